Source: an optimization exercise on an open RTL-to-GDS flow (aim: a short achievable clock period). Production flows keep margins and buffers that such runs may drop. Function was checked by simulation only, so behaviour that the tests miss may differ from the original. The runs stand in the order in which they began. Some may have run side by side, so a run need not build on the results above it, and the first need not be the original design. Not every run is shown, and edits may drop behaviour that the tests do not exercise. Power is estimated from default activity; no workload was simulated.

===== run.sh =====
#!/bin/bash
# synth_recipe.tcl (not shown) runs the flow's synth.tcl, then flattens the netlist and writes it again
# the make line also repeats each setting of config.mk as NAME=value (left out here)
make -C /OpenROAD-flow-scripts/flow DESIGN_CONFIG=/design/flow/config.mk WORK_HOME=/design/flow/orfs CLKGATE_MAP_FILE= SYNTH_SCRIPT=/design/flow/synth_recipe.tcl finish

===== config.mk =====
export PLATFORM = sky130hd
export DESIGN_NAME = aipTop
export DESIGN_NICKNAME = aipTop
export VERILOG_FILES = /design/flow/design.v
export SDC_FILE = /design/flow/constraint.sdc
export NUM_CORES = 4
export LEC_CHECK = 0
export CAP_MARGIN = 20
export CORE_MARGIN = 2
export CORE_UTILIZATION = 40
export SETUP_SLACK_MARGIN = 2.5
export SLEW_MARGIN = 20
export SYNTH_HIERARCHICAL = 1
export SYNTH_MINIMUM_KEEP_SIZE = 0

===== constraint.sdc =====
create_clock -name core_clock -period 5.1 [get_ports {clk}]
set_input_delay 1.0200 -clock core_clock [delete_from_list [all_inputs] [get_ports {clk}]]
set_output_delay 1.0200 -clock core_clock [all_outputs]
set_load 0.01 [all_outputs]

===== design.v =====
`default_nettype none
package aipPkg;
  typedef enum logic [4:0] {
    MemIn0Data  = 5'd0,
    MemIn0Ptr   = 5'd1,
    MemIn1Data  = 5'd2,
    MemIn1Ptr   = 5'd3,
    MemOutData  = 5'd4,
    MemOutPtr   = 5'd5,
    ConfRegData = 5'd6,
    ConfRegPtr  = 5'd7,
    Status      = 5'd30,
    Id          = 5'd31
  } aipConfigE;
  typedef enum logic [1:0] {
    SelMemOut = 2'd0,
    SelZero   = 2'd1,
    SelStatus = 2'd2,
    SelId     = 2'd3
  } readSelE;
endpackage
`default_nettype wire
`default_nettype none
package memPkg;
  typedef logic [32-1:0] wordT;
  typedef logic [16-1:0] ptrT;
  localparam int StatBusyBit  = 0;
  localparam int StatDoneBit  = 8;
  localparam int StatIntEnBit = 16;
endpackage
`default_nettype wire
`default_nettype none
module aipInv (input logic a, output logic y);
  assign y = ~a;
endmodule
module aipNand2 (input logic a, input logic b, output logic y);
  assign y = ~(a & b);
endmodule
module aipNand3 (input logic a, input logic b, input logic c, output logic y);
  assign y = ~(a & b & c);
endmodule
module aipNand4 (input logic a, input logic b, input logic c, input logic d,
                 output logic y);
  assign y = ~(a & b & c & d);
endmodule
module aipNor2 (input logic a, input logic b, output logic y);
  assign y = ~(a | b);
endmodule
module aipAoi22 (input logic a1, input logic a2, input logic b1, input logic b2,
                 output logic y);
  assign y = ~((a1 & a2) | (b1 & b2));
endmodule
module aipDec32 (
  input  logic [4:0]  a,
  output logic [31:0] sel
);
  logic [4:0] an;
  logic [3:0] pn;
  logic [7:0] qn;
  for (genvar b = 0; b < 5; b++) begin : gInv
    aipInv uInv (.a(a[b]), .y(an[b]));
  end
  for (genvar k = 0; k < 4; k++) begin : gP
    aipNand2 uP (
      .a((k % 2) ? a[0] : an[0]),
      .b(((k / 2) % 2) ? a[1] : an[1]),
      .y(pn[k])
    );
  end
  for (genvar m = 0; m < 8; m++) begin : gQ
    aipNand3 uQ (
      .a((m % 2) ? a[2] : an[2]),
      .b(((m / 2) % 2) ? a[3] : an[3]),
      .c(((m / 4) % 2) ? a[4] : an[4]),
      .y(qn[m])
    );
  end
  for (genvar i = 0; i < 32; i++) begin : gSel
    aipNor2 uSel (.a(pn[i % 4]), .b(qn[i / 4]), .y(sel[i]));
  end
endmodule
module aipOr32 (
  input  logic [31:0] sel,
  input  logic [31:0] d,
  output logic        y
);
  logic [15:0] t;
  logic [3:0]  u;
  logic [1:0]  v;
  for (genvar i = 0; i < 16; i++) begin : gT
    aipAoi22 uT (.a1(sel[2*i]), .a2(d[2*i]), .b1(sel[2*i+1]), .b2(d[2*i+1]), .y(t[i]));
  end
  for (genvar i = 0; i < 4; i++) begin : gU
    aipNand4 uU (.a(t[4*i]), .b(t[4*i+1]), .c(t[4*i+2]), .d(t[4*i+3]), .y(u[i]));
  end
  for (genvar i = 0; i < 2; i++) begin : gV
    aipNor2 uV (.a(u[2*i]), .b(u[2*i+1]), .y(v[i]));
  end
  aipNand2 uY (.a(v[0]), .b(v[1]), .y(y));
endmodule
`default_nettype wire
`default_nettype none
module aipTop (
  input  logic                      clk,
  input  logic                      rst,
  input  logic                      en_i,
  input  logic [32-1:0] dataInAIP_i,
  output logic [32-1:0] dataOutAIP_o,
  input  logic [4:0]                configAIP_i,
  input  logic                      readAIP_i,
  input  logic                      writeAIP_i,
  input  logic                      startAIP_i,
  output logic                      intAIP_o,
  input  logic [16-1:0]  rdAddrMemIn0_i,
  input  logic [16-1:0]  rdAddrMemIn1_i,
  output logic [32-1:0] rdDataMemIn0_o,
  output logic [32-1:0] rdDataMemIn1_o,
  input  logic                      wrEnMemOut_i,
  input  logic [16-1:0]  wrAddrMemOut_i,
  input  logic [32-1:0] wrDataMemOut_i,
  output logic [32-1:0] rdDataConfigReg_o,
  input  logic                      statusBusy_i,
  input  logic                      coreDone_i,
  output logic                      startIPcore_o
);
  localparam int InWords  = 2**5;
  localparam int OutWords = 2**6;
  typedef logic [32-1:0] wordT;
  function automatic wordT rdOut(input logic [OutWords*32-1:0] m,
                                 input logic [6-1:0] a);
    wordT r;
    r = '0;
    for (int i = 0; i < OutWords; i++) begin
      r = r | (m[i*32 +: 32] & {32{a == i}});
    end
    rdOut = r;
  endfunction
  assign startIPcore_o = startAIP_i;    
  logic wrMemIn0, wrMemIn1, wrConf, setPtr0, setPtr1, setPtrOut, setConfPtr;
  logic rdMemOut, setStatus;
  assign wrMemIn0   = writeAIP_i && (configAIP_i == 5'd0);
  assign setPtr0    = writeAIP_i && (configAIP_i == 5'd1);
  assign wrMemIn1   = writeAIP_i && (configAIP_i == 5'd2);
  assign setPtr1    = writeAIP_i && (configAIP_i == 5'd3);
  assign rdMemOut   = readAIP_i  && (configAIP_i == 5'd4);
  assign setPtrOut  = writeAIP_i && (configAIP_i == 5'd5);
  assign wrConf     = writeAIP_i && (configAIP_i == 5'd6);
  assign setConfPtr = writeAIP_i && (configAIP_i == 5'd7);
  assign setStatus  = writeAIP_i && (configAIP_i == 5'd30);
  logic [5-1:0]  memIn0Ptr;
  logic [5-1:0]  memIn1Ptr;
  logic [6-1:0] memOutPtr;
  logic                             confPtr;
  always_ff @(posedge clk or negedge rst) begin
    if (!rst) begin
      memIn0Ptr <= '0;
      memIn1Ptr <= '0;
      memOutPtr <= '0;
      confPtr   <= 1'b0;
    end else if (en_i) begin
      if (setPtr0) begin
        memIn0Ptr <= dataInAIP_i[5-1:0];
      end else if (wrMemIn0) begin
        memIn0Ptr <= memIn0Ptr + 1'b1;
      end
      if (setPtr1) begin
        memIn1Ptr <= dataInAIP_i[5-1:0];
      end else if (wrMemIn1) begin
        memIn1Ptr <= memIn1Ptr + 1'b1;
      end
      if (setPtrOut) begin
        memOutPtr <= dataInAIP_i[6-1:0];
      end else if (rdMemOut) begin
        memOutPtr <= memOutPtr + 1'b1;
      end
      if (setConfPtr) begin
        confPtr <= dataInAIP_i[0];
      end else if (wrConf) begin
        confPtr <= 1'b0;
      end
    end
  end
  logic [InWords*32-1:0]  memIn0;
  logic [InWords*32-1:0]  memIn1;
  logic [OutWords*32-1:0] memOut;
  for (genvar i = 0; i < InWords; i++) begin : gIn
    always_ff @(posedge clk) begin
      if (wrMemIn0 && memIn0Ptr == i) begin
        memIn0[i*32 +: 32] <= dataInAIP_i;
      end
      if (wrMemIn1 && memIn1Ptr == i) begin
        memIn1[i*32 +: 32] <= dataInAIP_i;
      end
    end
  end
  for (genvar i = 0; i < OutWords; i++) begin : gOut
    always_ff @(posedge clk) begin
      if (wrEnMemOut_i && wrAddrMemOut_i[6-1:0] == i) begin
        memOut[i*32 +: 32] <= wrDataMemOut_i;
      end
    end
  end
  logic [InWords-1:0] selIn0;
  logic [InWords-1:0] selIn1;
  aipDec32 uDec0 (.a(rdAddrMemIn0_i[5-1:0]), .sel(selIn0));
  aipDec32 uDec1 (.a(rdAddrMemIn1_i[5-1:0]), .sel(selIn1));
  for (genvar b = 0; b < 32; b++) begin : gRd
    logic [InWords-1:0] col0;
    logic [InWords-1:0] col1;
    for (genvar i = 0; i < InWords; i++) begin : gCol
      assign col0[i] = memIn0[i*32 + b];
      assign col1[i] = memIn1[i*32 + b];
    end
    aipOr32 uRd0 (.sel(selIn0), .d(col0), .y(rdDataMemIn0_o[b]));
    aipOr32 uRd1 (.sel(selIn1), .d(col1), .y(rdDataMemIn1_o[b]));
  end
  logic [6-1:0] ptrNext;
  logic [6-1:0] wrAddrOut;
  wordT memRd;
  wordT rdNext;
  wordT rdReg;
  logic rdOk;
  assign wrAddrOut = wrAddrMemOut_i[6-1:0];
  assign memRd     = rdOk ? rdReg : memOut[32-1:0];
  always_comb begin
    if (en_i && setPtrOut) begin
      ptrNext = dataInAIP_i[6-1:0];
    end else if (en_i && rdMemOut) begin
      ptrNext = memOutPtr + 1'b1;
    end else begin
      ptrNext = memOutPtr;
    end
  end
  assign rdNext = (wrEnMemOut_i && wrAddrOut == ptrNext) ? wrDataMemOut_i
                                                           : rdOut(memOut, ptrNext);
  always_ff @(posedge clk) begin
    rdReg <= rdNext;
  end
  always_ff @(posedge clk or negedge rst) begin
    if (!rst) begin
      rdOk <= 1'b0;
    end else begin
      rdOk <= 1'b1;
    end
  end
  always_ff @(posedge clk or negedge rst) begin
    if (!rst) begin
      rdDataConfigReg_o <= '0;
    end else if (wrConf && !confPtr) begin
      rdDataConfigReg_o <= dataInAIP_i;
    end
  end
  logic doneQ;
  logic donePend;
  logic intEn;
  always_ff @(posedge clk or negedge rst) begin
    if (!rst) begin
      doneQ    <= 1'b0;
      donePend <= 1'b0;
      intEn    <= 1'b0;
    end else begin
      doneQ <= coreDone_i;
      if (coreDone_i && !doneQ) begin
        donePend <= 1'b1;    
      end else if (setStatus && dataInAIP_i[memPkg::StatDoneBit]) begin
        donePend <= 1'b0;
      end
      if (setStatus) begin
        intEn <= dataInAIP_i[memPkg::StatIntEnBit];
      end
    end
  end
  assign intAIP_o = donePend && intEn;
  logic cfgMemOut;
  logic cfgStatus;
  logic cfgIdN;
  logic selRdReg;
  logic selMem0;
  wordT statusWord;
  assign cfgMemOut = (configAIP_i == 5'd4);
  assign cfgStatus = (configAIP_i == 5'd30);
  assign cfgIdN    = !(configAIP_i == 5'd31);
  assign selRdReg  = cfgMemOut && rdOk;
  assign selMem0   = cfgMemOut && !rdOk;
  always_comb begin
    statusWord = '0;
    statusWord[memPkg::StatBusyBit]  = statusBusy_i;
    statusWord[memPkg::StatDoneBit]  = donePend;
    statusWord[memPkg::StatIntEnBit] = intEn;
  end
  for (genvar b = 0; b < 32; b++) begin : gOutBit
    logic memN;
    aipAoi22 uMem (.a1(selRdReg), .a2(rdReg[b]), .b1(selMem0), .b2(memOut[b]), .y(memN));
    if (b == memPkg::StatBusyBit || b == memPkg::StatDoneBit || b == memPkg::StatIntEnBit) begin : gSt
      logic stN;
      aipNand2 uSt (.a(cfgStatus), .b(statusWord[b]), .y(stN));
      aipNand2 uOut (.a(memN), .b(stN), .y(dataOutAIP_o[b]));
    end else if (((32'h1000500A >> b) & 1) == 1) begin : gId
      aipNand2 uOut (.a(memN), .b(cfgIdN), .y(dataOutAIP_o[b]));
    end else begin : gPlain
      aipInv uOut (.a(memN), .y(dataOutAIP_o[b]));
    end
  end
endmodule
`default_nettype wire

==> results.json, run 1 <==
{
  "status": "finished clean",
  "cts_made_buffers": 425,
  "port_buffers": 221,
  "finClkSkew_ps": 55.15,
  "p_sw_uw": 19160,
  "synth-seq-area-share": 0.7900,
  "worstMarginPinSlew_ps": 1265,
  "yosysTopAreaCellShare": 0.7775,
  "routed_wl_um": 629300,
  "htreeDepth": 5,
  "cap_violations": 0,
  "die_x_um": 632.9,
  "switching_share": 0.2449,
  "yosysMostFrequentCell": "edfxtp_1",
  "initial_core_util": 0.4024,
  "grt_pass1_wl_um": 825400,
  "synth.distinct_cells": 93,
  "gp_congestion": 0.9831,
  "dr_total_vias": 104282,
  "period_needed_ps": 4302,
  "cts_tree": "done",
  "cp_max_fo": 8,
  "finalNonFillerCells": 16393,
  "ant_nets": 0,
  "synthesis.area_um2": 158200,
  "synth_largest_area_cell": "edfxtp_1",
  "ios": 256,
  "postCtsHoldBufs": 0,
  "grt-ovfl-total": 0,
  "cp-start-kind": "input port",
  "max_slew_margin": 0.1564,
  "p_leak_uw": 0.06682,
  "vdd_ir_drop_max_uv": 342.6,
  "worst_ep_required_time_ps": 6000,
  "rows": 230,
  "path_clk_slew_ps": 60,
  "hold_viol": 0,
  "setup_viol": 0,
  "grt_max_degree": 66,
  "internal_power_uw": 59060,
  "dp_hpwl_um": 382200,
  "synth_edf_count": 4096,
  "cts-root-buf": "clkbuf_16",
  "clk_latency_ps": 1030,
  "synth.net_count": 8628,
  "yosysWarnings": 7,
  "period_share": 0.8435,
  "die_area_um2": 400500,
  "drtIter0Drc": 17235,
  "gr-usage-all-layers": 0.3002,
  "via_per_inst": 6.361,
  "routedWlPerCell_um": 38.39,
  "synth_area_per_cell_um2": 18.63,
  "antenna_found_initial": 46,
  "drive_above_1_share": 0.4142,
  "async_flop_share": 0.01268,
  "rsz0062_at_grt": "true",
  "p_per_area_nw_per_um2": 378.7,
  "p_seq_frac": 0.489,
  "pwr-share-clk": 0.397,
  "synth_common_cells": "4096 x edfxtp_1, 1056 x a22oi_2, 535 x a22oi_1",
  "setup-tns-final_ps": 0,
  "cp-end-kind": "flop",
  "synth.area.top_cells": "edfxtp_1 78%, a22oi_2 8.4%, a22oi_1 2.5%",
  "dr.pass1.iters": 6,
  "clock-sinks": 4181,
  "drc": 0,
  "hp-class": "in2async",
  "core_um2": 393100,
  "synth_seq_cells": 4181,
  "num-nets-final": 10925,
  "synth_cells": 8489,
  "fmax_mhz": 232.5,
  "die_h_um": 632.9,
  "grt_pass1_vias": 97539,
  "worstPathArrival_ps": 5200,
  "area_delta_synth_final_pct": 30.58,
  "criticalPathCategory": "in2reg",
  "clk_path_buf_depth": 4,
  "synth-main-ff-cell": "edfxtp_1",
  "slew_viol_final": 0,
  "dp.cells": 15008,
  "combPwrFrac": 0.114
}
## critical path: stages
cell	delay [ps]
buf_6	90
buf_6	120
or3b_4	460
buf_12	150
buf_12	130
nor3_4	180
buf_6	140
o221ai_4	120
inv_2	160
buf_12	150
a2111oi_4	60
buf_12	190
buf_6	170
a22o_1	210
a222oi_1	780
nand3_1	360
nor4_4	510
a31oi_1	150
## cell type report
class / instances / area, um^2
Sequential cell: 4181 / 125000
Tap cell: 5220 / 6531
Inverter: 59 / 281.5
Antenna cell: 25 / 62.56
Timing Repair Buffer: 2164 / 24350
Fill cell: 30927 / 186500
Clock inverter: 255 / 2396
Multi-Input combinational cell: 3955 / 36570
Clock buffer: 534 / 11390
## through the flow
stage,worst slack (ps),cell area (um^2),hold WS (ps),power [uW],utilization
final,798.2,206600,146.5,78220,0.5255
after global routing,903.9,206500,193.0,79600,0.5253
after CTS,758.4,199400,103.4,76940,0.5073
after detailed placement,-898.2,182200,428.3,46230,0.4635
after global placement,-907.4,182000,418.5,46160,0.4630
after floorplan,857.1,159000,399.6,41100,-
## path summary, 6_finish.rpt
path / slack (ps) / from / to / cells after the start
max: 800 / configAIP_i[3] / rdReg[10]$_DFF_P_ / 18
min: 150 / rst / rdDataConfigReg_o[7]$_DFFE_PN0P_ / 2
max reg2reg: 860 / memOutPtr[1]$_DFFE_PN0P_ / rdReg[10]$_DFF_P_ / 16
min reg2reg: 430 / doneQ$_DFF_PN0_ / donePend$_DFFE_PN0P_ / 1
max in group asynchronous: 4380 / rst / memOutPtr[1]$_DFFE_PN0P_ / 2
min in group core_clock: 310 / dataInAIP_i[1] / memIn0[737]$_DFFE_PP_ / 1
## per-layer routing
layer / wire length (um) / track usage / vias to the layer above
met5: 524 / 0.007850 / -
met4: 46450 / 0.1745 / 14
met3: 79510 / 0.07530 / 1945
met2: 279000 / 0.4581 / 8164
met1: 223800 / 0.3893 / 53517
li1: - / - / 40642
## cells by family (layout without fill, tap and decap cells)
family / count (synthesis) / in the layout / share of synthesized area
adder cells (fa/ha/maj): 13 / 13 / 0.001028
XOR/XNOR: 5 / 5 / 0.0002768
other: 1 / 26 / 0.00002371
buffers and inverters: 360 / 3012 / 0.009452
flip-flops: 4181 / 4181 / 0.7900
AND/OR/NAND/NOR: 1689 / 1696 / 0.05527
multiplexers: 101 / 101 / 0.006802
AO/OA/AOI/OAI: 2139 / 2139 / 0.1372
## cells in the final DEF (no fill, tap or decap), types with 29 or more instances in the layout
cell,instances
nand3_1,158
mux2i_1,48
nand4_1,454
nor2_4,235
dfrtp_1,49
clkinv_1,89
a22oi_1,497
a22oi_2,1094
a21oi_1,40
buf_12,459
clkbuf_1,82
nor3_2,30
dfxtp_1,32
and3_1,111
buf_6,284
nand2_1,205
a221oi_1,31
nand2_2,60
buf_4,1197
bufinv_16,36
nor2_1,124
buf_16,29
edfxtp_1,4096
a22o_1,74
buf_2,72
clkbuf_16,464
mux2_2,52
a222oi_1,33
buf_8,43
o21ai_0,31
clkbuf_2,32
a32oi_1,32
clkinv_2,88
nor2_2,49
o22ai_1,30
## Yosys stat by module, one instance, submodules excluded, a selection
module	cell area [um^2]	flops+latches	copies in the design
aipNand4	6.256	0	256
aipTop	142100	4181	1
aipNand2	3.754	0	83
aipNand3	5.005	0	16
aipInv	3.754	0	34
aipAoi22	12.51	0	1056
aipNor2	3.754	0	192
## power groups by stage
stage | Combinational [uW] | Clock, uW | Sequential [uW]
after global routing | 8820 | 32500 | 38300
after floorplan | 2180 | 0 | 38900
after CTS | 7480 | 31200 | 38200
after detailed placement | 7260 | 0 | 39000
final | 8880 | 31100 | 38300
after global placement | 7200 | 0 | 39000
## state kept, by name, indices dropped and copies added (netlist names)
name               cells
rdDataConfigReg_o     32
rdOk                   1
memIn1              1024
memIn0              1024
doneQ                  1
donePend               1
memOut              2048
intEn                  1
memOutPtr              6
rdReg                 32
memIn1Ptr              5
confPtr                1
memIn0Ptr              5
## timing repair
| item | 4_1_cts | 5_1_grt |
|---|---|---|
| pin swaps | 232 | 472 |
| resized for setup | 620 | 981 |
| cloned | 32 | 31 |
| setup buffers | 165 | 343 |
| endpoints found under the setup margin | 3226 | 3438 |
==> run 2, diff against run 1 <==
--- a/design.v
+++ b/design.v
@@ -100,6 +100,55 @@
 endmodule
 `default_nettype wire
 `default_nettype none
+module aipNor3 (input logic a, input logic b, input logic c, output logic y);
+  assign y = ~(a | b | c);
+endmodule
+module aipAnd3 (input logic a, input logic b, input logic c, output logic y);
+  assign y = a & b & c;
+endmodule
+module aipDec64 (
+  input  logic [5:0]  a,
+  output logic [63:0] sel
+);
+  logic [5:0] an;
+  logic [2:0][3:0] pn;
+  for (genvar b = 0; b < 6; b++) begin : gInv
+    aipInv uInv (.a(a[b]), .y(an[b]));
+  end
+  for (genvar g = 0; g < 3; g++) begin : gGrp
+    for (genvar k = 0; k < 4; k++) begin : gP
+      aipNand2 uP (
+        .a((k % 2) ? a[2*g] : an[2*g]),
+        .b(((k / 2) % 2) ? a[2*g+1] : an[2*g+1]),
+        .y(pn[g][k])
+      );
+    end
+  end
+  for (genvar i = 0; i < 64; i++) begin : gSel
+    aipNor3 uSel (.a(pn[0][i % 4]), .b(pn[1][(i / 4) % 4]), .c(pn[2][i / 16]), .y(sel[i]));
+  end
+endmodule
+module aipOr64 (
+  input  logic [63:0] sel,
+  input  logic [63:0] d,
+  output logic        y
+);
+  logic [31:0] t;
+  logic [7:0]  u;
+  logic [3:0]  v;
+  for (genvar i = 0; i < 32; i++) begin : gT
+    aipAoi22 uT (.a1(sel[2*i]), .a2(d[2*i]), .b1(sel[2*i+1]), .b2(d[2*i+1]), .y(t[i]));
+  end
+  for (genvar i = 0; i < 8; i++) begin : gU
+    aipNand4 uU (.a(t[4*i]), .b(t[4*i+1]), .c(t[4*i+2]), .d(t[4*i+3]), .y(u[i]));
+  end
+  for (genvar i = 0; i < 4; i++) begin : gV
+    aipNor2 uV (.a(u[2*i]), .b(u[2*i+1]), .y(v[i]));
+  end
+  aipNand4 uY (.a(v[0]), .b(v[1]), .c(v[2]), .d(v[3]), .y(y));
+endmodule
+`default_nettype wire
+`default_nettype none
 module aipTop (
   input  logic                      clk,
   input  logic                      rst,
@@ -126,15 +175,6 @@
   localparam int InWords  = 2**5;
   localparam int OutWords = 2**6;
   typedef logic [32-1:0] wordT;
-  function automatic wordT rdOut(input logic [OutWords*32-1:0] m,
-                                 input logic [6-1:0] a);
-    wordT r;
-    r = '0;
-    for (int i = 0; i < OutWords; i++) begin
-      r = r | (m[i*32 +: 32] & {32{a == i}});
-    end
-    rdOut = r;
-  endfunction
   assign startIPcore_o = startAIP_i;    
   logic wrMemIn0, wrMemIn1, wrConf, setPtr0, setPtr1, setPtrOut, setConfPtr;
   logic rdMemOut, setStatus;
@@ -216,7 +256,9 @@
   end
   logic [6-1:0] ptrNext;
   logic [6-1:0] wrAddrOut;
+  logic [OutWords-1:0] selNext;
   wordT memRd;
+  wordT memNext;
   wordT rdNext;
   wordT rdReg;
   logic rdOk;
@@ -231,8 +273,15 @@
       ptrNext = memOutPtr;
     end
   end
-  assign rdNext = (wrEnMemOut_i && wrAddrOut == ptrNext) ? wrDataMemOut_i
-                                                           : rdOut(memOut, ptrNext);
+  aipDec64 uDecNext (.a(ptrNext), .sel(selNext));
+  for (genvar b = 0; b < 32; b++) begin : gRdOut
+    logic [OutWords-1:0] col;
+    for (genvar i = 0; i < OutWords; i++) begin : gCol
+      assign col[i] = memOut[i*32 + b];
+    end
+    aipOr64 uRd (.sel(selNext), .d(col), .y(memNext[b]));
+  end
+  assign rdNext = (wrEnMemOut_i && wrAddrOut == ptrNext) ? wrDataMemOut_i : memNext;
   always_ff @(posedge clk) begin
     rdReg <= rdNext;
   end
@@ -277,11 +326,15 @@
   logic selRdReg;
   logic selMem0;
   wordT statusWord;
-  assign cfgMemOut = (configAIP_i == 5'd4);
-  assign cfgStatus = (configAIP_i == 5'd30);
-  assign cfgIdN    = !(configAIP_i == 5'd31);
-  assign selRdReg  = cfgMemOut && rdOk;
-  assign selMem0   = cfgMemOut && !rdOk;
+  logic cfgLowZero;
+  logic cfgHigh;
+  aipNor3 uCfgLow (.a(configAIP_i[4]), .b(configAIP_i[3]), .c(configAIP_i[1]), .y(cfgLowZero));
+  assign cfgMemOut = cfgLowZero && configAIP_i[2] && !configAIP_i[0];
+  aipAnd3 uSelRd (.a(cfgLowZero), .b(configAIP_i[2] && !configAIP_i[0]), .c(rdOk), .y(selRdReg));
+  aipAnd3 uSelM0 (.a(cfgLowZero), .b(configAIP_i[2] && !configAIP_i[0]), .c(!rdOk), .y(selMem0));
+  assign cfgHigh   = &configAIP_i[4:1];
+  assign cfgStatus = cfgHigh && !configAIP_i[0];
+  assign cfgIdN    = !(cfgHigh && configAIP_i[0]);
   always_comb begin
     statusWord = '0;
     statusWord[memPkg::StatBusyBit]  = statusBusy_i;
==> results.json, run 2 <==
{
  "synth-main-ff-cell": "edfxtp_1",
  "path_cells": "buf_6 > buf_8 > buf_12 > buf_8 > nand3_4 > buf_6 > buf_12 > nor2_4 > buf_12 > buf_16 > a22oi_2 > nand4_1 > nor2_4 > buf_6 > nand2_4 > buf_6",
  "synthesis.area_um2": 159500,
  "synth_edf_count": 4096,
  "gr-usage-all-layers": 0.2279,
  "dp_hpwl_um": 279900,
  "critPathMostFrequentCell": "buf_6",
  "area_delta_synth_final_pct": 27.72,
  "synth_seq_cells": 4181,
  "crit_path_top_delay_cell": "nor2_4",
  "clock-sinks": 4181,
  "p_leak_uw": 0.06356,
  "die_h_um": 635.5,
  "critPathMaxStageDelay_ps": 260,
  "grt_pass1_vias": 87993,
  "layout_commonest_cell": "edfxtp_1",
  "p_per_area_nw_per_um2": 373.0,
  "ios": 256,
  "top_regs": "memOut x2048, memIn0 x1024, memIn1 x1024",
  "hp-class": "in2async",
  "synth_cells": 7788,
  "dr.pass1.iters": 7,
  "finalNonFillerCells": 15623,
  "cts_made_buffers": 419,
  "die_area_um2": 403900,
  "r2r-start": "memOutPtr[1]$_DFFE_PN0P_",
  "timing.rr.end": "rdReg[23]$_DFF_P_",
  "cp_num_buf_inv": 10,
  "yosysMostFrequentCell": "edfxtp_1",
  "reg2reg_slack_ps": 1260,
  "setup_viol": 0,
  "vdd_ir_drop_max_uv": 290.8,
  "port_buffers": 221,
  "htreeDepth": 5,
  "routed_wl_um": 480600,
  "num-nets-final": 10145,
  "routedWlPerCell_um": 30.76,
  "layout_common_cells": "4096 x edfxtp_1, 2080 x a22oi_2, 864 x buf_4",
  "rows": 231,
  "gp_congestion": 0.8508,
  "worst_ep_required_time_ps": 4080,
  "cap_violations": 0,
  "period_needed_ps": 4102,
  "worstMarginPinSlew_ps": 1194,
  "drc": 0,
  "yosysTopAreaCellShare": 0.7710,
  "dp.cells": 14201,
  "drtIter0Drc": 10014,
  "slew_viol_final": 0,
  "synth_area_per_cell_um2": 20.48,
  "worstPathArrival_ps": 3080,
  "grt-ovfl-total": 0,
  "pwr-share-clk": 0.398,
  "setup-tns-final_ps": 0,
  "path_delay_family": "buffers and inverters",
  "antenna_found_initial": 34,
  "cp-end-kind": "output port",
  "hold_viol": 0,
  "largest_register_ffs": 2048,
  "combPwrFrac": 0.097,
  "status": "finished clean",
  "period_share": 0.8042,
  "largest-register": "memOut",
  "cts_tree": "done",
  "synth.area.top_cells": "edfxtp_1 77%, a22oi_2 16%, nand4_1 2.2%",
  "path_clk_slew_ps": 60,
  "synth.net_count": 7927,
  "criticalPathCategory": "in2out",
  "switching_share": 0.2326,
  "cp_max_fo": 7,
  "async_flop_share": 0.01268,
  "dr_total_vias": 90673,
  "grt_max_degree": 69,
  "rsz0062_at_grt": "true",
  "initial_core_util": 0.4023,
  "synth-seq-area-share": 0.7833,
  "finClkSkew_ps": 49.51,
  "yosysWarnings": 7,
  "cts-root-buf": "clkbuf_16",
  "fmax_mhz": 243.8,
  "p_seq_frac": 0.504,
  "clk_latency_ps": 980,
  "synth.distinct_cells": 55,
  "max_slew_margin": 0.2039,
  "p_sw_uw": 17680,
  "grt_pass1_wl_um": 665200,
  "synth_largest_area_cell": "edfxtp_1",
  "die_x_um": 635.5,
  "ant_nets": 0,
  "cp-start-kind": "input port",
  "rr_worst_depth": 17,
  "via_per_inst": 5.804,
  "synth_common_cells": "4096 x edfxtp_1, 2080 x a22oi_2, 549 x nand4_1",
  "core_um2": 396500,
  "clk_path_buf_depth": 4,
  "internal_power_uw": 58320,
  "drive_above_1_share": 0.4923
}
run 2: cell count changes in the layout (fill, tap and decap cells not counted), sizes merged, moves of 33 or more:
| cell | change |
|---|---|
| nand3 | -159 |
| a22o | -73 |
| nor2 | +60 |
| and3 | -114 |
| a2111oi | -54 |
| buf | -375 |
| a222oi | -33 |
| a221oi | -35 |
| a32oi | -35 |
| nand4 | +95 |
| mux2i | -49 |
| a22oi | +489 |
| nand2 | -145 |
run 2: final cells by class:
class | instances | area, um^2
fillers | 31235 | 192800
flip-flops and latches | 4181 | 125000
multi-input cells | 3533 | 37770
repair buffers | 1814 | 20720
clock buffers | 527 | 11230
well taps | 5242 | 6559
clock inverters | 244 | 2167
inverters | 57 | 272.8
diodes | 25 | 62.56
run 2: power by group through the flow:
stage | registers (uW) | logic [uW] | clock network [uW]
2_1_floorplan | 38900 | 2180 | 0
3_3_place_gp | 39000 | 6290 | 0
3_5_place_dp | 39000 | 6380 | 0
4_1_cts | 38300 | 6630 | 30700
5_1_grt | 38300 | 7610 | 32000
6_report | 38300 | 7400 | 30300
run 2: timing repair:
action | CTS | global route
endpoints found under the hold margin | 0 | 0
resized for setup | 574 | 911
setup buffers | 284 | 290
endpoints found under the setup margin | 4006 | 4210
pin swaps | 279 | 531
hold buffers | 0 | 0
cloned | 29 | 22
run 2: per-layer routing:
metal / up-vias / track usage / wire (um)
li1: 38106 / - / -
met3: 755 / 0.03310 / 37230
met2: 4005 / 0.3768 / 233900
met5: - / 0 / 81
met4: 14 / 0.06996 / 16750
met1: 47793 / 0.3122 / 192700
run 2: worst max path at each step:
stage | to | cells after the start | slack, ps | from
floorplan | rdReg[0]$_DFF_P_ | 11 | -6 | configAIP_i[1]
global placement | rdDataMemIn0_o[13] | 11 | -300 | rdAddrMemIn0_i[4]
detailed placement | rdDataMemIn0_o[25] | 11 | -330 | rdAddrMemIn0_i[4]
CTS | rdReg[30]$_DFF_P_ | 20 | 1000 | en_i
global route | rdDataMemIn0_o[0] | 17 | 990 | rdAddrMemIn0_i[2]
finish | rdDataMemIn0_o[25] | 16 | 1000 | rdAddrMemIn0_i[2]
run 2: logic make-up after synthesis:
family | count (synthesis) | share of synthesized area
flops | 4181 | 0.7833
compound gates | 2137 | 0.1656
simple gates | 1303 | 0.04314
buf+inv | 86 | 0.002220
mux | 65 | 0.004588
fa+ha+maj | 13 | 0.001020
xor+xnor | 2 | 0.0001098
other cells | 1 | 0.00002351
run 2: per-module statistics from Yosys, one instance, submodules excluded, a selection:
| module | flops+latches | area [um^2] |
|---|---|---|
| aipNor2 | 0 | 3.754 |
| aipAnd3 | 0 | 6.256 |
| aipNand2 | 0 | 3.754 |
| aipNand4 | 0 | 6.256 |
| aipTop | 4181 | 127700 |
| aipNand3 | 0 | 5.005 |
| aipAoi22 | 0 | 12.51 |
run 2: per-stage QoR:
step	hold WS, ps	util	area [um^2]	worst slack, ps	power [uW]
4_1_cts	154.4	0.5001	198300	996.4	75580
3_5_place_dp	433.2	0.4541	180100	-325.0	45400
5_1_grt	228.5	0.5138	203700	991.9	77970
6_report	205.8	0.5138	203800	998.3	75990
3_3_place_gp	413.8	0.4540	180000	-297.6	45290
2_1_floorplan	399.6	-	160300	-5.671	41130
==> run 3, diff against run 2 <==
--- a/config.mk
+++ b/config.mk
@@ -7,7 +7,8 @@
 export LEC_CHECK = 0
 export CAP_MARGIN = 20
 export CORE_MARGIN = 2
-export CORE_UTILIZATION = 40
+export CORE_UTILIZATION = 50
+export PLACE_DENSITY = 0.62
 export SETUP_SLACK_MARGIN = 2.5
 export SLEW_MARGIN = 20
 export SYNTH_HIERARCHICAL = 1
==> results.json, run 3 <==
{
  "synth_area_per_cell_um2": 20.48,
  "port_buffers": 221,
  "fmax_mhz": 239.1,
  "worstPathArrival_ps": 3160,
  "drtIter0Drc": 10235,
  "criticalPathCategory": "in2out",
  "largest_register_ffs": 2048,
  "grt_pass1_wl_um": 658100,
  "grt_max_degree": 69,
  "worstSetupStartpoint": "rdAddrMemIn0_i[1]",
  "cts-root-buf": "clkbuf_16",
  "hold_viol": 0,
  "cp_max_fo": 11,
  "dr.pass1.iters": 8,
  "period_needed_ps": 4182,
  "status": "finished clean",
  "synth.net_count": 7927,
  "htreeDepth": 5,
  "core_um2": 317800,
  "num-fill-cells": 21137,
  "initial_core_util": 0.5020,
  "area_delta_synth_final_pct": 27.89,
  "postCtsHoldBufs": 0,
  "slew_viol_final": 0,
  "antenna_found_initial": 24,
  "cp-end-kind": "output port",
  "dpl_cell_area_um2": 178800,
  "layout_commonest_cell": "edfxtp_1",
  "cts_tree": "done",
  "hp-class": "in2async",
  "synth-seq-area-share": 0.7833,
  "synth_largest_area_cell": "edfxtp_1",
  "setup_viol": 0,
  "dr_total_vias": 91428,
  "yosysMostFrequentCell": "edfxtp_1",
  "largest-register": "memOut",
  "synth_cells": 7788,
  "gp_congestion": 0.8334,
  "die_x_um": 568.9,
  "top_regs": "memOut x2048, memIn0 x1024, memIn1 x1024",
  "async_flop_share": 0.01268,
  "ios": 256,
  "power.total_uw": 76710,
  "rows": 207,
  "p_leak_uw": 0.06456,
  "synth-main-ff-cell": "edfxtp_1",
  "worst_ep_required_time_ps": 4080,
  "path_clk_slew_ps": 60,
  "yosysWarnings": 7,
  "worstMarginPinSlew_ps": 1126,
  "cp-start-kind": "input port",
  "via_per_inst": 6.223,
  "synth.area.top_cells": "edfxtp_1 77%, a22oi_2 16%, nand4_1 2.2%",
  "clk_path_buf_depth": 4,
  "layout_common_cells": "4096 x edfxtp_1, 2080 x a22oi_2, 921 x buf_4",
  "grt_pass1_vias": 89017,
  "grt-ovfl-total": 0,
  "synth_seq_cells": 4181,
  "cts_made_buffers": 424,
  "drc": 0,
  "die_h_um": 568.9,
  "clk_latency_ps": 980,
  "max_slew_margin": 0.2494,
  "timing.rr.end": "rdReg[30]$_DFF_P_",
  "finClkSkew_ps": 38.78,
  "routed_wl_um": 480000,
  "clock-sinks": 4181,
  "rr_worst_depth": 19,
  "dp_hpwl_um": 278600,
  "routedWlPerCell_um": 32.67,
  "postLayoutCellArea_um2": 204000,
  "synthesis.area_um2": 159500,
  "vdd_ir_drop_max_uv": 350.2,
  "synth_common_cells": "4096 x edfxtp_1, 2080 x a22oi_2, 549 x nand4_1",
  "r2r-start": "memOutPtr[0]$_DFFE_PN0P_",
  "die_area_um2": 323600,
  "gr-usage-all-layers": 0.2848,
  "yosysTopAreaCellShare": 0.7710,
  "rsz0062_at_grt": "true",
  "ant_nets": 0,
  "drive_above_1_share": 0.4990,
  "num-nets-final": 10284,
  "synth.distinct_cells": 55,
  "reg2reg_slack_ps": 1450,
  "period_share": 0.8200,
  "cap_violations": 0,
  "p_per_area_nw_per_um2": 376.0,
  "synth_edf_count": 4096
}
-- run 3: cell counts after synthesis --
Identical to the previous run, type by type.
-- run 3: report_power, final --
group	switching (uW)	internal [uW]	total, uW
Clock	13000	18100	31100
Sequential	188	38100	38300
Combinational	4270	3050	7320
-- run 3: area by class of cell --
cell class                      count  area [um^2]  area share
Timing Repair Buffer             1932        21850      0.1071
Clock buffer                      542        11340     0.05559
Tap cell                         4180         5230     0.02563
Sequential cell                  4181       125000      0.6125
Antenna cell                        8        20.02  0.00009812
Multi-Input combinational cell   3549        37810      0.1853
Clock inverter                    244         2547     0.01249
Inverter                           57        256.5    0.001257
-- run 3: cells by family after synthesis --
kind of cell,Yosys count,share of synthesized area
compound gates,2137,0.1656
xor+xnor,2,0.0001098
fa+ha+maj,13,0.001020
buf+inv,86,0.002220
flops,4181,0.7833
mux,65,0.004588
other cells,1,0.00002351
simple gates,1303,0.04314
-- run 3: critical path: stages --
cell and delay, ps:
buf_6 70, buf_6 110, clkinvlp_4 190, nand2_8 140, buf_6 130, buf_6 100, nor2_4 30, buf_12 140
buf_4 140, a22oi_2 140, nand4_1 370, nor2_2 260, nand2_2 140, buf_6 150
-- run 3: worst max path at each step --
stage,to,cells past startpoint
after floorplan,rdReg[0]$_DFF_P_,11
after global placement,rdReg[13]$_DFF_P_,18
after detailed placement,rdDataMemIn1_o[31],10
after CTS,rdDataMemIn0_o[2],14
after global routing,rdDataMemIn0_o[23],14
final,rdDataMemIn0_o[8],14
-- run 3: per-layer routing --
| layer | vias up | wire (um) | GRT usage |
|---|---|---|---|
| met4 | 4 | 23680 | 0.1218 |
| li1 | 38423 | - | - |
| met2 | 4289 | 232400 | 0.4637 |
| met5 | - | 122 | 0 |
| met3 | 798 | 37810 | 0.04086 |
| met1 | 47914 | 186000 | 0.3852 |
-- run 3: timing repair --
item	in CTS	in global routing
endpoints found under the setup margin	3994	4144
pin swaps	313	659
cloned	46	41
resized for setup	653	826
hold endpoints to repair	0	0
setup buffers	324	338
-- run 3: per-module statistics from Yosys, one instance, submodules excluded, excerpt --
| module | copies in the design | flip-flops and latches |
|---|---|---|
| aipNor2 | 320 | 0 |
| aipAoi22 | 2080 | 0 |
| aipNand3 | 16 | 0 |
| aipAnd3 | 2 | 0 |
| aipTop | 1 | 4181 |
| aipNand2 | 95 | 0 |
| aipNor3 | 65 | 0 |
| aipNand4 | 544 | 0 |
| aipInv | 40 | 0 |
-- run 3: metrics by stage --
stage	TNS [ps]	worst slack (ps)	std cells	util	hold slack (ps)
floorplan	-158.8	-5.671	7788	-	399.6
global placement	-18230	-456.7	13129	0.5614	414.2
detailed placement	-15490	-315.6	13150	0.5625	432.4
CTS	0	1029	14306	0.6231	157.1
global route	0	886.5	14691	0.6420	172.8
finish	0	918.1	14693	0.6420	136.1
==> run 4, diff against run 3 <==
--- a/design.v
+++ b/design.v
@@ -240,19 +240,23 @@
       end
     end
   end
-  logic [InWords-1:0] selIn0;
-  logic [InWords-1:0] selIn1;
-  aipDec32 uDec0 (.a(rdAddrMemIn0_i[5-1:0]), .sel(selIn0));
-  aipDec32 uDec1 (.a(rdAddrMemIn1_i[5-1:0]), .sel(selIn1));
-  for (genvar b = 0; b < 32; b++) begin : gRd
-    logic [InWords-1:0] col0;
-    logic [InWords-1:0] col1;
-    for (genvar i = 0; i < InWords; i++) begin : gCol
-      assign col0[i] = memIn0[i*32 + b];
-      assign col1[i] = memIn1[i*32 + b];
+  localparam int RdGroup  = 8;
+  localparam int RdGroups = 32 / RdGroup;
+  for (genvar g = 0; g < RdGroups; g++) begin : gRdGrp
+    logic [InWords-1:0] selIn0;
+    logic [InWords-1:0] selIn1;
+    aipDec32 uDec0 (.a(rdAddrMemIn0_i[5-1:0]), .sel(selIn0));
+    aipDec32 uDec1 (.a(rdAddrMemIn1_i[5-1:0]), .sel(selIn1));
+    for (genvar b = g*RdGroup; b < (g+1)*RdGroup; b++) begin : gRd
+      logic [InWords-1:0] col0;
+      logic [InWords-1:0] col1;
+      for (genvar i = 0; i < InWords; i++) begin : gCol
+        assign col0[i] = memIn0[i*32 + b];
+        assign col1[i] = memIn1[i*32 + b];
+      end
+      aipOr32 uRd0 (.sel(selIn0), .d(col0), .y(rdDataMemIn0_o[b]));
+      aipOr32 uRd1 (.sel(selIn1), .d(col1), .y(rdDataMemIn1_o[b]));
     end
-    aipOr32 uRd0 (.sel(selIn0), .d(col0), .y(rdDataMemIn0_o[b]));
-    aipOr32 uRd1 (.sel(selIn1), .d(col1), .y(rdDataMemIn1_o[b]));
   end
   logic [6-1:0] ptrNext;
   logic [6-1:0] wrAddrOut;
--- a/config.mk
+++ b/config.mk
@@ -7,8 +7,7 @@
 export LEC_CHECK = 0
 export CAP_MARGIN = 20
 export CORE_MARGIN = 2
-export CORE_UTILIZATION = 50
-export PLACE_DENSITY = 0.62
+export CORE_UTILIZATION = 40
 export SETUP_SLACK_MARGIN = 2.5
 export SLEW_MARGIN = 20
 export SYNTH_HIERARCHICAL = 1
==> results.json, run 4 <==
{
  "yosysMostFrequentCell": "edfxtp_1",
  "synthAdderAreaFrac": 0.001012,
  "period_share": 0.7958,
  "top_regs": "memOut x2048, memIn0 x1024, memIn1 x1024",
  "synthMuxAreaShare": 0.004555,
  "path_clk_slew_ps": 60,
  "grt-ovfl-total": 0,
  "antenna_found_initial": 31,
  "htreeDepth": 5,
  "port_buffers": 221,
  "routedWlPerCell_um": 29.94,
  "period_needed_ps": 4058,
  "p_leak_uw": 0.06344,
  "routed_wl_um": 474400,
  "largest_register_ffs": 2048,
  "num-fill-cells": 31427,
  "p_per_area_nw_per_um2": 370.5,
  "critPathMaxStageDelay_ps": 270,
  "ios": 256,
  "cp_num_buf_inv": 6,
  "slew_viol_final": 0,
  "cp-start-kind": "input port",
  "dr_total_vias": 91030,
  "drc": 0,
  "yosysWarnings": 7,
  "synth_common_cells": "4096 x edfxtp_1, 2080 x a22oi_2, 649 x nor2_1",
  "clk_path_buf_depth": 4,
  "die_area_um2": 406800,
  "critPathMostFrequentCell": "buf_12",
  "r2r-start": "memOutPtr[0]$_DFFE_PN0P_",
  "hp-class": "in2reg",
  "busiest_layer": "met2",
  "grt_pass1_wl_um": 654200,
  "synth_cells": 8082,
  "synth_largest_area_cell": "edfxtp_1",
  "via_per_inst": 5.744,
  "reg2reg_slack_ps": 1230,
  "synth_edf_count": 4096,
  "synth.area.top_cells": "edfxtp_1 77%, a22oi_2 16%, nand4_1 2.1%",
  "setup_viol": 0,
  "cap_violations": 0,
  "timing.rr.end": "rdReg[18]$_DFF_P_",
  "grtUsageMet2": 0.3772,
  "core_um2": 399700,
  "globalRouteMet1Util": 0.2916,
  "status": "finished clean",
  "rows": 232,
  "synth-main-ff-cell": "edfxtp_1",
  "crit_path_top_delay_cell": "nor2_2",
  "max_slew_margin": 0.2077,
  "grt_pass1_vias": 90204,
  "path_cells": "buf_12 > buf_12 > buf_12 > clkinvlp_4 > nand3_4 > nor2_4 > buf_6 > a22oi_2 > nand4_1 > nor2_2 > nand2_2 > buf_6",
  "grt_max_degree": 69,
  "synth_compound_area_frac": 0.1644,
  "yosys.area_share.xor_xnor": 0.0001090,
  "die_x_um": 637.8,
  "rsz0062_at_grt": "true",
  "hold_depth": 1,
  "fmax_mhz": 246.4,
  "yosysTopAreaCellShare": 0.7654,
  "cts_tree": "done",
  "path_delay_family": "simple AND/OR/NAND/NOR gates",
  "cts-root-buf": "clkbuf_16",
  "synth-seq-area-share": 0.7777,
  "die_h_um": 637.8,
  "hp-start": "dataInAIP_i[15]",
  "synth.distinct_cells": 55,
  "worstMarginPinSlew_ps": 1188,
  "drive_above_1_share": 0.4918,
  "clock-sinks": 4181,
  "cp_max_fo": 5,
  "criticalPathCategory": "in2out",
  "synth_seq_cells": 4181,
  "worstPathArrival_ps": 3040,
  "num-nets-final": 10361,
  "layout_common_cells": "4096 x edfxtp_1, 2080 x a22oi_2, 945 x buf_4",
  "worst_ep_required_time_ps": 4080,
  "synth.net_count": 8221,
  "initial_core_util": 0.4020,
  "rr_worst_depth": 16,
  "finClkSkew_ps": 68.21,
  "gr-usage-all-layers": 0.2228,
  "dp_hpwl_um": 280000,
  "yosys.area_share.simple": 0.04937,
  "hold_viol": 0,
  "largest-register": "memOut",
  "cp-end-kind": "output port",
  "async_flop_share": 0.01268,
  "area_delta_synth_final_pct": 27.03,
  "dr.pass1.iters": 5,
  "clk_latency_ps": 1000,
  "hold_end": "memIn1[559]$_DFFE_PP_",
  "whs_ps": 267.1,
  "drtIter0Drc": 9620,
  "synthesis.area_um2": 160700,
  "use_met3": 0.03301,
  "synth_area_per_cell_um2": 19.88,
  "ant_nets": 0,
  "vdd_ir_drop_max_uv": 322.3,
  "layout_commonest_cell": "edfxtp_1",
  "synth_comb_area_leader": "compound AO/OA/AOI/OAI gates",
  "gp_congestion": 0.8516,
  "cts_made_buffers": 423,
  "setup-tns-final_ps": 0
}
-- run 4: changes by cell type in the layout (fill, tap and decap cells not counted), moves of 24 or more --
cell / previous run / this run
nor2_1: 149 / 179
nand2_1: 56 / 85
buf_8: 61 / 23
buf_6: 382 / 266
buf_4: 921 / 945
nor2_4: 242 / 342
nor2_2: 93 / 128
nand3_4: 17 / 50
buf_12: 350 / 309
-- run 4: metal layers --
layer	vias to the layer above	wire (um)
met1	47617	186900
met5	-	60
met2	3690	233000
met3	852	34620
met4	8	19900
li1	38863	-
-- run 4: area by class of cell --
class,count,area (um^2),share of cell area
Sequential cell,4181,125000,0.6123
Multi-Input combinational cell,3785,40060,0.1963
Timing Repair Buffer,1744,18720,0.09170
Clock buffer,538,11270,0.05520
Tap cell,5265,6588,0.03227
Clock inverter,237,2044,0.01002
Inverter,87,432.9,0.002121
Antenna cell,12,30.03,0.0001471
-- run 4: power by group --
part	leakage (uW)	switching (uW)	internal [uW]
Clock	0.00651	13000	17000
Combinational	0.0192	4460	2830
Sequential	0.0377	269	38100
-- run 4: how the worst max path moves through the flow --
stage	startpoint	to	slack, ps	cells past startpoint
2_1_floorplan	configAIP_i[1]	rdReg[0]$_DFF_P_	-6	11
3_3_place_gp	configAIP_i[1]	rdReg[28]$_DFF_P_	-590	18
3_5_place_dp	configAIP_i[1]	rdReg[28]$_DFF_P_	-560	18
4_1_cts	configAIP_i[1]	dataOutAIP_o[6]	570	14
5_1_grt	rdAddrMemIn0_i[2]	rdDataMemIn0_o[11]	1050	14
6_report	rdAddrMemIn0_i[2]	rdDataMemIn0_o[12]	1040	12
-- run 4: cells by family after synthesis --
logic type | Yosys count
xor+xnor | 2
fa+ha+maj | 13
buf+inv | 116
other cells | 1
simple gates | 1567
compound gates | 2137
flops | 4181
mux | 65
-- run 4: timing repair --
| action | CTS | global route |
|---|---|---|
| endpoints found under the setup margin | 4113 | 4164 |
| hold buffers | 1 | 0 |
| setup buffers | 210 | 462 |
| endpoints found under the hold margin | 23 | 0 |
| cloned | 13 | 19 |
| gates resized for setup | 766 | 959 |
| pin swaps | 195 | 632 |
-- run 4: through the flow --
step	cells	total power (uW)	instance area, um^2	utilization	setup WS [ps]
finish	15849	75620	204100	0.5107	1042
floorplan	8082	41140	160800	-	-5.671
detailed placement	14357	45020	178900	0.4476	-563.2
global placement	14351	44930	178800	0.4473	-592.8
CTS	15356	75010	197200	0.4933	567.7
global route	15841	77600	204100	0.5106	1049
-- run 4: Yosys stat by module, one instance, submodules excluded, a selection --
module / cells / area, um^2 / copies in the design
aipNand2: 1 / 3.754 / 119
aipNand4: 1 / 6.256 / 544
aipAnd3: 1 / 6.256 / 2
aipNor3: 1 / 10.01 / 65
aipNand3: 1 / 5.005 / 64
aipAoi22: 1 / 12.51 / 2080
aipTop: 4626 / 127700 / 1
aipInv: 1 / 3.754 / 70
==> run 5, diff against run 4 <==
--- a/design.v
+++ b/design.v
@@ -240,23 +240,19 @@
       end
     end
   end
-  localparam int RdGroup  = 8;
-  localparam int RdGroups = 32 / RdGroup;
-  for (genvar g = 0; g < RdGroups; g++) begin : gRdGrp
-    logic [InWords-1:0] selIn0;
-    logic [InWords-1:0] selIn1;
-    aipDec32 uDec0 (.a(rdAddrMemIn0_i[5-1:0]), .sel(selIn0));
-    aipDec32 uDec1 (.a(rdAddrMemIn1_i[5-1:0]), .sel(selIn1));
-    for (genvar b = g*RdGroup; b < (g+1)*RdGroup; b++) begin : gRd
-      logic [InWords-1:0] col0;
-      logic [InWords-1:0] col1;
-      for (genvar i = 0; i < InWords; i++) begin : gCol
-        assign col0[i] = memIn0[i*32 + b];
-        assign col1[i] = memIn1[i*32 + b];
-      end
-      aipOr32 uRd0 (.sel(selIn0), .d(col0), .y(rdDataMemIn0_o[b]));
-      aipOr32 uRd1 (.sel(selIn1), .d(col1), .y(rdDataMemIn1_o[b]));
+  logic [InWords-1:0] selIn0;
+  logic [InWords-1:0] selIn1;
+  aipDec32 uDec0 (.a(rdAddrMemIn0_i[5-1:0]), .sel(selIn0));
+  aipDec32 uDec1 (.a(rdAddrMemIn1_i[5-1:0]), .sel(selIn1));
+  for (genvar b = 0; b < 32; b++) begin : gRd
+    logic [InWords-1:0] col0;
+    logic [InWords-1:0] col1;
+    for (genvar i = 0; i < InWords; i++) begin : gCol
+      assign col0[i] = memIn0[i*32 + b];
+      assign col1[i] = memIn1[i*32 + b];
     end
+    aipOr32 uRd0 (.sel(selIn0), .d(col0), .y(rdDataMemIn0_o[b]));
+    aipOr32 uRd1 (.sel(selIn1), .d(col1), .y(rdDataMemIn1_o[b]));
   end
   logic [6-1:0] ptrNext;
   logic [6-1:0] wrAddrOut;
--- a/config.mk
+++ b/config.mk
@@ -12,3 +12,4 @@
 export SLEW_MARGIN = 20
 export SYNTH_HIERARCHICAL = 1
 export SYNTH_MINIMUM_KEEP_SIZE = 0
+export TNS_END_PERCENT = 5
==> results.json, run 5 <==
{
  "grt_max_degree": 69,
  "clk_path_buf_depth": 4,
  "period_needed_ps": 4079,
  "synth_compound_area_frac": 0.1656,
  "criticalPathCategory": "in2out",
  "port_buffers": 221,
  "clock-sinks": 4181,
  "internal_power_uw": 58340,
  "globalRouteMet1Util": 0.3122,
  "largest_register_ffs": 2048,
  "yosysMostFrequentCell": "edfxtp_1",
  "antenna_found_initial": 34,
  "synthAdderAreaFrac": 0.001020,
  "cts_made_buffers": 419,
  "switching_share": 0.2322,
  "cts_tree": "done",
  "cap_violations": 0,
  "die_area_um2": 403900,
  "whs_ps": 209.4,
  "routed_wl_um": 479000,
  "dp.cells": 14201,
  "cp_max_fo": 5,
  "area_delta_synth_final_pct": 27.03,
  "rows": 231,
  "p_sw_uw": 17650,
  "top_regs": "memOut x2048, memIn0 x1024, memIn1 x1024",
  "gp_congestion": 0.8508,
  "finalNonFillerCells": 15567,
  "via_per_inst": 5.803,
  "synth_common_cells": "4096 x edfxtp_1, 2080 x a22oi_2, 549 x nand4_1",
  "pwr-share-clk": 0.398,
  "synth_area_per_cell_um2": 20.48,
  "p_leak_uw": 0.06294,
  "worst_ep_required_time_ps": 4080,
  "synth-main-ff-cell": "edfxtp_1",
  "synth.net_count": 7927,
  "critPathMaxStageDelay_ps": 300,
  "synth.area.top_cells": "edfxtp_1 77%, a22oi_2 16%, nand4_1 2.2%",
  "yosys.area_share.xor_xnor": 0.0001098,
  "crit_path_top_delay_cell": "nand4_1",
  "drtIter0Drc": 10200,
  "p_per_area_nw_per_um2": 375.0,
  "yosys.area_share.simple": 0.04314,
  "htreeDepth": 5,
  "layout_common_cells": "4096 x edfxtp_1, 2080 x a22oi_2, 905 x buf_4",
  "grt_pass1_vias": 87993,
  "layout_commonest_cell": "edfxtp_1",
  "synthesis.area_um2": 159500,
  "use_met3": 0.03310,
  "yosysWarnings": 7,
  "hold_viol": 0,
  "die_h_um": 635.5,
  "synth_edf_count": 4096,
  "path_clk_slew_ps": 60,
  "fmax_mhz": 245.1,
  "yosysTopAreaCellShare": 0.7710,
  "grt_pass1_wl_um": 665200,
  "setup_viol": 0,
  "rsz0062_at_grt": "true",
  "synthMuxAreaShare": 0.004588,
  "vdd_ir_drop_max_uv": 277.2,
  "slew_viol_final": 0,
  "async_flop_share": 0.01268,
  "cp-start-kind": "input port",
  "synth-seq-area-share": 0.7833,
  "grtUsageMet2": 0.3768,
  "drive_above_1_share": 0.4846,
  "combPwrFrac": 0.098,
  "synth_largest_area_cell": "edfxtp_1",
  "cts-root-buf": "clkbuf_16",
  "period_share": 0.7999,
  "cp-end-kind": "output port",
  "status": "finished clean",
  "synth_seq_cells": 4181,
  "largest-register": "memOut",
  "power.total_uw": 75990,
  "initial_core_util": 0.4023,
  "num-fill-cells": 31341,
  "ant_nets": 0,
  "routedWlPerCell_um": 30.77,
  "clk_latency_ps": 980,
  "postLayoutCellArea_um2": 202600,
  "max_slew_margin": 0.2036,
  "synth_comb_area_leader": "compound AO/OA/AOI/OAI gates",
  "core_um2": 396500,
  "dr.pass1.iters": 5,
  "finClkSkew_ps": 47.51,
  "p_seq_frac": 0.504,
  "hp-class": "in2async",
  "dp_hpwl_um": 279900,
  "gr-usage-all-layers": 0.2279,
  "dpl_cell_area_um2": 180100,
  "drc": 0,
  "busiest_layer": "met2",
  "ios": 256,
  "path_cells": "buf_6 > buf_8 > buf_12 > nand3_4 > nor2_4 > bufbuf_16 > buf_12 > a22oi_2 > nand4_1 > nor2_1 > buf_4 > nand2_4 > buf_6",
  "num-nets-final": 10092,
  "worstPathArrival_ps": 3060,
  "die_x_um": 635.5,
  "synth.distinct_cells": 55,
  "grt-ovfl-total": 0,
  "worstMarginPinSlew_ps": 1195,
  "synth_cells": 7788,
  "dr_total_vias": 90341
}
run 5: changes by cell type after synthesis, sizes merged:
cell   before  now
inv        87   57
nand3      85   37
nand2     167  143
nor2      649  457
run 5: kinds of logic (layout without fill, tap and decap cells):
family / count (synthesis) / after routing
flops: 4181 / 4181
other cells: 1 / 23
compound gates: 2137 / 2137
buf+inv: 86 / 2590
simple gates: 1303 / 1314
mux: 65 / 65
fa+ha+maj: 13 / 13
xor+xnor: 2 / 2
run 5: routing by layer:
layer	up-vias	routed length, um
li1	37980	-
met1	47774	194500
met2	3861	232800
met3	716	35650
met4	10	16070
met5	-	55
run 5: cell type report:
class	instances	area (um^2)	area share
sequential	4181	125000	0.6167
multi-input combinational	3532	37620	0.1856
timing repair buffer	1762	19770	0.09757
clock buffer	527	11230	0.05544
tap	5242	6559	0.03237
clock inverter	244	2167	0.01069
inverter	57	269.0	0.001327
antenna	22	55.05	0.0002717
run 5: worst max-delay path: cells and delay by family:
kind,cells,cell delay [ps]
AND/OR/NAND/NOR,5,780
buffers and inverters,7,1070
AO/OA/AOI/OAI,1,180
run 5: what timing repair did:
action                                   CTS  global route
hold buffers                               0             0
gates cloned                              29            21
endpoints found under the setup margin  4006          4210
setup buffers                            284           238
gates resized for setup                  574           655
pin swaps                                279           511
run 5: per-stage QoR:
stage	utilization	worst slack, ps	TNS [ps]
finish	0.5110	1021	0
global route	0.5109	991.9	0
CTS	0.5001	996.4	0
detailed placement	0.4541	-325.0	-12010
global placement	0.4540	-297.6	-9331
floorplan	-	-5.671	-158.8
run 5: worst paths after layout:
path                                          start                          endpoint  slack, ps  cells past startpoint
max in group asynchronous                       rst          memOutPtr[1]$_DFFE_PN0P_       4300                      2
setup / recovery                  rdAddrMemIn0_i[2]                 rdDataMemIn0_o[5]       1020                     13
min in group core_clock             doneQ$_DFF_PN0_              donePend$_DFFE_PN0P_        430                      1
setup reg to reg           memOutPtr[1]$_DFFE_PN0P_                 rdReg[23]$_DFF_P_       1340                     17
hold reg to reg                     doneQ$_DFF_PN0_              donePend$_DFFE_PN0P_        430                      1
hold / removal                                  rst  rdDataConfigReg_o[8]$_DFFE_PN0P_        210                      2
run 5: Yosys stat by module (local to each module, per instance), a selection:
module	cells	area, um^2	copies in the design
aipNor2	1	3.754	320
aipTop	4626	127700	1
aipNand4	1	6.256	544
aipNand2	1	3.754	95
aipAnd3	1	6.256	2
aipNand3	1	5.005	16
aipInv	1	3.754	40
aipNor3	1	10.01	65
aipAoi22	1	12.51	2080
run 5: power groups by stage:
stage	registers [uW]	clock network, uW	logic, uW
2_1_floorplan	38900	0	2180
3_3_place_gp	39000	0	6290
3_5_place_dp	39000	0	6380
4_1_cts	38300	30700	6630
5_1_grt	38300	32000	7620
6_report	38300	30300	7410
==> run 6, diff against run 5 <==
--- a/design.v
+++ b/design.v
@@ -240,19 +240,23 @@
       end
     end
   end
-  logic [InWords-1:0] selIn0;
-  logic [InWords-1:0] selIn1;
-  aipDec32 uDec0 (.a(rdAddrMemIn0_i[5-1:0]), .sel(selIn0));
-  aipDec32 uDec1 (.a(rdAddrMemIn1_i[5-1:0]), .sel(selIn1));
-  for (genvar b = 0; b < 32; b++) begin : gRd
-    logic [InWords-1:0] col0;
-    logic [InWords-1:0] col1;
-    for (genvar i = 0; i < InWords; i++) begin : gCol
-      assign col0[i] = memIn0[i*32 + b];
-      assign col1[i] = memIn1[i*32 + b];
+  localparam int RdGroup  = 8;
+  localparam int RdGroups = 32 / RdGroup;
+  for (genvar g = 0; g < RdGroups; g++) begin : gRdGrp
+    logic [InWords-1:0] selIn0;
+    logic [InWords-1:0] selIn1;
+    aipDec32 uDec0 (.a(rdAddrMemIn0_i[5-1:0]), .sel(selIn0));
+    aipDec32 uDec1 (.a(rdAddrMemIn1_i[5-1:0]), .sel(selIn1));
+    for (genvar b = g*RdGroup; b < (g+1)*RdGroup; b++) begin : gRd
+      logic [InWords-1:0] col0;
+      logic [InWords-1:0] col1;
+      for (genvar i = 0; i < InWords; i++) begin : gCol
+        assign col0[i] = memIn0[i*32 + b];
+        assign col1[i] = memIn1[i*32 + b];
+      end
+      aipOr32 uRd0 (.sel(selIn0), .d(col0), .y(rdDataMemIn0_o[b]));
+      aipOr32 uRd1 (.sel(selIn1), .d(col1), .y(rdDataMemIn1_o[b]));
     end
-    aipOr32 uRd0 (.sel(selIn0), .d(col0), .y(rdDataMemIn0_o[b]));
-    aipOr32 uRd1 (.sel(selIn1), .d(col1), .y(rdDataMemIn1_o[b]));
   end
   logic [6-1:0] ptrNext;
   logic [6-1:0] wrAddrOut;
--- a/config.mk
+++ b/config.mk
@@ -8,8 +8,8 @@
 export CAP_MARGIN = 20
 export CORE_MARGIN = 2
 export CORE_UTILIZATION = 40
+export PLACE_DENSITY = 0.75
 export SETUP_SLACK_MARGIN = 2.5
 export SLEW_MARGIN = 20
 export SYNTH_HIERARCHICAL = 1
 export SYNTH_MINIMUM_KEEP_SIZE = 0
-export TNS_END_PERCENT = 5
==> results.json, run 6 <==
{
  "status": "finished clean",
  "cp-end-kind": "output port",
  "p_leak_uw": 0.06337,
  "finalNonFillerCells": 15811,
  "largest-register": "memOut",
  "path_clk_slew_ps": 50,
  "max_slew_margin": 0.2535,
  "grt-ovfl-total": 0,
  "ff_latch_area_um2": 125000,
  "drive_above_1_share": 0.4980,
  "grt_max_degree": 69,
  "synth-seq-area-share": 0.7777,
  "ios": 256,
  "clock-sinks": 4181,
  "drtIter0Drc": 13125,
  "synth.area.top_cells": "edfxtp_1 77%, a22oi_2 16%, nand4_1 2.1%",
  "grt_pass1_wl_um": 639800,
  "synth_seq_cells": 4181,
  "num-nets-final": 10332,
  "synth_edf_count": 4096,
  "htreeDepth": 5,
  "cts_made_buffers": 402,
  "fmax_mhz": 247.7,
  "yosysMostFrequentCell": "edfxtp_1",
  "hold_viol": 0,
  "gp_congestion": 0.8924,
  "yosysWarnings": 7,
  "top_regs": "memOut x2048, memIn0 x1024, memIn1 x1024",
  "dp.cells": 14301,
  "p_per_area_nw_per_um2": 369.6,
  "clk_path_buf_depth": 4,
  "rsz0062_at_grt": "true",
  "criticalPathCategory": "in2out",
  "synthesis.area_um2": 160700,
  "yosys.area_share.xor_xnor": 0.0001090,
  "num-fill-cells": 29269,
  "cp-start-kind": "input port",
  "period_needed_ps": 4037,
  "synth_area_per_cell_um2": 19.88,
  "synth_common_cells": "4096 x edfxtp_1, 2080 x a22oi_2, 649 x nor2_1",
  "worst_ep_required_time_ps": 4080,
  "layout_setup_ws_ps": 1063,
  "synth_compound_area_frac": 0.1644,
  "core_um2": 399700,
  "die_h_um": 637.8,
  "utilization": 0.5132,
  "synth-main-ff-cell": "edfxtp_1",
  "slew_viol_final": 0,
  "die_area_um2": 406800,
  "rows": 232,
  "synth.net_count": 8221,
  "hp-class": "in2reg",
  "drc": 0,
  "yosys.area_share.simple": 0.04937,
  "synthAdderAreaFrac": 0.001012,
  "via_per_inst": 6.026,
  "dp_slack_ps": -234.8,
  "routed_wl_um": 478100,
  "synth.distinct_cells": 55,
  "cts_tree": "done",
  "yosysTopAreaCellShare": 0.7654,
  "async_flop_share": 0.01268,
  "period_share": 0.7915,
  "cp_max_fo": 8,
  "setup_viol": 0,
  "synthMuxAreaShare": 0.004555,
  "worstMarginPinSlew_ps": 1120,
  "grt_pass1_vias": 91145,
  "ant_nets": 0,
  "worstPathArrival_ps": 3020,
  "clk_latency_ps": 990,
  "cts-root-buf": "clkbuf_16",
  "finClkSkew_ps": 53.79,
  "layout_common_cells": "4096 x edfxtp_1, 2080 x a22oi_2, 890 x buf_4",
  "synth_largest_area_cell": "edfxtp_1",
  "synth_comb_area_leader": "compound AO/OA/AOI/OAI gates",
  "setup-tns-final_ps": 0,
  "initial_core_util": 0.4020,
  "vdd_ir_drop_max_uv": 311.1,
  "port_buffers": 221,
  "gr-usage-all-layers": 0.2131,
  "dr.pass1.iters": 6,
  "cap_violations": 0,
  "area_delta_synth_final_pct": 27.64,
  "antenna_found_initial": 21,
  "largest_register_ffs": 2048,
  "multi_input_area_um2": 40570,
  "dp_hpwl_um": 269700,
  "routedWlPerCell_um": 30.24,
  "synth_cells": 8082,
  "dr_total_vias": 95279,
  "layout_commonest_cell": "edfxtp_1",
  "die_x_um": 637.8
}
-- run 6: cell count changes after synthesis --
cell	before	now
nand3_1	37	85
nand2_1	143	167
inv_1	57	87
nor2_1	457	649
-- run 6: final timing paths --
| kind | start | endpoint | slack (ps) | depth (start not counted) |
|---|---|---|---|---|
| worst max-delay path | rdAddrMemIn1_i[4] | rdDataMemIn1_o[12] | 1060 | 13 |
| worst min-delay path | dataInAIP_i[14] | rdDataConfigReg_o[14]$_DFFE_PN0P_ | 330 | 2 |
| worst max register to register | memOutPtr[2]$_DFFE_PN0P_ | rdReg[7]$_DFF_P_ | 1340 | 16 |
| worst min register to register | doneQ$_DFF_PN0_ | donePend$_DFFE_PN0P_ | 430 | 1 |
| max in group asynchronous | rst | memOutPtr[3]$_DFFE_PN0P_ | 3520 | 3 |
| min in group asynchronous | rst | rdDataConfigReg_o[28]$_DFFE_PN0P_ | 480 | 2 |
-- run 6: worst max-delay path, stage by stage --
cell,delay (ps)
buf_6,80
buf_12,130
buf_12,130
inv_1,150
nand3_4,210
nor2_4,60
buf_12,140
buf_4,130
a22oi_2,160
nand4_1,250
nor2_4,270
nand2_4,110
buf_6,140
-- run 6: stage by stage --
stage / area [um^2] / power, uW / hold slack, ps
after global routing: 205100 / 77410 / 333.4
after detailed placement: 178700 / 45020 / 436.9
after floorplan: 160800 / 41140 / 399.6
after global placement: 178700 / 44870 / 414.1
after CTS: 197100 / 74490 / 286.4
final: 205100 / 75820 / 333.5
-- run 6: Yosys stat by module, one instance, submodules excluded, excerpt --
| module | flops+latches | cells | cell area (um^2) | copies in the design |
|---|---|---|---|---|
| aipNor2 | 0 | 1 | 3.754 | 512 |
| aipNand4 | 0 | 1 | 6.256 | 544 |
| aipInv | 0 | 1 | 3.754 | 70 |
| aipNor3 | 0 | 1 | 10.01 | 65 |
| aipAnd3 | 0 | 1 | 6.256 | 2 |
| aipNand2 | 0 | 1 | 3.754 | 119 |
| aipNand3 | 0 | 1 | 5.005 | 64 |
| aipAoi22 | 0 | 1 | 12.51 | 2080 |
| aipTop | 4181 | 4626 | 127700 | 1 |
-- run 6: metal layers --
layer	global-route usage	wire length, um
met5	0	61
met4	0.08951	24390
met3	0.04455	55030
met2	0.3472	229500
met1	0.2776	169200
-- run 6: final cells by class --
type | count | area share
tap | 5265 | 0.03212
clock buffer | 508 | 0.05204
antenna | 18 | 0.0002196
sequential | 4181 | 0.6093
timing repair buffer | 1736 | 0.09473
clock inverter | 231 | 0.01163
inverter | 87 | 0.002190
multi-input combinational | 3785 | 0.1978
-- run 6: logic make-up after synthesis --
logic type,Yosys count
buf+inv,116
compound gates,2137
fa+ha+maj,13
other cells,1
flops,4181
simple gates,1567
xor+xnor,2
mux,65
-- run 6: where the power goes --
group	switching [uW]	internal [uW]	leakage, uW
clock	13000	16900	0.00640
sequential	192	38100	0.0378
combinational	4590	3000	0.0192
total	17800	58000	0.0634
-- run 6: timing repair --
item	in CTS	in global routing
endpoints found under the hold margin	15	0
setup buffers	201	520
pin swaps	219	842
hold buffers	1	0
setup endpoints to repair	4134	4209
cloned	4	25
gates resized for setup	843	1087
==> run 7, diff against run 6 <==
--- a/design.v
+++ b/design.v
@@ -240,7 +240,7 @@
       end
     end
   end
-  localparam int RdGroup  = 8;
+  localparam int RdGroup  = 4;
   localparam int RdGroups = 32 / RdGroup;
   for (genvar g = 0; g < RdGroups; g++) begin : gRdGrp
     logic [InWords-1:0] selIn0;
--- a/config.mk
+++ b/config.mk
@@ -8,7 +8,6 @@
 export CAP_MARGIN = 20
 export CORE_MARGIN = 2
 export CORE_UTILIZATION = 40
-export PLACE_DENSITY = 0.75
 export SETUP_SLACK_MARGIN = 2.5
 export SLEW_MARGIN = 20
 export SYNTH_HIERARCHICAL = 1
==> results.json, run 7 <==
{
  "status": "finished clean",
  "largest_register_ffs": 2048,
  "drive_above_1_share": 0.5154,
  "yosysMostFrequentCell": "edfxtp_1",
  "top_regs": "memOut x2048, memIn0 x1024, memIn1 x1024",
  "fmax_mhz": 250.6,
  "period_needed_ps": 3990,
  "cts_tree": "done",
  "finClkSkew_ps": 60.70,
  "critPathMostFrequentCell": "buf_6",
  "die_area_um2": 410700,
  "gr-usage-all-layers": 0.2330,
  "initial_core_util": 0.4024,
  "clk_path_buf_depth": 4,
  "hold_viol": 0,
  "layout_common_cells": "4096 x edfxtp_1, 2080 x a22oi_2, 722 x buf_4",
  "synth.area.top_cells": "edfxtp_1 76%, a22oi_2 16%, nand4_1 2.1%",
  "critPathMaxStageDelay_ps": 230,
  "slew_viol_final": 0,
  "cts-root-buf": "clkbuf_16",
  "cp-start-kind": "input port",
  "dpl_cell_area_um2": 181300,
  "die_x_um": 640.9,
  "antenna_found_initial": 23,
  "cap_violations": 0,
  "setup_viol": 0,
  "async_flop_share": 0.01268,
  "path_delay_family": "buffers and inverters",
  "period_share": 0.7823,
  "routedWlPerCell_um": 30.31,
  "synth.distinct_cells": 55,
  "synth-seq-area-share": 0.7702,
  "drc": 0,
  "worstMarginPinSlew_ps": 1079,
  "grt_max_degree": 67,
  "path_cells": "buf_12 > buf_6 > buf_16 > buf_6 > clkinvlp_4 > nand2_4 > buf_6 > nor2_4 > a22oi_2 > nand4_1 > nor2_1 > nand2_1 > buf_2",
  "worstPathArrival_ps": 2970,
  "hp-class": "in2async",
  "synth_area_per_cell_um2": 19.15,
  "grt-ovfl-total": 0,
  "dr.pass1.iters": 6,
  "rows": 233,
  "cp_max_fo": 4,
  "synth_edf_count": 4096,
  "cp-end-kind": "output port",
  "worst_ep_required_time_ps": 4080,
  "die_h_um": 640.9,
  "crit_path_top_delay_cell": "a22oi_2",
  "path_clk_slew_ps": 60,
  "htreeDepth": 5,
  "p_leak_uw": 0.06422,
  "area_delta_synth_final_pct": 30.04,
  "grt_pass1_vias": 94725,
  "clk_latency_ps": 1000,
  "dp_hpwl_um": 300800,
  "p_per_area_nw_per_um2": 367.1,
  "yosysWarnings": 7,
  "criticalPathCategory": "in2out",
  "power.total_uw": 77450,
  "largest-register": "memOut",
  "max_slew_margin": 0.2803,
  "cts_made_buffers": 424,
  "clock-sinks": 4181,
  "dr_total_vias": 94415,
  "synth_common_cells": "4096 x edfxtp_1, 2080 x a22oi_2, 905 x nor2_1",
  "grt_pass1_wl_um": 689200,
  "synth_cells": 8474,
  "synth-main-ff-cell": "edfxtp_1",
  "port_buffers": 221,
  "rsz0062_at_grt": "true",
  "num-nets-final": 10657,
  "ant_nets": 0,
  "yosysTopAreaCellShare": 0.7581,
  "synthesis.area_um2": 162200,
  "synth_seq_cells": 4181,
  "ios": 256,
  "gp_congestion": 0.8624,
  "drtIter0Drc": 10159,
  "synth.net_count": 8613,
  "layout_commonest_cell": "edfxtp_1",
  "vdd_ir_drop_max_uv": 354.6,
  "postLayoutCellArea_um2": 211000,
  "via_per_inst": 5.797,
  "synth_largest_area_cell": "edfxtp_1",
  "cp_num_buf_inv": 7,
  "routed_wl_um": 493600,
  "core_um2": 403200
}
==> run 7: changes by cell type in the layout (fill, tap and decap cells not counted), moves of 27 or more <==
| cell | change |
|---|---|
| nand3_2 | +27 |
| nor2_4 | +196 |
| nand2_8 | +39 |
| nor2_1 | -31 |
| nand3_4 | +35 |
| buf_16 | +41 |
| nor2_2 | +91 |
| buf_4 | -168 |
| clkbuf_2 | -28 |
| buf_2 | +52 |
==> run 7: worst paths after layout <==
path	startpoint	endpoint	cells past startpoint	slack [ps]
max in group asynchronous	rst	memOutPtr[0]$_DFFE_PN0P_	1	4110
min in group core_clock	wrDataMemOut_i[9]	memOut[1417]$_DFFE_PP_	1	290
setup reg to reg	memOutPtr[3]$_DFFE_PN0P_	rdReg[19]$_DFF_P_	18	1380
hold reg to reg	doneQ$_DFF_PN0_	donePend$_DFFE_PN0P_	1	450
setup / recovery	rdAddrMemIn0_i[0]	rdDataMemIn0_o[11]	13	1110
hold / removal	rst	rdDataConfigReg_o[29]$_DFFE_PN0P_	1	150
==> run 7: power breakdown <==
group | internal, uW | switching, uW
registers | 38100 | 342
logic | 3350 | 4920
clock network | 17600 | 13200
total | 59000 | 18400
==> run 7: cell families (layout without fill, tap and decap cells) <==
kind of cell / Yosys count / in the layout / synth area share
flip-flops: 4181 / 4181 / 0.7702
AO/OA/AOI/OAI: 2137 / 2137 / 0.1628
AND/OR/NAND/NOR: 1919 / 1919 / 0.05754
buffers and inverters: 156 / 2558 / 0.003802
multiplexers: 65 / 65 / 0.004511
adder cells (fa/ha/maj): 13 / 13 / 0.001003
XOR/XNOR: 2 / 2 / 0.0001080
other: 1 / 6 / 0.00002311
==> run 7: final cells by class <==
cell class	instances	area (um^2)
Multi-Input combinational cell	4137	44940
Clock inverter	235	2396
Inverter	127	706.9
Clock buffer	549	11370
Sequential cell	4181	125000
Antenna cell	5	12.51
Fill cell	31116	192200
Tap cell	5405	6763
Timing Repair Buffer	1647	19830
==> run 7: per-layer routing <==
metal | track usage | routed length, um | vias to the layer above
li1 | - | - | 39956
met1 | 0.3065 | 193100 | 49277
met2 | 0.3888 | 240800 | 4296
met3 | 0.03174 | 36860 | 880
met4 | 0.09736 | 22780 | 6
met5 | 0 | 31 | -
==> run 7: Yosys stat by module, one instance, submodules excluded, a selection <==
module,flops+latches,copies in the design,cells,area [um^2]
aipAnd3,0,2,1,6.256
aipAoi22,0,2080,1,12.51
aipNand2,0,151,1,3.754
aipNand3,0,128,1,5.005
aipNand4,0,544,1,6.256
aipNor3,0,65,1,10.01
aipTop,4181,1,4626,127700
==> run 7: per-stage QoR <==
| stage | hold WS (ps) | instances | util | worst slack [ps] | TNS, ps |
|---|---|---|---|---|---|
| 6_report | 147.8 | 16286 | 0.5233 | 1110 | 0 |
| 5_1_grt | 179.8 | 16283 | 0.5233 | 1070 | 0 |
| 4_1_cts | 133.6 | 16080 | 0.5128 | 813.2 | 0 |
| 3_5_place_dp | 458.8 | 14853 | 0.4496 | -194.6 | -2066 |
| 3_3_place_gp | 421.4 | 14853 | 0.4496 | -254.5 | -2665 |
| 2_1_floorplan | 399.6 | 8474 | - | -5.671 | -158.8 |
==> run 7: repair_timing <==
item / 4_1_cts / 5_1_grt
resized for setup: 2258 / 565
pin swaps: 669 / 595
hold buffers: 0 / 0
cloned: 40 / 14
setup buffers: 403 / 187
endpoints found under the setup margin: 4178 / 1414
==> run 8, diff against run 7 <==
--- a/config.mk
+++ b/config.mk
@@ -8,7 +8,7 @@
 export CAP_MARGIN = 20
 export CORE_MARGIN = 2
 export CORE_UTILIZATION = 40
-export SETUP_SLACK_MARGIN = 2.5
+export SETUP_SLACK_MARGIN = 1.3
 export SLEW_MARGIN = 20
 export SYNTH_HIERARCHICAL = 1
 export SYNTH_MINIMUM_KEEP_SIZE = 0
==> results.json, run 8 <==
{
  "timing.rr.end": "rdReg[13]$_DFF_P_",
  "synth_edf_count": 4096,
  "clk_latency_ps": 980,
  "gp_congestion": 0.8739,
  "period_share": 0.7783,
  "dr.pass1.iters": 6,
  "clk_path_buf_depth": 4,
  "critPathMostFrequentCell": "buf_6",
  "max_slew_margin": 0.2561,
  "die_x_um": 640.9,
  "via_per_inst": 5.786,
  "p_per_area_nw_per_um2": 373.4,
  "path_delay_family": "buffers and inverters",
  "synthesis.area_um2": 162200,
  "cp_num_buf_inv": 7,
  "path_clk_slew_ps": 60,
  "grt_pass1_wl_um": 674600,
  "worstMarginPinSlew_ps": 1116,
  "async_flop_share": 0.01268,
  "cp-start-kind": "input port",
  "num-fill-cells": 31783,
  "worstPathArrival_ps": 2950,
  "rr_worst_depth": 15,
  "status": "finished clean",
  "drtIter0Drc": 9559,
  "cts-root-buf": "clkbuf_16",
  "synth-main-ff-cell": "edfxtp_1",
  "hp-class": "in2async",
  "dp_hpwl_um": 293200,
  "reg2reg_slack_ps": 1370,
  "critPathMaxStageDelay_ps": 210,
  "cap_violations": 0,
  "core_um2": 403200,
  "path_cells": "buf_12 > buf_12 > buf_6 > buf_6 > clkinvlp_4 > nand2_8 > buf_6 > nor2_4 > a22oi_2 > nand4_1 > nor2_1 > nand2_2 > buf_2",
  "largest-register": "memOut",
  "synth.distinct_cells": 55,
  "antenna_found_initial": 36,
  "synth.area.top_cells": "edfxtp_1 76%, a22oi_2 16%, nand4_1 2.1%",
  "p_leak_uw": 0.06107,
  "routed_wl_um": 480200,
  "top_regs": "memOut x2048, memIn0 x1024, memIn1 x1024",
  "ant_nets": 0,
  "die_area_um2": 410700,
  "hold_viol": 0,
  "synth_seq_cells": 4181,
  "slew_viol_final": 0,
  "crit_path_top_delay_cell": "nor2_1",
  "layout_setup_ws_ps": 1131,
  "finalNonFillerCells": 15887,
  "dr_total_vias": 91924,
  "rsz0062_at_grt": "true",
  "cts_made_buffers": 425,
  "rows": 233,
  "cts_tree": "done",
  "routedWlPerCell_um": 30.23,
  "fmax_mhz": 251.9,
  "drc": 0,
  "vdd_ir_drop_max_uv": 325.9,
  "finClkSkew_ps": 75.15,
  "ios": 256,
  "synth_largest_area_cell": "edfxtp_1",
  "synth-seq-area-share": 0.7702,
  "grt_max_degree": 66,
  "layout_common_cells": "4096 x edfxtp_1, 2080 x a22oi_2, 659 x buf_4",
  "initial_core_util": 0.4024,
  "area_delta_synth_final_pct": 26.24,
  "power.total_uw": 76490,
  "drive_above_1_share": 0.4859,
  "r2r-start": "memOutPtr[0]$_DFFE_PN0P_",
  "grt-ovfl-total": 0,
  "dp_slack_ps": -422.1,
  "cp_max_fo": 8,
  "port_buffers": 221,
  "htreeDepth": 5,
  "num-nets-final": 10260,
  "period_needed_ps": 3969,
  "gr-usage-all-layers": 0.2279,
  "layout_commonest_cell": "edfxtp_1",
  "synth_cells": 8474,
  "synth_area_per_cell_um2": 19.15,
  "setup_viol": 0,
  "dp.cells": 14768,
  "synth_common_cells": "4096 x edfxtp_1, 2080 x a22oi_2, 905 x nor2_1",
  "die_h_um": 640.9,
  "cp-end-kind": "output port",
  "whs_ps": 377.2,
  "synth.net_count": 8613,
  "yosysWarnings": 7,
  "yosysMostFrequentCell": "edfxtp_1",
  "largest_register_ffs": 2048,
  "yosysTopAreaCellShare": 0.7581,
  "setup-tns-final_ps": 0,
  "worst_ep_required_time_ps": 4080,
  "grt_pass1_vias": 93272,
  "clock-sinks": 4181,
  "criticalPathCategory": "in2out"
}
==> run 8: changes by cell type in the layout (fill, tap and decap cells not counted), moves of 26 or more <==
| cell | delta |
|---|---|
| buf_4 | -63 |
| buf_12 | -141 |
| buf_8 | -29 |
| nor2_2 | -26 |
| buf_2 | -44 |
| nor2_4 | +33 |
| clkdlybuf4s50_1 | +39 |
| buf_6 | -176 |
| nand2_1 | +28 |
==> run 8: kinds of logic after synthesis <==
| logic type | Yosys count | share of synthesized area |
|---|---|---|
| AOI/OAI and AO/OA | 2137 | 0.1628 |
| adders and majority gates | 13 | 0.001003 |
| buffers and inverters | 156 | 0.003802 |
| xor gates and xnor gates | 2 | 0.0001080 |
| muxes | 65 | 0.004511 |
| other | 1 | 0.00002311 |
| and+or+nand+nor | 1919 | 0.05754 |
| DFF | 4181 | 0.7702 |
==> run 8: stage by stage <==
step / util / cell area, um^2
floorplan: - / 162300
global placement: 0.4458 / 179700
detailed placement: 0.4458 / 179700
CTS: 0.5028 / 202700
global route: 0.5080 / 204800
finish: 0.5080 / 204800
==> run 8: worst reg2reg max path, stage by stage, from the launching register on <==
cell and delay [ps]:
dfrtp_2 460, ha_1 300, or3_1 400, o221a_4 200
buf_4 190, nand2_4 90, buf_12 130, buf_6 160
nor3_4 70, buf_12 160, buf_12 160, a22oi_2 130
nand4_1 340, nor2_4 380, nand4_1 190, mux2_4 290
==> run 8: how the worst max path moves through the flow <==
stage / start / cells past startpoint / slack [ps] / endpoint
6_report: rdAddrMemIn1_i[1] / 13 / 1130 / rdDataMemIn1_o[19]
3_3_place_gp: readAIP_i / 17 / -430 / rdReg[13]$_DFF_P_
2_1_floorplan: configAIP_i[1] / 11 / -6 / rdReg[0]$_DFF_P_
4_1_cts: rdAddrMemIn0_i[2] / 11 / 910 / rdDataMemIn0_o[1]
3_5_place_dp: readAIP_i / 17 / -420 / rdReg[13]$_DFF_P_
5_1_grt: rdAddrMemIn0_i[2] / 14 / 1140 / rdDataMemIn0_o[4]
==> run 8: what timing repair did <==
action	in CTS	in global routing
setup buffers	177	121
hold endpoints to repair	3	0
endpoints found under the setup margin	128	121
pin swaps	252	413
resized for setup	1987	272
cloned	20	12
hold buffers	1	0
==> run 8: power by group <==
part	internal [uW]	switching (uW)	leakage, uW	total (uW)
Clock	17900	13000	0.00668	30900
Sequential	38100	318	0.0378	38400
Combinational	2630	4610	0.0166	7230
Total	58500	17900	0.0611	76500
==> run 8: layout make-up <==
type                            instances  area, um^2  area share
Sequential cell                      4181      125000      0.6102
Multi-Input combinational cell       4137       44700      0.2182
Timing Repair Buffer                 1249       13870     0.06771
Clock buffer                          525       11160     0.05447
Tap cell                             5405        6763     0.03302
Clock inverter                        256        2644     0.01291
Inverter                              127       701.9    0.003427
Antenna cell                            7       17.52  0.00008553
==> run 8: metal layers <==
layer / routed length (um) / GRT usage
met5: 124 / 0
met4: 18780 / 0.08158
met2: 234700 / 0.3830
met1: 191100 / 0.3005
met3: 35520 / 0.03453
==> run 8: modules after synthesis (local to each module, per instance), a selection <==
module	times used	cells inside	area, um^2
aipNand4	544	1	6.256
aipTop	1	4626	127700
aipNor2	768	1	3.754
aipNand2	151	1	3.754
aipAoi22	2080	1	12.51
aipNor3	65	1	10.01
==> run 9, diff against run 8 <==
--- a/design.v
+++ b/design.v
@@ -240,7 +240,7 @@
       end
     end
   end
-  localparam int RdGroup  = 4;
+  localparam int RdGroup  = 2;
   localparam int RdGroups = 32 / RdGroup;
   for (genvar g = 0; g < RdGroups; g++) begin : gRdGrp
     logic [InWords-1:0] selIn0;
--- a/config.mk
+++ b/config.mk
@@ -8,7 +8,7 @@
 export CAP_MARGIN = 20
 export CORE_MARGIN = 2
 export CORE_UTILIZATION = 40
-export SETUP_SLACK_MARGIN = 1.3
+export SETUP_SLACK_MARGIN = 2.5
 export SLEW_MARGIN = 20
 export SYNTH_HIERARCHICAL = 1
 export SYNTH_MINIMUM_KEEP_SIZE = 0
==> results.json, run 9 <==
{
  "status": "finished clean",
  "grt_pass1_wl_um": 722900,
  "ff_latch_area_um2": 125000,
  "hold_depth": 1,
  "clk_path_buf_depth": 4,
  "dr.pass1.iters": 6,
  "worstMarginPinSlew_ps": 1160,
  "drtIter0Drc": 11291,
  "rsz0062_at_grt": "true",
  "area_delta_synth_final_pct": 29.28,
  "dr_total_vias": 100670,
  "reg2reg_slack_ps": 1350,
  "fmax_mhz": 261.4,
  "period_needed_ps": 3825,
  "synth_cells": 9258,
  "synth_area_per_cell_um2": 17.86,
  "ant_nets": 0,
  "worst_ep_required_time_ps": 4080,
  "yosysWarnings": 7,
  "max_slew_margin": 0.2268,
  "gr-usage-all-layers": 0.2406,
  "hp-class": "in2reg",
  "async_flop_share": 0.01268,
  "drive_above_1_share": 0.5092,
  "criticalPathCategory": "in2out",
  "synthesis.area_um2": 165300,
  "p_per_area_nw_per_um2": 366.5,
  "setup_viol": 0,
  "synthAdderAreaFrac": 0.0009837,
  "num-nets-final": 11421,
  "synth_seq_cells": 4181,
  "worstPathArrival_ps": 2810,
  "period_share": 0.7501,
  "synth_edf_count": 4096,
  "path_clk_slew_ps": 60,
  "antenna_found_initial": 24,
  "grt_pass1_vias": 100339,
  "synth.net_count": 9397,
  "routed_wl_um": 524000,
  "power.total_uw": 78350,
  "vdd_ir_drop_max_uv": 336.0,
  "rr_worst_depth": 17,
  "hold_viol": 0,
  "yosysTopAreaCellShare": 0.7439,
  "synthMuxAreaShare": 0.004427,
  "hold_end": "memOut[1454]$_DFFE_PP_",
  "htreeDepth": 5,
  "grt_max_degree": 69,
  "num-fill-cells": 32324,
  "top_regs": "memOut x2048, memIn0 x1024, memIn1 x1024",
  "ios": 256,
  "clk_latency_ps": 1030,
  "cp_max_fo": 12,
  "synth_compound_area_frac": 0.1597,
  "slew_viol_final": 0,
  "synth_comb_area_leader": "compound AO/OA/AOI/OAI gates",
  "core_um2": 412500,
  "cp-start-kind": "input port",
  "clock-sinks": 4181,
  "r2r-start": "memOutPtr[1]$_DFFE_PN0P_",
  "synth_largest_area_cell": "edfxtp_1",
  "finClkSkew_ps": 65.61,
  "via_per_inst": 5.877,
  "gp_congestion": 0.8697,
  "cts_tree": "done",
  "largest-register": "memOut",
  "port_buffers": 221,
  "yosys.area_share.simple": 0.07341,
  "cp-end-kind": "output port",
  "grt-ovfl-total": 0,
  "synth.distinct_cells": 55,
  "yosys.area_share.xor_xnor": 0.0001059,
  "initial_core_util": 0.4008,
  "cts-root-buf": "clkbuf_16",
  "die_area_um2": 418500,
  "cap_violations": 0,
  "synth-main-ff-cell": "edfxtp_1",
  "largest_register_ffs": 2048,
  "synth.area.top_cells": "edfxtp_1 74%, a22oi_2 16%, nor2_1 3.2%",
  "synth_common_cells": "4096 x edfxtp_1, 2080 x a22oi_2, 1417 x nor2_1",
  "synth-seq-area-share": 0.7558,
  "layout_common_cells": "4096 x edfxtp_1, 2080 x a22oi_2, 756 x buf_4",
  "multi_input_area_um2": 47510,
  "hp-start": "wrDataMemOut_i[14]",
  "die_x_um": 646.9,
  "rows": 236,
  "p_leak_uw": 0.06573,
  "whs_ps": 286.2,
  "yosysMostFrequentCell": "edfxtp_1",
  "drc": 0,
  "cts_made_buffers": 429,
  "timing.rr.end": "rdReg[26]$_DFF_P_",
  "layout_commonest_cell": "edfxtp_1",
  "routedWlPerCell_um": 30.59,
  "dp_hpwl_um": 301000,
  "die_h_um": 646.9
}
-- run 9: changes by cell type after synthesis, sizes merged --
cell   before   now
inv       127   207
nand2     199   263
nor2      905  1417
nand3     149   277
-- run 9: critical path, stage by stage --
cell and delay (ps):
buf_16 120, buf_12 110, buf_16 150, clkinvlp_4 220, nand3_4 220, nor2_4 70, a22oi_2 220, nand4_1 180
nor2_2 190, nand2_2 140, buf_6 150
-- run 9: stage by stage --
step                worst slack (ps)  std cells  utilization  TNS (ps)  cell area (um^2)
global route                    1250      17121       0.5182         0            213800
global placement              -328.0      15589       0.4418     -5029            182200
CTS                             1176      16878       0.5051         0            208400
detailed placement            -368.9      15592       0.4419     -5357            182300
finish                          1275      17129       0.5182         0            213800
floorplan                     -5.671       9258            -    -158.8            165500
-- run 9: how the worst max path moves through the flow --
| stage | startpoint | slack [ps] | endpoint | cells past startpoint |
|---|---|---|---|---|
| 6_report | rdAddrMemIn1_i[2] | 1270 | rdDataMemIn1_o[2] | 11 |
| 5_1_grt | rdAddrMemIn1_i[4] | 1250 | rdDataMemIn1_o[7] | 12 |
| 4_1_cts | rdAddrMemIn0_i[2] | 1180 | rdDataMemIn0_o[26] | 11 |
| 3_5_place_dp | readAIP_i | -370 | rdReg[21]$_DFF_P_ | 18 |
| 3_3_place_gp | readAIP_i | -330 | rdReg[26]$_DFF_P_ | 19 |
| 2_1_floorplan | configAIP_i[1] | -6 | rdReg[0]$_DFF_P_ | 11 |
-- run 9: per-layer routing --
layer  global-route usage  part of all wire  up-vias
li1                     -                 -    42392
met1               0.3131              0.39    52415
met2               0.3939              0.48     4752
met3              0.04112             0.082     1107
met4               0.1117             0.052        4
met5                    0          0.000052        -
-- run 9: report_power, final --
part	internal [uW]	switching [uW]	total, uW
Sequential	38100	268	38300
Combinational	3570	5220	8790
Clock	17900	13300	31200
-- run 9: area by class of cell --
class / instances / area share
antenna: 14 / 0.0001639
clock buffer: 517 / 0.05262
clock inverter: 273 / 0.01285
inverter: 207 / 0.005045
multi-input combinational: 4842 / 0.2223
sequential: 4181 / 0.5846
tap: 5474 / 0.03204
timing repair buffer: 1621 / 0.09041
-- run 9: kinds of logic (layout without fill, tap and decap cells) --
kind of cell | count (synthesis) | in the layout
other | 1 | 15
adders and majority gates | 13 | 13
muxes | 65 | 65
buffers and inverters | 236 | 2618
xor gates and xnor gates | 2 | 2
and+or+nand+nor | 2623 | 2624
AOI/OAI and AO/OA | 2137 | 2137
DFF | 4181 | 4181
-- run 9: repair_timing --
action                     in CTS  in global routing
setup endpoints to repair    4093               1904
gates resized for setup      2168                790
setup buffers                 415                205
gates cloned                   80                 32
hold endpoints to repair       16                  0
pin swaps                     562                699
hold buffers                    1                  0
-- run 9: modules after synthesis, one instance, submodules excluded, a selection --
module | cells | times used | area [um^2]
aipAnd3 | 1 | 2 | 6.256
aipAoi22 | 1 | 2080 | 12.51
aipInv | 1 | 190 | 3.754
aipNand2 | 1 | 215 | 3.754
aipNand3 | 1 | 256 | 5.005
aipNand4 | 1 | 544 | 6.256
aipNor2 | 1 | 1280 | 3.754
aipNor3 | 1 | 65 | 10.01
aipTop | 4626 | 1 | 127700
==> run 10, diff against run 9 <==
--- a/design.v
+++ b/design.v
@@ -149,6 +149,42 @@
 endmodule
 `default_nettype wire
 `default_nettype none
+module aipPre32 (
+  input  logic [4:0] a,
+  output logic [3:0] pn,
+  output logic [7:0] qn
+);
+  logic [4:0] an;
+  for (genvar b = 0; b < 5; b++) begin : gInv
+    aipInv uInv (.a(a[b]), .y(an[b]));
+  end
+  for (genvar k = 0; k < 4; k++) begin : gP
+    aipNand2 uP (
+      .a((k % 2) ? a[0] : an[0]),
+      .b(((k / 2) % 2) ? a[1] : an[1]),
+      .y(pn[k])
+    );
+  end
+  for (genvar m = 0; m < 8; m++) begin : gQ
+    aipNand3 uQ (
+      .a((m % 2) ? a[2] : an[2]),
+      .b(((m / 2) % 2) ? a[3] : an[3]),
+      .c(((m / 4) % 2) ? a[4] : an[4]),
+      .y(qn[m])
+    );
+  end
+endmodule
+module aipSel32 (
+  input  logic [3:0]  pn,
+  input  logic [7:0]  qn,
+  output logic [31:0] sel
+);
+  for (genvar i = 0; i < 32; i++) begin : gSel
+    aipNor2 uSel (.a(pn[i % 4]), .b(qn[i / 4]), .y(sel[i]));
+  end
+endmodule
+`default_nettype wire
+`default_nettype none
 module aipTop (
   input  logic                      clk,
   input  logic                      rst,
@@ -240,13 +276,19 @@
       end
     end
   end
-  localparam int RdGroup  = 2;
+  localparam int RdGroup  = 4;
   localparam int RdGroups = 32 / RdGroup;
+  logic [3:0] preP0;
+  logic [7:0] preQ0;
+  logic [3:0] preP1;
+  logic [7:0] preQ1;
+  aipPre32 uPre0 (.a(rdAddrMemIn0_i[5-1:0]), .pn(preP0), .qn(preQ0));
+  aipPre32 uPre1 (.a(rdAddrMemIn1_i[5-1:0]), .pn(preP1), .qn(preQ1));
   for (genvar g = 0; g < RdGroups; g++) begin : gRdGrp
     logic [InWords-1:0] selIn0;
     logic [InWords-1:0] selIn1;
-    aipDec32 uDec0 (.a(rdAddrMemIn0_i[5-1:0]), .sel(selIn0));
-    aipDec32 uDec1 (.a(rdAddrMemIn1_i[5-1:0]), .sel(selIn1));
+    aipSel32 uSel0 (.pn(preP0), .qn(preQ0), .sel(selIn0));
+    aipSel32 uSel1 (.pn(preP1), .qn(preQ1), .sel(selIn1));
     for (genvar b = g*RdGroup; b < (g+1)*RdGroup; b++) begin : gRd
       logic [InWords-1:0] col0;
       logic [InWords-1:0] col1;
==> results.json, run 10 <==
{
  "drtIter0Drc": 10054,
  "hold_viol": 0,
  "crit_path_top_delay_cell": "nand4_1",
  "area_delta_synth_final_pct": 27.51,
  "rsz0062_at_grt": "true",
  "cp_max_fo": 5,
  "dr_wl_met2_um": 231700,
  "yosysTopAreaCellShare": 0.7630,
  "yosysMostFrequentCell": "edfxtp_1",
  "clock-sinks": 4181,
  "synth.net_count": 8375,
  "p_per_area_nw_per_um2": 372.1,
  "rows": 233,
  "period_needed_ps": 3760,
  "setup-tns-final_ps": 0,
  "layout_commonest_cell": "edfxtp_1",
  "hp-class": "reg2reg",
  "path_clk_slew_ps": 60,
  "synth_seq_cells": 4181,
  "vdd_ir_drop_max_uv": 310.1,
  "cap_violations": 0,
  "synth_area_per_cell_um2": 19.57,
  "rr_worst_depth": 18,
  "dr.pass1.iters": 6,
  "synth.area.top_cells": "edfxtp_1 76%, a22oi_2 16%, nand4_1 2.1%",
  "ios": 256,
  "gr-usage-all-layers": 0.2298,
  "num-nets-final": 10314,
  "cp-end-kind": "output port",
  "top_regs": "memOut x2048, memIn0 x1024, memIn1 x1024",
  "cts_made_buffers": 418,
  "dp_hpwl_um": 286900,
  "clk_latency_ps": 1010,
  "core_um2": 402000,
  "gp_congestion": 0.8680,
  "ant_nets": 0,
  "path_delay_family": "buffers and inverters",
  "grt_pass1_vias": 91662,
  "synth.distinct_cells": 55,
  "die_h_um": 638.8,
  "synth-main-ff-cell": "edfxtp_1",
  "critPathMostFrequentCell": "buf_12",
  "fmax_mhz": 265.9,
  "yosysWarnings": 7,
  "whs_ps": 426.0,
  "grt-ovfl-total": 0,
  "finClkSkew_ps": 65.87,
  "drc": 0,
  "synth_edf_count": 4096,
  "wl_met1_um": 196100,
  "worstMarginPinSlew_ps": 1146,
  "cts_tree": "done",
  "port_buffers": 221,
  "synth_cells": 8236,
  "reg2reg_slack_ps": 1470,
  "routed_wl_um": 481900,
  "synthesis.area_um2": 161200,
  "period_share": 0.7373,
  "cp-start-kind": "input port",
  "cp_num_buf_inv": 7,
  "via_per_inst": 5.826,
  "die_x_um": 638.8,
  "status": "finished clean",
  "criticalPathCategory": "in2out",
  "synth-seq-area-share": 0.7752,
  "async_flop_share": 0.01268,
  "drive_above_1_share": 0.4957,
  "die_area_um2": 408100,
  "worst_ep_required_time_ps": 4080,
  "clk_path_buf_depth": 4,
  "routedWlPerCell_um": 30.45,
  "critPathMaxStageDelay_ps": 200,
  "hold_depth": 1,
  "slew_viol_final": 0,
  "antenna_found_initial": 26,
  "synth_common_cells": "4096 x edfxtp_1, 2080 x a22oi_2, 905 x nor2_1",
  "largest_register_ffs": 2048,
  "routed.top_layer": "met5",
  "htreeDepth": 5,
  "synth_largest_area_cell": "edfxtp_1",
  "layout_common_cells": "4096 x edfxtp_1, 2080 x a22oi_2, 651 x buf_4",
  "dr_total_vias": 92179,
  "largest-register": "memOut",
  "max_slew_margin": 0.2363,
  "wl_met3_um": 39510,
  "p_leak_uw": 0.06302,
  "setup_viol": 0,
  "grt_max_degree": 69,
  "worstPathArrival_ps": 2740,
  "cp_num_cells": 13,
  "initial_core_util": 0.4010,
  "path_cells": "buf_12 > buf_12 > nand2_8 > buf_12 > buf_16 > buf_12 > nor2_4 > a22oi_2 > nand4_1 > nor2_1 > buf_4 > nand2_2 > buf_6",
  "num-fill-cells": 31343,
  "cts-root-buf": "clkbuf_16",
  "grt_pass1_wl_um": 675900
}
[run 10: changes by cell type after synthesis, sizes merged]
cell,change
nand3,-240
nand2,-120
nor2,-512
inv,-150
[run 10: kinds of logic (layout without fill, tap and decap cells)]
logic type | after synthesis | count (layout) | share of synthesized area
fa+ha+maj | 13 | 13 | 0.001009
flops | 4181 | 4181 | 0.7752
other cells | 1 | 11 | 0.00002326
xor+xnor | 2 | 2 | 0.0001087
mux | 65 | 65 | 0.004540
compound gates | 2137 | 2137 | 0.1638
buf+inv | 86 | 2372 | 0.002196
simple gates | 1751 | 1755 | 0.05313
[run 10: area by class of cell]
| class | instances | area (um^2) | area share |
|---|---|---|---|
| Sequential cell | 4181 | 125000 | 0.6080 |
| Multi-Input combinational cell | 3973 | 41360 | 0.2012 |
| Timing Repair Buffer | 1544 | 19000 | 0.09244 |
| Clock buffer | 518 | 11080 | 0.05392 |
| Tap cell | 5287 | 6615 | 0.03218 |
| Clock inverter | 253 | 2236 | 0.01088 |
| Inverter | 57 | 269.0 | 0.001309 |
| Antenna cell | 10 | 25.02 | 0.0001217 |
[run 10: power by group]
part / internal (uW) / total [uW] / switching (uW)
logic: 3260 / 7980 / 4730
registers: 38100 / 38300 / 248
clock network: 17200 / 30200 / 13000
total: 58500 / 76500 / 18000
[run 10: stage by stage]
step	utilization	power [uW]	instance area, um^2	setup slack, ps	instances
2_1_floorplan	-	41170	161300	-5.671	8236
3_3_place_gp	0.4456	45330	179100	-485.1	14487
3_5_place_dp	0.4457	45410	179200	-508.3	14492
4_1_cts	0.5067	76580	203700	1367	15728
5_1_grt	0.5113	78430	205500	1307	15814
6_report	0.5113	76480	205600	1340	15823
[run 10: what timing repair did]
action / CTS / global route
setup buffers: 390 / 76
endpoints found under the setup margin: 4134 / 3290
gates cloned: 74 / 9
pin swaps: 660 / 373
resized for setup: 2173 / 243
hold buffers: 1 / 0
endpoints found under the hold margin: 21 / 0
[run 10: final timing paths]
path                                           from                               end
max                               rdAddrMemIn1_i[0]                 rdDataMemIn1_o[6]
min                                 doneQ$_DFF_PN0_              donePend$_DFFE_PN0P_
max reg2reg                memOutPtr[0]$_DFFE_PN0P_                 rdReg[10]$_DFF_P_
min reg2reg                         doneQ$_DFF_PN0_              donePend$_DFFE_PN0P_
max in group asynchronous                       rst          memOutPtr[2]$_DFFE_PN0P_
min in group asynchronous                       rst  rdDataConfigReg_o[2]$_DFFE_PN0P_
[run 10: Yosys stat by module, one instance, submodules excluded, a selection]
module,cells inside,area (um^2)
aipTop,4626,127700
aipAoi22,1,12.51
aipNor3,1,10.01
aipAnd3,1,6.256
aipNand4,1,6.256
aipNand3,1,5.005
aipInv,1,3.754
aipNand2,1,3.754
aipNor2,1,3.754
[run 10: per-layer routing]
metal / global-route usage / vias up
li1: - / 39045
met1: 0.3151 / 48323
met4: 0.06886 / 16
met2: 0.3765 / 4092
met5: 0 / -
met3: 0.03776 / 703
==> run 11, diff against run 10 <==
--- a/design.v
+++ b/design.v
@@ -149,42 +149,6 @@
 endmodule
 `default_nettype wire
 `default_nettype none
-module aipPre32 (
-  input  logic [4:0] a,
-  output logic [3:0] pn,
-  output logic [7:0] qn
-);
-  logic [4:0] an;
-  for (genvar b = 0; b < 5; b++) begin : gInv
-    aipInv uInv (.a(a[b]), .y(an[b]));
-  end
-  for (genvar k = 0; k < 4; k++) begin : gP
-    aipNand2 uP (
-      .a((k % 2) ? a[0] : an[0]),
-      .b(((k / 2) % 2) ? a[1] : an[1]),
-      .y(pn[k])
-    );
-  end
-  for (genvar m = 0; m < 8; m++) begin : gQ
-    aipNand3 uQ (
-      .a((m % 2) ? a[2] : an[2]),
-      .b(((m / 2) % 2) ? a[3] : an[3]),
-      .c(((m / 4) % 2) ? a[4] : an[4]),
-      .y(qn[m])
-    );
-  end
-endmodule
-module aipSel32 (
-  input  logic [3:0]  pn,
-  input  logic [7:0]  qn,
-  output logic [31:0] sel
-);
-  for (genvar i = 0; i < 32; i++) begin : gSel
-    aipNor2 uSel (.a(pn[i % 4]), .b(qn[i / 4]), .y(sel[i]));
-  end
-endmodule
-`default_nettype wire
-`default_nettype none
 module aipTop (
   input  logic                      clk,
   input  logic                      rst,
@@ -276,19 +240,13 @@
       end
     end
   end
-  localparam int RdGroup  = 4;
+  localparam int RdGroup  = 1;
   localparam int RdGroups = 32 / RdGroup;
-  logic [3:0] preP0;
-  logic [7:0] preQ0;
-  logic [3:0] preP1;
-  logic [7:0] preQ1;
-  aipPre32 uPre0 (.a(rdAddrMemIn0_i[5-1:0]), .pn(preP0), .qn(preQ0));
-  aipPre32 uPre1 (.a(rdAddrMemIn1_i[5-1:0]), .pn(preP1), .qn(preQ1));
   for (genvar g = 0; g < RdGroups; g++) begin : gRdGrp
     logic [InWords-1:0] selIn0;
     logic [InWords-1:0] selIn1;
-    aipSel32 uSel0 (.pn(preP0), .qn(preQ0), .sel(selIn0));
-    aipSel32 uSel1 (.pn(preP1), .qn(preQ1), .sel(selIn1));
+    aipDec32 uDec0 (.a(rdAddrMemIn0_i[5-1:0]), .sel(selIn0));
+    aipDec32 uDec1 (.a(rdAddrMemIn1_i[5-1:0]), .sel(selIn1));
     for (genvar b = g*RdGroup; b < (g+1)*RdGroup; b++) begin : gRd
       logic [InWords-1:0] col0;
       logic [InWords-1:0] col1;
==> results.json, run 11 <==
{
  "hp-class": "reg2reg",
  "critPathMaxStageDelay_ps": 220,
  "htreeDepth": 5,
  "grt_max_degree": 68,
  "period_needed_ps": 3864,
  "routed_wl_um": 611400,
  "cp_max_fo": 6,
  "num-nets-final": 13355,
  "slew_viol_final": 0,
  "num-fill-cells": 32910,
  "synth.distinct_cells": 55,
  "rr_worst_depth": 17,
  "antenna_found_initial": 29,
  "hold_viol": 0,
  "cts_tree": "done",
  "dr.pass1.iters": 8,
  "synth_largest_area_cell": "edfxtp_1",
  "async_flop_share": 0.01268,
  "cts_made_buffers": 419,
  "via_per_inst": 5.986,
  "die_area_um2": 434100,
  "cp-start-kind": "input port",
  "utilization": 0.5349,
  "ios": 256,
  "layout_common_cells": "4096 x edfxtp_1, 2119 x nor2_1, 2080 x a22oi_2",
  "rsz0062_at_grt": "true",
  "criticalPathCategory": "in2out",
  "layout_commonest_cell": "edfxtp_1",
  "status": "finished clean",
  "grt_pass1_wl_um": 798100,
  "synth_edf_count": 4096,
  "rows": 240,
  "dp_hpwl_um": 314500,
  "path_clk_slew_ps": 60,
  "synth-main-ff-cell": "edfxtp_1",
  "initial_core_util": 0.4015,
  "synth_seq_cells": 4181,
  "port_buffers": 221,
  "clk_path_buf_depth": 4,
  "top_regs": "memOut x2048, memIn0 x1024, memIn1 x1024",
  "dr_total_vias": 115361,
  "worstMarginPinSlew_ps": 1245,
  "cp_num_cells": 12,
  "grt_pass1_vias": 109548,
  "fmax_mhz": 258.8,
  "drive_above_1_share": 0.4392,
  "synth.net_count": 10965,
  "p_per_area_nw_per_um2": 344.3,
  "max_slew_margin": 0.1699,
  "core_um2": 427300,
  "hold_depth": 1,
  "yosysWarnings": 7,
  "cp-end-kind": "output port",
  "dp_slack_ps": -380.1,
  "layout_setup_ws_ps": 1236,
  "yosysMostFrequentCell": "edfxtp_1",
  "power.total_uw": 78690,
  "vdd_ir_drop_max_uv": 362.1,
  "worst_ep_required_time_ps": 4080,
  "path_cells": "buf_16 > buf_16 > buf_6 > buf_8 > clkinvlp_4 > nand3_4 > nor2_1 > a22oi_2 > nand4_1 > nor2_2 > nand2_2 > buf_6",
  "die_h_um": 658.9,
  "finClkSkew_ps": 57.86,
  "area_delta_synth_final_pct": 33.23,
  "path_delay_family": "buffers and inverters",
  "gp_congestion": 0.8529,
  "cp_num_buf_inv": 6,
  "die_x_um": 658.9,
  "largest-register": "memOut",
  "synth_area_per_cell_um2": 15.85,
  "worstPathArrival_ps": 2840,
  "cts-root-buf": "clkbuf_16",
  "synth-seq-area-share": 0.7284,
  "setup_viol": 0,
  "clk_latency_ps": 1020,
  "gr-usage-all-layers": 0.2557,
  "crit_path_top_delay_cell": "nand4_1",
  "largest_register_ffs": 2048,
  "grt-ovfl-total": 0,
  "drc": 0,
  "p_leak_uw": 0.07279,
  "yosysTopAreaCellShare": 0.7170,
  "drtIter0Drc": 15279,
  "clock-sinks": 4181,
  "cap_violations": 0,
  "synth_cells": 10826,
  "period_share": 0.7576,
  "synth_common_cells": "4096 x edfxtp_1, 2441 x nor2_1, 2080 x a22oi_2",
  "synth.area.top_cells": "edfxtp_1 72%, a22oi_2 15%, nor2_1 5.3%",
  "synthesis.area_um2": 171600,
  "ant_nets": 0,
  "routedWlPerCell_um": 31.72
}
## run 11: changes by cell type after synthesis
cell	delta
inv_1	+310
nand2_1	+248
nand3_1	+496
nor2_1	+1536
## run 11: cells by family after synthesis
| kind of cell | synth area share |
|---|---|
| flops | 0.7284 |
| simple gates | 0.1034 |
| compound gates | 0.1540 |
| buf+inv | 0.008847 |
| mux | 0.004267 |
| fa+ha+maj | 0.0009482 |
| xor+xnor | 0.0001021 |
| other cells | 0.00002186 |
## run 11: modules after synthesis, one instance, submodules excluded, a selection
module	times used	cells	area, um^2
aipNand2	343	1	3.754
aipNand3	512	1	5.005
aipAnd3	2	1	6.256
aipAoi22	2080	1	12.51
aipNor3	65	1	10.01
aipNor2	2304	1	3.754
aipTop	1	4626	127700
aipNand4	544	1	6.256
aipInv	350	1	3.754
## run 11: cell type report
cell class                 count  area [um^2]  area share
multi-input combinational   6249        52030      0.2277
inverter                     367         1598    0.006991
clock buffer                 560        11450     0.05009
clock inverter               216         2384     0.01043
tap                         5687         7116     0.03113
timing repair buffer        1998        28960      0.1267
antenna                       15        37.54   0.0001642
sequential                  4181       125000      0.5468
## run 11: power by group
group	switching [uW]	internal [uW]
sequential	224	38100
combinational	5490	3640
clock	13300	17900
## run 11: layer usage
metal	share of wire	GRT usage	vias to the layer above
met1	0.37	0.3384	58980
met4	0.063	0.1175	14
met2	0.46	0.4152	6752
li1	-	-	47992
met5	0.00015	0	-
met3	0.10	0.04072	1623
## run 11: what timing repair did
| action | in CTS | in global routing |
|---|---|---|
| hold buffers | 1 | 0 |
| resized for setup | 1949 | 958 |
| hold endpoints to repair | 23 | 0 |
| setup buffers | 448 | 265 |
| setup endpoints to repair | 3996 | 3133 |
| gates cloned | 157 | 143 |
| pin swaps | 474 | 577 |
## run 11: path summary, 6_finish.rpt
kind	end	startpoint	slack [ps]
min in group asynchronous	rdDataConfigReg_o[27]$_DFFE_PN0P_	rst	490
worst max register to register	rdReg[4]$_DFF_P_	memOutPtr[1]$_DFFE_PN0P_	1450
worst min register to register	donePend$_DFFE_PN0P_	doneQ$_DFF_PN0_	420
worst min-delay path	donePend$_DFFE_PN0P_	doneQ$_DFF_PN0_	420
max in group asynchronous	rdDataConfigReg_o[4]$_DFFE_PN0P_	rst	3470
worst max-delay path	rdDataMemIn0_o[1]	rdAddrMemIn0_i[2]	1240
## run 11: worst reg2reg max path, delay by kind of cell, from the launching register on
| kind | cells | cell delay (ps) |
|---|---|---|
| compound gates | 2 | 310 |
| fa+ha+maj | 1 | 260 |
| buf+inv | 7 | 1020 |
| flops | 1 | 480 |
| mux | 1 | 270 |
| simple gates | 6 | 1200 |
## run 11: stage by stage
step / instance area [um^2] / hold WS (ps) / setup TNS, ps / instances
finish: 228600 / 420.0 / 0 / 19273
global route: 228500 / 426.0 / 0 / 19268
CTS: 218600 / 401.1 / 0 / 18849
detailed placement: 190600 / 414.3 / -3364 / 17467
global placement: 190500 / 417.9 / -2881 / 17462
floorplan: 171700 / 399.6 / -158.8 / 10826
==> run 12, diff against run 11 <==
--- a/design.v
+++ b/design.v
@@ -149,6 +149,42 @@
 endmodule
 `default_nettype wire
 `default_nettype none
+module aipPre32 (
+  input  logic [4:0] a,
+  output logic [3:0] pn,
+  output logic [7:0] qn
+);
+  logic [4:0] an;
+  for (genvar b = 0; b < 5; b++) begin : gInv
+    aipInv uInv (.a(a[b]), .y(an[b]));
+  end
+  for (genvar k = 0; k < 4; k++) begin : gP
+    aipNand2 uP (
+      .a((k % 2) ? a[0] : an[0]),
+      .b(((k / 2) % 2) ? a[1] : an[1]),
+      .y(pn[k])
+    );
+  end
+  for (genvar m = 0; m < 8; m++) begin : gQ
+    aipNand3 uQ (
+      .a((m % 2) ? a[2] : an[2]),
+      .b(((m / 2) % 2) ? a[3] : an[3]),
+      .c(((m / 4) % 2) ? a[4] : an[4]),
+      .y(qn[m])
+    );
+  end
+endmodule
+module aipSel32 (
+  input  logic [3:0]  pn,
+  input  logic [7:0]  qn,
+  output logic [31:0] sel
+);
+  for (genvar i = 0; i < 32; i++) begin : gSel
+    aipNor2 uSel (.a(pn[i % 4]), .b(qn[i / 4]), .y(sel[i]));
+  end
+endmodule
+`default_nettype wire
+`default_nettype none
 module aipTop (
   input  logic                      clk,
   input  logic                      rst,
@@ -240,13 +276,19 @@
       end
     end
   end
-  localparam int RdGroup  = 1;
+  localparam int RdGroup  = 2;
   localparam int RdGroups = 32 / RdGroup;
+  logic [3:0] preP0;
+  logic [7:0] preQ0;
+  logic [3:0] preP1;
+  logic [7:0] preQ1;
+  aipPre32 uPre0 (.a(rdAddrMemIn0_i[5-1:0]), .pn(preP0), .qn(preQ0));
+  aipPre32 uPre1 (.a(rdAddrMemIn1_i[5-1:0]), .pn(preP1), .qn(preQ1));
   for (genvar g = 0; g < RdGroups; g++) begin : gRdGrp
     logic [InWords-1:0] selIn0;
     logic [InWords-1:0] selIn1;
-    aipDec32 uDec0 (.a(rdAddrMemIn0_i[5-1:0]), .sel(selIn0));
-    aipDec32 uDec1 (.a(rdAddrMemIn1_i[5-1:0]), .sel(selIn1));
+    aipSel32 uSel0 (.pn(preP0), .qn(preQ0), .sel(selIn0));
+    aipSel32 uSel1 (.pn(preP1), .qn(preQ1), .sel(selIn1));
     for (genvar b = g*RdGroup; b < (g+1)*RdGroup; b++) begin : gRd
       logic [InWords-1:0] col0;
       logic [InWords-1:0] col1;
==> results.json, run 12 <==
{
  "synth.area.top_cells": "edfxtp_1 75%, a22oi_2 16%, nor2_1 3.3%",
  "period_needed_ps": 3921,
  "gr-usage-all-layers": 0.2243,
  "synth_area_per_cell_um2": 18.65,
  "synthesis.area_um2": 163100,
  "yosysTopAreaCellShare": 0.7540,
  "synth_seq_cells": 4181,
  "grt_pass1_wl_um": 672900,
  "core_um2": 406100,
  "cap_violations": 0,
  "rr_worst_depth": 19,
  "finClkSkew_ps": 101.1,
  "port_buffers": 221,
  "gp_congestion": 0.8625,
  "path_clk_slew_ps": 60,
  "num-nets-final": 10910,
  "internal_power_uw": 59090,
  "dpl_cell_area_um2": 181600,
  "die_area_um2": 413000,
  "clk_latency_ps": 1000,
  "p_per_area_nw_per_um2": 371.1,
  "synth-seq-area-share": 0.7660,
  "pwr-share-clk": 0.399,
  "layout_common_cells": "4096 x edfxtp_1, 2080 x a22oi_2, 925 x nor2_1",
  "dp_hpwl_um": 283300,
  "grt-ovfl-total": 0,
  "yosysMostFrequentCell": "edfxtp_1",
  "worstPathArrival_ps": 2900,
  "async_flop_share": 0.01268,
  "routed_wl_um": 501000,
  "clock-sinks": 4181,
  "synth.distinct_cells": 55,
  "slew_viol_final": 0,
  "area_delta_synth_final_pct": 27.82,
  "die_h_um": 642.6,
  "ant_nets": 0,
  "rsz0062_at_grt": "true",
  "postLayoutCellArea_um2": 208500,
  "via_per_inst": 5.826,
  "drc": 0,
  "critPathMaxStageDelay_ps": 230,
  "p_seq_frac": 0.495,
  "hold_viol": 0,
  "grt_max_degree": 68,
  "synth_cells": 8748,
  "fmax_mhz": 255.0,
  "drtIter0Drc": 10568,
  "largest_register_ffs": 2048,
  "max_slew_margin": 0.3471,
  "cp_num_cells": 14,
  "cp-end-kind": "output port",
  "cp-start-kind": "input port",
  "path_delay_family": "buffers and inverters",
  "largest-register": "memOut",
  "antenna_found_initial": 28,
  "num-fill-cells": 32008,
  "crit_path_top_delay_cell": "nor2_4",
  "dr_total_vias": 96480,
  "setup-tns-final_ps": 0,
  "vdd_ir_drop_max_uv": 312.6,
  "cp_num_buf_inv": 8,
  "hp-class": "in2async",
  "p_sw_uw": 18300,
  "combPwrFrac": 0.106,
  "layout_commonest_cell": "edfxtp_1",
  "critPathMostFrequentCell": "buf_12",
  "setup_viol": 0,
  "path_cells": "buf_8 > clkinvlp_4 > buf_12 > nand3_4 > buf_12 > buf_12 > buf_12 > buf_16 > nor2_2 > a22oi_2 > nand4_1 > nor2_4 > nand2_4 > buf_6",
  "synth_largest_area_cell": "edfxtp_1",
  "synth.net_count": 8887,
  "drive_above_1_share": 0.4585,
  "yosysWarnings": 7,
  "cts-root-buf": "clkbuf_16",
  "synth-main-ff-cell": "edfxtp_1",
  "synth_edf_count": 4096,
  "criticalPathCategory": "in2out",
  "clk_path_buf_depth": 4,
  "cp_max_fo": 5,
  "status": "finished clean",
  "whs_ps": 166.4,
  "grt_pass1_vias": 94275,
  "power.total_uw": 77390,
  "die_x_um": 642.6,
  "synth_common_cells": "4096 x edfxtp_1, 2080 x a22oi_2, 1417 x nor2_1",
  "period_share": 0.7689,
  "routedWlPerCell_um": 30.25,
  "top_regs": "memOut x2048, memIn0 x1024, memIn1 x1024",
  "worstMarginPinSlew_ps": 979.3,
  "rows": 234,
  "cts_made_buffers": 423,
  "p_leak_uw": 0.06468,
  "switching_share": 0.2365,
  "dr.pass1.iters": 6,
  "htreeDepth": 5,
  "cts_tree": "done",
  "worst_ep_required_time_ps": 4080,
  "ios": 256,
  "initial_core_util": 0.4017
}
run 12: changes by cell type after synthesis:
cell / previous run / this run
nor2_1: 2441 / 1417
nand3_1: 533 / 37
inv_1: 367 / 57
nand2_1: 391 / 143
run 12: power groups by stage:
stage | Combinational [uW] | Sequential (uW) | Clock (uW)
after floorplan | 2350 | 38900 | 0
after global placement | 6270 | 39000 | 0
after detailed placement | 6360 | 39000 | 0
after CTS | 6850 | 38300 | 31300
after global routing | 8400 | 38300 | 32700
final | 8170 | 38300 | 30900
run 12: worst paths after layout:
check | slack, ps | to | startpoint
max | 1180 | rdDataMemIn1_o[5] | rdAddrMemIn1_i[4]
min | 170 | rdDataConfigReg_o[13]$_DFFE_PN0P_ | rst
max reg2reg | 1500 | rdReg[26]$_DFF_P_ | memOutPtr[1]$_DFFE_PN0P_
min reg2reg | 440 | donePend$_DFFE_PN0P_ | doneQ$_DFF_PN0_
max in group asynchronous | 4300 | memOutPtr[1]$_DFFE_PN0P_ | rst
min in group core_clock | 300 | memIn1[369]$_DFFE_PP_ | dataInAIP_i[17]
run 12: what timing repair did:
item | 4_1_cts | 5_1_grt
hold buffers | 0 | 0
gates cloned | 57 | 83
pin swaps | 262 | 687
gates resized for setup | 739 | 1009
setup buffers | 174 | 398
setup endpoints to repair | 3813 | 4013
run 12: modules after synthesis, one instance, submodules excluded, a selection:
| module | area (um^2) | flops+latches | cells |
|---|---|---|---|
| aipAnd3 | 6.256 | 0 | 1 |
| aipNor3 | 10.01 | 0 | 1 |
| aipTop | 127700 | 4181 | 4626 |
| aipAoi22 | 12.51 | 0 | 1 |
| aipNand4 | 6.256 | 0 | 1 |
| aipNand3 | 5.005 | 0 | 1 |
| aipNand2 | 3.754 | 0 | 1 |
| aipNor2 | 3.754 | 0 | 1 |
| aipInv | 3.754 | 0 | 1 |
run 12: per-stage QoR:
stage          setup WS [ps]  utilization  std cells
2_1_floorplan         -5.671            -       8748
3_3_place_gp          -572.6       0.4472      15061
3_5_place_dp          -528.9       0.4472      15061
4_1_cts                 1198       0.4929      16060
5_1_grt                 1112       0.5134      16547
6_report                1179       0.5135      16559
run 12: layout make-up:
class,count,area [um^2],area share
repair buffers,1613,20450,0.09808
clock inverters,257,2744,0.01316
flip-flops and latches,4181,125000,0.5993
multi-input cells,4495,42230,0.2025
well taps,5428,6792,0.03257
clock buffers,511,11020,0.05284
inverters,57,270.3,0.001296
diodes,17,42.54,0.0002040
run 12: cells by family (layout without fill, tap and decap cells):
logic type / count (synthesis) / count (layout) / synth area share
XOR/XNOR: 2 / 2 / 0.0001074
AND/OR/NAND/NOR: 2263 / 2277 / 0.06428
other: 1 / 18 / 0.00002299
AO/OA/AOI/OAI: 2137 / 2137 / 0.1619
multiplexers: 65 / 65 / 0.004487
adder cells (fa/ha/maj): 13 / 13 / 0.0009971
flip-flops: 4181 / 4181 / 0.7660
buffers and inverters: 86 / 2438 / 0.002170
run 12: layer usage:
layer | GRT usage | vias to the layer above | wire length [um]
li1 | - | 40707 | -
met1 | 0.2966 | 50586 | 197800
met2 | 0.3787 | 4330 | 246600
met3 | 0.03555 | 845 | 37880
met4 | 0.07255 | 12 | 18600
met5 | 0 | - | 82
==> run 13, diff against run 12 <==
--- a/design.v
+++ b/design.v
@@ -276,7 +276,7 @@
       end
     end
   end
-  localparam int RdGroup  = 2;
+  localparam int RdGroup  = 8;
   localparam int RdGroups = 32 / RdGroup;
   logic [3:0] preP0;
   logic [7:0] preQ0;
==> results.json, run 13 <==
{
  "status": "finished clean",
  "worst_ep_required_time_ps": 4080,
  "criticalPathCategory": "in2out",
  "hp-class": "in2reg",
  "slew_viol_final": 0,
  "cp-end-kind": "output port",
  "area_delta_synth_final_pct": 27.49,
  "dpl_cell_area_um2": 178200,
  "yosys.area_share.simple": 0.04745,
  "synth.area.top_cells": "edfxtp_1 77%, a22oi_2 16%, nand4_1 2.1%",
  "utilization": 0.5119,
  "finalNonFillerCells": 15723,
  "drive_above_1_share": 0.4985,
  "synth_cells": 7980,
  "synth_seq_cells": 4181,
  "hp-start": "dataInAIP_i[5]",
  "antenna_found_initial": 38,
  "synth-main-ff-cell": "edfxtp_1",
  "yosysWarnings": 7,
  "worstMarginPinSlew_ps": 1167,
  "drc": 0,
  "synth_compound_area_frac": 0.1648,
  "worstSetupStartpoint": "rdAddrMemIn1_i[2]",
  "clock-sinks": 4181,
  "grt_max_degree": 67,
  "grt_pass1_wl_um": 644400,
  "setup_viol": 0,
  "async_flop_share": 0.01268,
  "top_regs": "memOut x2048, memIn0 x1024, memIn1 x1024",
  "dr.pass1.iters": 5,
  "drtIter0Drc": 10263,
  "fmax_mhz": 260.6,
  "synth_comb_area_leader": "compound AO/OA/AOI/OAI gates",
  "vdd_ir_drop_max_uv": 315.3,
  "num-fill-cells": 31168,
  "ant_nets": 0,
  "clk_latency_ps": 1000,
  "routed_wl_um": 469200,
  "period_needed_ps": 3838,
  "gp_congestion": 0.8194,
  "cp-start-kind": "input port",
  "synthAdderAreaFrac": 0.001015,
  "hold_viol": 0,
  "cts_made_buffers": 421,
  "die_x_um": 637.0,
  "r2r-start": "memOutPtr[0]$_DFFE_PN0P_",
  "dr_total_vias": 90189,
  "layout_common_cells": "4096 x edfxtp_1, 2080 x a22oi_2, 838 x buf_4",
  "largest_register_ffs": 2048,
  "whs_ps": 294.0,
  "postLayoutCellArea_um2": 204300,
  "die_h_um": 637.0,
  "synth_edf_count": 4096,
  "port_buffers": 221,
  "gr-usage-all-layers": 0.2191,
  "cp_max_fo": 5,
  "yosysMostFrequentCell": "edfxtp_1",
  "layout_commonest_cell": "edfxtp_1",
  "synth-seq-area-share": 0.7798,
  "initial_core_util": 0.4015,
  "largest-register": "memOut",
  "max_slew_margin": 0.2223,
  "rows": 232,
  "htreeDepth": 5,
  "yosys.area_share.xor_xnor": 0.0001093,
  "p_leak_uw": 0.06311,
  "synthesis.area_um2": 160300,
  "dp.cells": 14242,
  "cts_tree": "done",
  "num-nets-final": 10236,
  "synth_common_cells": "4096 x edfxtp_1, 2080 x a22oi_2, 649 x nor2_1",
  "dp_hpwl_um": 286400,
  "finClkSkew_ps": 56.43,
  "synth.net_count": 8119,
  "path_clk_slew_ps": 60,
  "cts-root-buf": "clkbuf_16",
  "period_share": 0.7525,
  "routedWlPerCell_um": 29.84,
  "setup-tns-final_ps": 0,
  "ios": 256,
  "die_area_um2": 405700,
  "synth_area_per_cell_um2": 20.08,
  "p_per_area_nw_per_um2": 373.2,
  "clk_path_buf_depth": 4,
  "yosysTopAreaCellShare": 0.7675,
  "grt_pass1_vias": 88140,
  "grt-ovfl-total": 0,
  "synth.distinct_cells": 55,
  "worstPathArrival_ps": 2820,
  "via_per_inst": 5.736,
  "cap_violations": 0,
  "synth_largest_area_cell": "edfxtp_1",
  "rsz0062_at_grt": "true",
  "synthMuxAreaShare": 0.004568,
  "core_um2": 399100
}
==> run 13: cell count changes after synthesis, sizes merged <==
cell	before	now
nor2	1417	649
==> run 13: final cells by class <==
class	instances	area (um^2)	area share
sequential	4181	125000	0.6117
multi-input combinational	3717	39730	0.1945
timing repair buffer	1719	19100	0.09348
clock buffer	555	11380	0.05572
tap	5265	6588	0.03224
clock inverter	219	2190	0.01072
inverter	57	306.5	0.001500
antenna	10	25.02	0.0001225
==> run 13: final timing paths <==
| check | end | slack, ps | cells past startpoint |
|---|---|---|---|
| hold reg to reg | donePend$_DFFE_PN0P_ | 430 | 1 |
| setup / recovery | rdDataMemIn1_o[20] | 1260 | 12 |
| min in group asynchronous | rdDataConfigReg_o[29]$_DFFE_PN0P_ | 400 | 2 |
| max in group asynchronous | rdDataConfigReg_o[17]$_DFFE_PN0P_ | 3670 | 3 |
| hold / removal | memIn1[165]$_DFFE_PP_ | 290 | 1 |
| setup reg to reg | rdReg[3]$_DFF_P_ | 1510 | 19 |
==> run 13: kinds of logic (layout without fill, tap and decap cells) <==
group                    count (synthesis)  count (layout)
buffers and inverters                   86            2550
other                                    1              11
AO/OA/AOI/OAI                         2137            2137
XOR/XNOR                                 2               2
adder cells (fa/ha/maj)                 13              13
AND/OR/NAND/NOR                       1495            1499
multiplexers                            65              65
flip-flops                            4181            4181
==> run 13: worst max-delay path, stage by stage <==
cell and delay [ps]:
buf_8 120, inv_4 70, nand3_4 150, buf_12 170, buf_4 130, nor2_4 50, buf_4 130, a22oi_2 150
nand4_1 310, nor2_4 270, nand2_2 100, buf_6 130
==> run 13: timing repair <==
| action | in CTS | in global routing |
|---|---|---|
| hold endpoints to repair | 14 | 0 |
| gates cloned | 11 | 31 |
| hold buffers | 1 | 0 |
| setup buffers | 197 | 457 |
| endpoints found under the setup margin | 2757 | 3445 |
| resized for setup | 852 | 1190 |
| pin swaps | 202 | 706 |
==> run 13: per-stage QoR <==
step | setup WS (ps) | power (uW)
floorplan | -5.671 | 41130
global placement | -224.8 | 45020
detailed placement | -239.4 | 45130
CTS | 977.7 | 75580
global route | 1249 | 78230
finish | 1262 | 76250
==> run 13: routing by layer <==
layer,global-route usage,share of wire
met2,0.3657,0.49
met4,0.06850,0.034
met1,0.2984,0.40
met3,0.02917,0.070
met5,0,0.00014
==> run 13: power breakdown <==
part	leakage [uW]	total [uW]	switching, uW	internal, uW
registers	0.0378	38300	194	38100
clock network	0.00662	30400	13000	17400
logic	0.0187	7550	4520	3040
==> run 13: Yosys stat by module (local to each module, per instance), a selection <==
module	flops+latches	area, um^2
aipAnd3	0	6.256
aipAoi22	0	12.51
aipNor3	0	10.01
aipNand2	0	3.754
aipInv	0	3.754
aipTop	4181	127700
aipNand3	0	5.005
aipNand4	0	6.256
aipNor2	0	3.754

port drivers added, routing unchanged:
The flow's constraints put no driver on any port. The routed layouts listed below were extracted and timed again, unchanged, in two steps. Step 1 (the two cells are an assumption about what drives the block):
set clk [get_ports {clk}]
set_driving_cell -lib_cell sky130_fd_sc_hd__clkbuf_16 $clk
set_driving_cell -lib_cell sky130_fd_sc_hd__buf_2 [delete_from_list [all_inputs] $clk]
Step 2 adds t to the input delays and takes it off the output delays; t is the mean of the earliest and latest rising clock arrival at the registers after step 1. Input paths then give back, and output paths get back, about the clock's delay inside the block. Three values: no drivers, after step 1, after step 2; two values: the first two.
run	shift t [ns]	setup slack, ns	latest minus earliest clock arrival (ns)	cell pins on the clock port's net
run 1	1.122	0.798 / 0.865 / -0.244	0.075 / 0.076	1
run 2	1.052	0.998 / 0.949 / 0.204	0.056 / 0.057	1
run 3	1.063	0.918 / 0.874 / 0.348	0.069 / 0.068	1
run 4	1.077	1.042 / 0.978 / 0.246	0.094 / 0.094	1
run 5	1.063	1.021 / 0.955 / 0.216	0.060 / 0.059	1
run 6	1.055	1.063 / 1.016 / 0.322	0.074 / 0.074	1
run 7	1.092	1.110 / 1.042 / 0.175	0.084 / 0.084	1
run 8	1.060	1.131 / 1.058 / 0.275	0.081 / 0.081	1
run 9	1.104	1.275 / 0.991 / 0.227	0.113 / 0.114	1
run 10	1.070	1.340 / 1.194 / 0.319	0.115 / 0.114	1
run 11	1.095	1.236 / 0.855 / 0.248	0.092 / 0.093	1
run 12	1.058	1.179 / 1.130 / 0.269	0.152 / 0.153	1
run 13	1.085	1.262 / 1.191 / 0.306	0.080 / 0.080	1
With both steps, setup timing fails in run 1, where it was met with ideal ports. For run 9, which loses most, drivers alone change the setup slack by -0.284 ns; drivers and shift together by -1.048 ns.
